Source: an optimization exercise on an open RTL-to-GDS flow (aim: small area, a short achievable clock period and few clock cycles per item). Production flows keep margins and buffers that such runs may drop. At most, simulation tests tie the RTL to the original design; equivalence was not proved. Runs are listed by start time; runs that overlapped did not see each other's results, and the first one shown may already differ from the original design. The series may have gaps, and a smaller design here may also do less where the tests do not look. Only the layout flow was run in runs 3 and 4; the RTL was not checked for function there. Power figures rest on the tool's default switching activity, not on a simulated workload.

<file path="design/flow/run.sh">
#!/bin/bash
# synth_recipe.tcl (not shown) runs the flow's synth.tcl, then flattens the netlist and writes it again
# the make line also repeats each setting of config.mk as NAME=value (left out here)
make -C /OpenROAD-flow-scripts/flow DESIGN_CONFIG=/design/flow/config.mk WORK_HOME=/design/flow/orfs CLKGATE_MAP_FILE= SYNTH_SCRIPT=/design/flow/synth_recipe.tcl finish
</file>
<file path="design/flow/config.mk">
export PLATFORM = sky130hd
export DESIGN_NAME = align_rectangle_border_check
export DESIGN_NICKNAME = align_rectangle_border_check
export VERILOG_FILES = /design/flow/design.v
export SDC_FILE = /design/flow/constraint.sdc
export NUM_CORES = 4
export LEC_CHECK = 0
export CAP_MARGIN = 20
export CORE_MARGIN = 2
export CORE_UTILIZATION = 40
export SLEW_MARGIN = 20
</file>
<file path="design/flow/constraint.sdc">
create_clock -name core_clock -period 4.5 [get_ports {clk_i}]
set_input_delay 0.9000 -clock core_clock [delete_from_list [all_inputs] [get_ports {clk_i}]]
set_output_delay 0.9000 -clock core_clock [all_outputs]
set_load 0.01 [all_outputs]
</file>
<file path="design/flow/design.v">
package arbc_pkg;
  localparam int IdxW       = 4;
  localparam int MatrixSize = 1 << IdxW;
  localparam int InTdataW  = 32;
  localparam int InTuserW  = 2;
  localparam int OutTdataW = 8;
  typedef logic [IdxW-1:0]       idx_t;
  typedef logic [MatrixSize-1:0] word_t;
  typedef enum logic [InTuserW-1:0] {
    CmdClear = 2'd0,
    CmdWrite = 2'd1,
    CmdQuery = 2'd2
  } cmd_e;
  typedef struct packed {
    logic clr;
    logic we;
    idx_t row;
    idx_t col;
    logic cell_val;
  } mat_wr_t;
  typedef struct packed {
    idx_t row_first;
    idx_t row_last;
    idx_t col_first;
    idx_t col_last;
  } rect_t;
  function automatic word_t span_mask(idx_t first, idx_t last);
    word_t upto;
    word_t from;
    upto = {MatrixSize{1'b1}} >> (idx_t'(MatrixSize - 1) - last);
    from = {MatrixSize{1'b1}} << first;
    span_mask = (first <= last) ? (upto & from) : '0;
  endfunction
  function automatic logic border_ok(word_t w, word_t m);
    border_ok = ((w & m) != '0) && ((w & ~m) == '0);
  endfunction
endpackage
module arbc_border (
  input  arbc_pkg::rect_t rect_i,
  input  arbc_pkg::word_t row_first_i,
  input  arbc_pkg::word_t row_last_i,
  input  arbc_pkg::word_t col_first_i,
  input  arbc_pkg::word_t col_last_i,
  output logic            ok_o
);
  arbc_pkg::word_t col_mask;
  arbc_pkg::word_t row_mask;
  assign col_mask = arbc_pkg::span_mask(rect_i.col_first, rect_i.col_last);
  assign row_mask = arbc_pkg::span_mask(rect_i.row_first, rect_i.row_last);
  assign ok_o = arbc_pkg::border_ok(row_first_i, col_mask)
             && arbc_pkg::border_ok(row_last_i,  col_mask)
             && arbc_pkg::border_ok(col_first_i, row_mask)
             && arbc_pkg::border_ok(col_last_i,  row_mask);
endmodule
module arbc_matrix (
  input  logic            clk_i,
  input  logic            rst_ni,
  input  arbc_pkg::mat_wr_t wr_i,
  input  arbc_pkg::rect_t   rect_i,
  output arbc_pkg::word_t   row_first_o,
  output arbc_pkg::word_t   row_last_o,
  output arbc_pkg::word_t   col_first_o,
  output arbc_pkg::word_t   col_last_o
);
  arbc_pkg::word_t [arbc_pkg::MatrixSize-1:0] row_q;
  arbc_pkg::word_t [arbc_pkg::MatrixSize-1:0] row_d;
  always_comb begin
    row_d = row_q;
    if (wr_i.clr) begin
      row_d = '0;
    end else if (wr_i.we) begin
      row_d[wr_i.row][wr_i.col] = wr_i.cell_val;
    end
  end
  always_ff @(posedge clk_i or negedge rst_ni) begin
    if (!rst_ni) begin
      row_q <= '0;
    end else begin
      row_q <= row_d;
    end
  end
  assign row_first_o = row_q[rect_i.row_first];
  assign row_last_o  = row_q[rect_i.row_last];
  always_comb begin
    for (int r = 0; r < arbc_pkg::MatrixSize; r++) begin
      col_first_o[r] = row_q[r][rect_i.col_first];
      col_last_o[r]  = row_q[r][rect_i.col_last];
    end
  end
endmodule
module align_rectangle_border_check (
  input  logic                           clk_i,
  input  logic                           rst_ni,
  input  logic                           s_axis_tvalid,
  output logic                           s_axis_tready,
  input  logic [arbc_pkg::InTdataW-1:0]  s_axis_tdata,
  input  logic [arbc_pkg::InTuserW-1:0]  s_axis_tuser,
  output logic                           m_axis_tvalid,
  input  logic                           m_axis_tready,
  output logic [arbc_pkg::OutTdataW-1:0] m_axis_tdata
);
  logic                s1_vld_q, s1_vld_d;
  logic [arbc_pkg::InTuserW-1:0] s1_cmd_q;
  arbc_pkg::idx_t                s1_row_q, s1_col_q;
  logic                s1_cell_q;
  arbc_pkg::rect_t               s1_rect_q;
  logic out_vld_q, out_vld_d;
  logic out_flag_q;
  logic    in_acc;
  logic    adv;
  logic    is_clr, is_wr, is_qry;
  arbc_pkg::mat_wr_t mat_wr;
  arbc_pkg::word_t   row_first, row_last, col_first, col_last;
  logic    rect_ok;
  assign adv           = s1_vld_q && (!out_vld_q || m_axis_tready);
  assign s_axis_tready = !s1_vld_q || adv;
  assign in_acc        = s_axis_tvalid && s_axis_tready;
  always_comb begin
    if (in_acc) begin
      s1_vld_d = 1'b1;
    end else if (adv) begin
      s1_vld_d = 1'b0;
    end else begin
      s1_vld_d = s1_vld_q;
    end
  end
  always_ff @(posedge clk_i or negedge rst_ni) begin
    if (!rst_ni) begin
      s1_vld_q <= 1'b0;
    end else begin
      s1_vld_q <= s1_vld_d;
    end
  end
  always_ff @(posedge clk_i) begin
    if (in_acc) begin
      s1_cmd_q            <= s_axis_tuser;
      s1_row_q            <= s_axis_tdata[3:0];
      s1_col_q            <= s_axis_tdata[7:4];
      s1_cell_q           <= s_axis_tdata[8];
      s1_rect_q.row_first <= s_axis_tdata[12:9];
      s1_rect_q.row_last  <= s_axis_tdata[16:13];
      s1_rect_q.col_first <= s_axis_tdata[20:17];
      s1_rect_q.col_last  <= s_axis_tdata[24:21];
    end
  end
  always_comb begin
    is_clr = 1'b0;
    is_wr  = 1'b0;
    is_qry = 1'b0;
    unique case (s1_cmd_q)
      arbc_pkg::CmdClear: is_clr = 1'b1;
      arbc_pkg::CmdWrite: is_wr  = 1'b1;
      arbc_pkg::CmdQuery: is_qry = 1'b1;
      default:  ;
    endcase
  end
  assign mat_wr.clr      = adv && is_clr;
  assign mat_wr.we       = adv && is_wr;
  assign mat_wr.row      = s1_row_q;
  assign mat_wr.col      = s1_col_q;
  assign mat_wr.cell_val = s1_cell_q;
  arbc_matrix u_matrix (
    .clk_i       (clk_i),
    .rst_ni      (rst_ni),
    .wr_i        (mat_wr),
    .rect_i      (s1_rect_q),
    .row_first_o (row_first),
    .row_last_o  (row_last),
    .col_first_o (col_first),
    .col_last_o  (col_last)
  );
  arbc_border u_border (
    .rect_i      (s1_rect_q),
    .row_first_i (row_first),
    .row_last_i  (row_last),
    .col_first_i (col_first),
    .col_last_i  (col_last),
    .ok_o        (rect_ok)
  );
  always_comb begin
    if (adv) begin
      out_vld_d = is_qry;
    end else if (m_axis_tready) begin
      out_vld_d = 1'b0;
    end else begin
      out_vld_d = out_vld_q;
    end
  end
  always_ff @(posedge clk_i or negedge rst_ni) begin
    if (!rst_ni) begin
      out_vld_q <= 1'b0;
    end else begin
      out_vld_q <= out_vld_d;
    end
  end
  always_ff @(posedge clk_i) begin
    if (adv && is_qry) begin
      out_flag_q <= rect_ok;
    end
  end
  assign m_axis_tvalid = out_vld_q;
  assign m_axis_tdata  = {{(arbc_pkg::OutTdataW - 1){1'b0}}, out_flag_q};
endmodule
</file>
==> results of run 1 <==
==> metrics by stage <==
| step | instances | utilization, % | hold WS, ns | total power, mW | worst slack [ns] |
|---|---|---|---|---|---|
| after global routing | 2880 | 44.8 | 0.498 | 11.2 | 0.335 |
| after detailed placement | 2814 | 42.5 | 0.558 | 7.48 | 0.683 |
| final | 2880 | 44.8 | 0.413 | 10.8 | 0.540 |
| after CTS | 2880 | 44.8 | 0.449 | 10.7 | 0.641 |
| after floorplan | 2159 | - | 0.513 | 6.06 | 0.579 |
| after global placement | 2814 | 42.5 | 0.521 | 7.38 | 0.648 |
==> cell usage in the layout (no fill, tap or decap), types with 4 or more instances in the layout <==
cell             netlist  layout
a2111oi_0             10      10
nor4_1                17      17
nor2_1                51      51
a21oi_1               15      13
inv_1                 17      17
nor2b_1               11       9
buf_12                 1      15
or3_1                 10      10
clkbuf_8               0      13
ha_1                  10      10
nand4_1                9       9
nand3_1               31      31
a22o_1               286     286
o211ai_1               4       4
and2_1                 9       8
nor3_1                32      32
or2_2                  6       5
nand2b_1              16      16
clkbuf_1             170       5
o21ai_0              523     523
o22ai_1               16      16
edfxtp_1              28      28
buf_4                 14      79
nor4b_1               12      12
nand2_1              120     120
a21o_1                 6       6
clkdlybuf4s50_1        0      32
clkbuf_16              0      38
a22oi_1              112     112
conb_1                 1       7
o31ai_1                9       9
and3_1                 5       5
dfrtp_1              258     258
mux4_1                12      12
mux4_2               244     244
==> final timing paths <==
check | endpoint | depth (start not counted)
setup reg to reg | out_flag_q | 12
hold reg to reg | out_vld_q | 2
setup / recovery | out_flag_q | 12
max in group asynchronous | u_matrix.row_q[31] | 2
hold / removal | u_matrix.row_q[242] | 1
min in group core_clock | out_vld_q | 2
==> critical path, stage by stage (launching register included) <==
cell	delay, ns
edfxtp_1	0.48
buf_12	0.25
buf_4	0.27
buf_4	0.33
mux4_2	0.54
a22oi_1	0.21
nand2_1	0.25
nor4b_1	0.25
a2111oi_0	0.53
nand4_1	0.18
o22ai_1	0.18
nor4_2	0.07
buf_4	0.16
==> routing by layer <==
metal | vias to the layer above | share of wire (%) | track usage, %
met1 | 11100 | 38 | 44.3
met4 | 2 | 5.3 | 14.6
met5 | - | 0.015 | 0
li1 | 8649 | - | -
met3 | 286 | 12 | 9.13
met2 | 1569 | 45 | 50.4
==> flip-flops by register name, indices dropped and copies added, names as in the netlist <==
register and count:
s1_cmd_q 2, out_flag_q 1, s1_row_q 4, out_vld_q 1, s1_vld_q 1, s1_cell_q 1, s1_col_q 4, s1_rect_q 16
u_matrix.row_q 256
==> cell families (layout without fill, tap and decap cells) <==
| group | after synthesis | after routing | synth area share, % |
|---|---|---|---|
| AOI/OAI and AO/OA | 1005 | 1005 | 29.1 |
| xor gates and xnor gates | 3 | 3 | 0.116 |
| adders and majority gates | 10 | 10 | 0.554 |
| buffers and inverters | 247 | 212 | 4.61 |
| DFF | 286 | 286 | 32.3 |
| muxes | 258 | 258 | 25.8 |
| other | 1 | 7 | 0.0166 |
| and+or+nand+nor | 343 | 343 | 7.51 |
==> power by group <==
group,leakage (nW),internal [mW],switching (mW),total [mW]
combinational,4.99,1.74,1.82,3.56
sequential,3.03,3.09,0.965,4.06
clock,0.624,1.88,1.29,3.17
==> area by class of cell <==
| class | count | area [µm²] | area share, % |
|---|---|---|---|
| clock buffers | 56 | 1150 | 4.58 |
| flip-flops and latches | 286 | 7300 | 29.1 |
| repair buffers | 127 | 1230 | 4.90 |
| well taps | 756 | 946 | 3.77 |
| inverters | 19 | 71.3 | 0.284 |
| multi-input cells | 1626 | 14300 | 56.9 |
| clock inverters | 10 | 120 | 0.479 |
==> metrics.md, run 1 <==
| Metric | Value |
|---|---|
| Status | finished clean |
| Root buffer cell | clkbuf_16 |
| Max-slew violation count | 0 |
| Row count | 87 |
| Initial antenna violation count | 2 |
| Pwr Density | 430 nW/µm² |
| Crit Path Class | register to register |
| Initial core utilization | about two fifths |
| Start point of the critical path | s1_rect_q[4] |
| First-pass GRT wire length | 144000 µm |
| CTS Buffer Depth | 3 |
| Cell count after synthesis | 2153 |
| Die area | slightly below 60000 µm² |
| Slew at the pin with the worst max-slew slack | 1.09 ns |
| RR Startpoint | s1_rect_q[4] |
| Commonest cells post-synth | 523 x o21ai_0, 286 x a22o_1, 258 x dfrtp_1, 244 x mux4_2, 170 x clkbuf_1 |
| WP data required | 4.83 ns |
| PostCTS Resize Cnt | 0 |
| Peak supply drop | around 230 µV |
| DIE HEIGHT | 242 µm |
| Crit path time final | 3.96 ns |
| Post-route DRC | 0 |
| Die W | 242 µm |
| Worst Path Max Fanout | 20 |
| Total grt overflow | 0 |
| Fmax | 253 MHz |
| Gr usage total | 33.1% |
| Max-slew headroom | 27.4% |
| Gp weighted congestion | 1.01 |
| Hold Fails Final Rpt | 0 |
| Unrepaired setup endpoints after global routing | false |
| Cts bufs inserted | 37 |
| Leading post-synthesis cells by cell area | dfrtp_1 29%, mux4_2 24%, o21ai_0 12% |
| Core area | 56100 µm² |
| Crit path capture type | register |
| Most used DFF post-synth | dfrtp_1 |
| Sequential fraction of the synthesis area | between 30% and 40% |
| Final wirelength | 98000 µm |
| Sink Count | 286 |
| Layout cell share with drive strength beyond 1 | 19.5% |
| Final Skew | 0.0289 ns |
| DR WL/cell | 34.0 µm |
| Fillers | between 5000 and 6000 |
| Final worst path period share | 88.0% |
| Top Ports | 48 |
| NumNets Final | 2145 |
| Post-CTS Setup Bufs | 0 |
| Final TNS setup | 0 ns |
| Hold Buf Count CTS | 0 |
| Hold Crit Class | input pin to asynchronous set/reset pin |
| Via count | 21600 |
| Synth async-reset ratio | 90.2% |
| Dpl hpwl | 69600 µm |
| Vias in the first global route | 19900 |
| Startpoint types | register |
| Antenna diodes | 0 |
| Syn. warnings | 3 |
| Placed instance area | 23800 µm² |
| First-pass DRT Iterations | 6 |
| Worst skew pair latency | 0.58 ns |
| Pleak | 8.64 nW |
| Final instance area | 25100 µm² |
| EDFF count, synth | 28 |
| Unique masters post-synth | between 60 and 70 |
| Final setup violation count | 0 |
| Area growth, synth to finish | 11.1% |
| Mapped cell area | 22600 µm² |
| CTS tree | built |
| Crit path arrival time | 4.29 ns |
| Maximum number of pins on one net before global-route repair | 140 |
| Reg2Reg Setup Slack | 0.54 ns |
| Most numerous cell in the Yosys netlist | o21ai_0 |
| DR iter-0 viols | 3562 |
| Avg Cell Area, Syn | 10.5 µm² |
| Post-synth top area share | approximately 29% |
| H-tree levels | 2 |
| Cell taking the most area after synthesis | dfrtp_1 |
| PortBufs | 33 |
| FF+latch count, synth | 286 |
| Maxcap violations | 0 |
| Post-route ant nets | 0 |
| Vias per cell | 7.49 |
| Clock transition at the registers of the reported paths | 0.06 ns |
Testbench counts, summed over its fixed seeds: cycles 24,091, items 24,075.
==> run 2, diff against run 1 <==
==> design/flow/design.v (replaced) <==
package arbc_pkg;
  localparam int IdxW       = 4;
  localparam int MatrixSize = 1 << IdxW;
  localparam int InTdataW  = 32;
  localparam int InTuserW  = 2;
  localparam int OutTdataW = 8;
  localparam int QDepth = 6;
  typedef logic [IdxW-1:0]       idx_t;
  typedef logic [MatrixSize-1:0] word_t;
  function automatic word_t onehot(idx_t i);
    word_t w;
    w = '0;
    w[i] = 1'b1;
    onehot = w;
  endfunction
  function automatic word_t span_mask(idx_t first, idx_t last);
    word_t w;
    for (int k = 0; k < 16; k++) begin
      w[k] = (k >= int'(first)) && (k <= int'(last));
    end
    span_mask = w;
  endfunction
endpackage
module arbc_border (
  input  arbc_pkg::idx_t  rf_i,
  input  arbc_pkg::idx_t  rl_i,
  input  arbc_pkg::idx_t  cf_i,
  input  arbc_pkg::idx_t  cl_i,
  input  arbc_pkg::word_t rows_i,
  input  logic            nz_rf_i,
  input  logic            nz_rl_i,
  input  arbc_pkg::word_t col_f_i,
  input  arbc_pkg::word_t col_l_i,
  output logic            ok_o
);
  arbc_pkg::word_t cm, rm;
  assign cm = arbc_pkg::span_mask(cf_i, cl_i);
  assign rm = arbc_pkg::span_mask(rf_i, rl_i);
  assign ok_o = nz_rf_i && nz_rl_i && ((rows_i & ~cm) == '0)
             && ((col_f_i & rm) != '0) && ((col_f_i & ~rm) == '0)
             && ((col_l_i & rm) != '0) && ((col_l_i & ~rm) == '0);
endmodule
module arbc_matrix (
  input  logic             clk_i,
  input  logic             rst_ni,
  input  logic             clr_i,
  input  logic             we_i,
  input  arbc_pkg::idx_t   row_i,
  input  arbc_pkg::idx_t   col_i,
  input  logic             cell_i,
  input  arbc_pkg::idx_t   rf_i,
  input  arbc_pkg::idx_t   rl_i,
  input  arbc_pkg::idx_t   cf_i,
  input  arbc_pkg::idx_t   cl_i,
  output arbc_pkg::word_t  rows_o,     
  output logic             nz_rf_o,    
  output logic             nz_rl_o,    
  output arbc_pkg::word_t  col_f_o,    
  output arbc_pkg::word_t  col_l_o     
);
  localparam int N = arbc_pkg::MatrixSize;
  logic [N-1:0][N-1:0] m_q;    
  logic [N-1:0]        rv_q;
  arbc_pkg::word_t row_dec, col_dec, wr_row;
  arbc_pkg::word_t dec_rf, dec_rl, dec_cf, dec_cl;
  arbc_pkg::word_t rsel, nzr;
  assign row_dec = arbc_pkg::onehot(row_i);
  assign col_dec = arbc_pkg::onehot(col_i);
  assign wr_row  = we_i ? row_dec : '0;
  always_ff @(posedge clk_i or negedge rst_ni) begin
    if (!rst_ni) begin
      rv_q <= '0;
    end else if (clr_i) begin
      rv_q <= '0;
    end else begin
      rv_q <= rv_q | wr_row;
    end
  end
  always_ff @(posedge clk_i) begin
    for (int r = 0; r < N; r++) begin
      for (int c = 0; c < N; c++) begin
        if (wr_row[r] && (col_dec[c] || !rv_q[r])) begin
          m_q[r][c] <= col_dec[c] && cell_i;
        end
      end
    end
  end
  assign dec_rf = arbc_pkg::onehot(rf_i);
  assign dec_rl = arbc_pkg::onehot(rl_i);
  assign dec_cf = arbc_pkg::onehot(cf_i);
  assign dec_cl = arbc_pkg::onehot(cl_i);
  assign rsel   = (dec_rf | dec_rl) & rv_q;
  always_comb begin
    rows_o = '0;
    for (int r = 0; r < N; r++) begin
      nzr[r]     = rv_q[r] && (m_q[r] != '0);
      rows_o     = rows_o | (rsel[r] ? m_q[r] : '0);
      col_f_o[r] = rv_q[r] && ((m_q[r] & dec_cf) != '0);
      col_l_o[r] = rv_q[r] && ((m_q[r] & dec_cl) != '0);
    end
  end
  assign nz_rf_o = (nzr & dec_rf) != '0;
  assign nz_rl_o = (nzr & dec_rl) != '0;
endmodule
module align_rectangle_border_check (
  input  logic                           clk_i,
  input  logic                           rst_ni,
  input  logic                           s_axis_tvalid,
  output logic                           s_axis_tready,
  input  logic [arbc_pkg::InTdataW-1:0]  s_axis_tdata,
  input  logic [arbc_pkg::InTuserW-1:0]  s_axis_tuser,
  output logic                           m_axis_tvalid,
  input  logic                           m_axis_tready,
  output logic [arbc_pkg::OutTdataW-1:0] m_axis_tdata
);
  localparam int D = arbc_pkg::QDepth;
  logic rdy_q;
  logic in_acc;
  logic           s0_clr_q, s0_we_q, s0_qry_q;
  arbc_pkg::idx_t s0_row_q, s0_col_q;
  logic           s0_cell_q;
  arbc_pkg::idx_t s0_rf_q, s0_rl_q, s0_cf_q, s0_cl_q;
  assign in_acc = s_axis_tvalid && rdy_q;
  always_ff @(posedge clk_i or negedge rst_ni) begin
    if (!rst_ni) begin
      s0_clr_q <= 1'b0;
      s0_we_q  <= 1'b0;
      s0_qry_q <= 1'b0;
    end else begin
      s0_clr_q <= in_acc && (s_axis_tuser == 2'd0);
      s0_we_q  <= in_acc && (s_axis_tuser == 2'd1);
      s0_qry_q <= in_acc && (s_axis_tuser == 2'd2);
    end
  end
  always_ff @(posedge clk_i) begin
    s0_row_q  <= s_axis_tdata[3:0];
    s0_col_q  <= s_axis_tdata[7:4];
    s0_cell_q <= s_axis_tdata[8];
    s0_rf_q   <= s_axis_tdata[12:9];
    s0_rl_q   <= s_axis_tdata[16:13];
    s0_cf_q   <= s_axis_tdata[20:17];
    s0_cl_q   <= s_axis_tdata[24:21];
  end
  arbc_pkg::word_t rows, col_f, col_l;
  logic            nz_rf, nz_rl;
  arbc_matrix u_matrix (
    .clk_i   (clk_i),
    .rst_ni  (rst_ni),
    .clr_i   (s0_clr_q),
    .we_i    (s0_we_q),
    .row_i   (s0_row_q),
    .col_i   (s0_col_q),
    .cell_i  (s0_cell_q),
    .rf_i    (s0_rf_q),
    .rl_i    (s0_rl_q),
    .cf_i    (s0_cf_q),
    .cl_i    (s0_cl_q),
    .rows_o  (rows),
    .nz_rf_o (nz_rf),
    .nz_rl_o (nz_rl),
    .col_f_o (col_f),
    .col_l_o (col_l)
  );
  logic            s2_qry_q;
  arbc_pkg::word_t s2_rows_q, s2_col_f_q, s2_col_l_q;
  logic            s2_nz_rf_q, s2_nz_rl_q;
  arbc_pkg::idx_t  s2_rf_q, s2_rl_q, s2_cf_q, s2_cl_q;
  always_ff @(posedge clk_i or negedge rst_ni) begin
    if (!rst_ni) begin
      s2_qry_q <= 1'b0;
    end else begin
      s2_qry_q <= s0_qry_q;
    end
  end
  always_ff @(posedge clk_i) begin
    s2_rows_q  <= rows;
    s2_col_f_q <= col_f;
    s2_col_l_q <= col_l;
    s2_nz_rf_q <= nz_rf;
    s2_nz_rl_q <= nz_rl;
    s2_rf_q    <= s0_rf_q;
    s2_rl_q    <= s0_rl_q;
    s2_cf_q    <= s0_cf_q;
    s2_cl_q    <= s0_cl_q;
  end
  logic ok;
  arbc_border u_border (
    .rf_i    (s2_rf_q),
    .rl_i    (s2_rl_q),
    .cf_i    (s2_cf_q),
    .cl_i    (s2_cl_q),
    .rows_i  (s2_rows_q),
    .nz_rf_i (s2_nz_rf_q),
    .nz_rl_i (s2_nz_rl_q),
    .col_f_i (s2_col_f_q),
    .col_l_i (s2_col_l_q),
    .ok_o    (ok)
  );
  logic s3_qry_q, s3_flag_q;
  always_ff @(posedge clk_i or negedge rst_ni) begin
    if (!rst_ni) begin
      s3_qry_q <= 1'b0;
    end else begin
      s3_qry_q <= s2_qry_q;
    end
  end
  always_ff @(posedge clk_i) begin
    s3_flag_q <= ok;
  end
  logic [D-1:0] q_v_q, q_d_q;
  logic [D-1:0] v_pop, v_hold, d_pop, d_hold;
  always_comb begin
    for (int i = 0; i < D; i++) begin
      if (i == D - 1) begin
        v_pop[i] = s3_qry_q && q_v_q[i];
        d_pop[i] = s3_flag_q;
      end else begin
        v_pop[i] = q_v_q[i+1] || (s3_qry_q && (q_v_q[i] || (i == 0)));
        d_pop[i] = q_v_q[i+1] ? q_d_q[i+1] : s3_flag_q;
      end
      if (i == 0) begin
        v_hold[i] = q_v_q[i] || s3_qry_q;
      end else begin
        v_hold[i] = q_v_q[i] || (s3_qry_q && q_v_q[i-1]);
      end
      d_hold[i] = q_v_q[i] ? q_d_q[i] : s3_flag_q;
    end
  end
  always_ff @(posedge clk_i or negedge rst_ni) begin
    if (!rst_ni) begin
      q_v_q <= '0;
    end else begin
      q_v_q <= m_axis_tready ? v_pop : v_hold;
    end
  end
  always_ff @(posedge clk_i) begin
    q_d_q <= m_axis_tready ? d_pop : d_hold;
  end
  logic [1:0] n_pipe;
  logic       rdy_d;
  assign n_pipe = 2'(s0_qry_q) + 2'(s2_qry_q) + 2'(s3_qry_q);
  assign rdy_d  = !q_v_q[D - 2 - 32'(n_pipe)];
  always_ff @(posedge clk_i or negedge rst_ni) begin
    if (!rst_ni) begin
      rdy_q <= 1'b0;
    end else begin
      rdy_q <= rdy_d;
    end
  end
  assign s_axis_tready = rdy_q;
  assign m_axis_tvalid = q_v_q[0];
  assign m_axis_tdata  = {{(arbc_pkg::OutTdataW - 1){1'b0}}, q_d_q[0]};
endmodule
==> run 2 against run 1 <==
Compared with the run above: still clean; register-to-register slack improved by 0.04 ns; global-route usage rose by 13 points; sequential power fell by 3%; fmax rose by 1.1%; clock skew fell by 0.011 ns; first-iteration DRC count rose by 37%; via count rose by 9.0%; clock-buffer cell count rose by 7; sequential share of layout area rose by 12 points; utilization rose by 1.7 points; total power fell by 20%; critical endpoint is now s2_rows_q[11].
==> metrics.md, run 2 <==
| Metric | Value |
|---|---|
| Post-synth top area share | 35.5% (+6.9 points) |
| Pwr Density | 345 nW/µm² (-20%) |
| Worst Path Max Fanout | 16 (-20%) |
| Layout cell share with drive strength beyond 1 | 12.4% (-7.1 points) |
| Initial antenna violation count | 9 (+7) |
| Leading post-synthesis cells by cell area | edfxtp_1 35%, dfxtp_1 8.9%, a21oi_1 7.9% |
| Reg2reg path depth | 9 (-3) |
| Mapped cell area | 21800 µm² (-3.6%) |
| Post-route DRC | 0 (unchanged) |
| Avg Cell Area, Syn | 9.68 µm² (-7.7%) |
| Post-CTS Setup Bufs | 0 (unchanged) |
| Crit path arrival time | 4.32 ns (+0.03 ns) |
| R2r endpoint | s2_rows_q[11] |
| RR Startpoint | s0_rf_q[1] |
| Internal power | 6.20 mW (-7.6%) |
| Final TNS setup | 0 ns (unchanged) |
| Logic gate share of total power | 11.0% (-22 points) |
| Cts bufs inserted | 46 (+24%) |
| Total power | 8.61 mW (-20%) |
| Unrepaired setup endpoints after global routing | false |
| Root buffer cell | clkbuf_16 |
| CTS Buffer Depth | 3 (unchanged) |
| PortBufs | 33 (unchanged) |
| Die W | 237 µm (-1.8%) |
| Final worst path period share | 87.0% (-0.99 points) |
| FF+latch count, synth | 382 (+34%) |
| Sequential fraction of the synthesis area | 47.6% (+15 points) |
| Fmax | 255 MHz (+1.1%) |
| Row count | 85 (-2.3%) |
| Die area | 56300 µm² (-3.6%) |
| Reg2Reg Setup Slack | 0.58 ns (+0.04 ns) |
| Crit path time final | 3.92 ns (-0.0445 ns) |
| Startpoint types | register |
| PostCTS Resize Cnt | 0 (unchanged) |
| WP data required | 4.90 ns (+0.07 ns) |
| Commonest cells post-synth | 342 x a21oi_1, 257 x edfxtp_1, 147 x clkbuf_1, 145 x a22oi_1, 142 x nand2_1 |
| Via count | 23500 (+9.0%) |
| Slew at the pin with the worst max-slew slack | 1.31 ns (+0.222 ns) |
| Sw frac | 28.0% (-9.7 points) |
| Dpl hpwl | 95800 µm (+38%) |
| Crit path capture type | register |
| Gp weighted congestion | 1.09 (+7.9%) |
| Hold Path Sink | s3_qry_q |
| Max-slew headroom | 11.7% (-16 points) |
| EDFF count, synth | 257 (+820%) |
| Synth async-reset ratio | 7.33% (-83 points) |
| Fillers | 5127 (-1.8%) |
| DP Worst Slack | 0.928 ns (+0.245 ns) |
| CTS tree | built |
| Min-delay src | s2_qry_q |
| Syn. warnings | 3 (unchanged) |
| Largest register FFs | 256 (unchanged) |
| Peak supply drop | 302 µV (+29%) |
| Final hold slack | 0.380 ns (-0.0326 ns) |
| Maxcap violations | 0 (unchanged) |
| Final WS setup | 0.584 ns (+0.0445 ns) |
| Initial core utilization | 40.4% (+0.16 points) |
| Crit Path Class | register to register |
| Maximum number of pins on one net before global-route repair | 43 (-69%) |
| Cell count after synthesis | 2248 (+4.4%) |
| Clock transition at the registers of the reported paths | 0.06 ns (about the same) |
| First-pass DRT Iterations | 7 (+1) |
| Gr usage total | 46.3% (+13 points) |
| Core area | 53800 µm² (-4.0%) |
| Top Ports | 48 (unchanged) |
| Pleak | 8.86 nW (+2.6%) |
| Vias in the first global route | 21800 (+9.2%) |
| Sink Count | 382 (+34%) |
| Max-slew violation count | 0 (unchanged) |
| DR iter-0 viols | 4892 (+37%) |
| Cell taking the most area after synthesis | edfxtp_1 |
| H-tree levels | 2 (unchanged) |
| Seq pwr share | 45.5% (+7.9 points) |
| Hold-critical path depth | 0 |
| Post-route ant nets | 0 (unchanged) |
| Clock power frac | 43.5% (+14 points) |
| Leading cell type in the layout, fill and taps excluded | a21oi_1 |
| Final Skew | 0.0178 ns (-0.0111 ns) |
| Total grt overflow | 0 (unchanged) |
| NumNets Final | 2359 (+10%) |
| DIE HEIGHT | 237 µm (-1.8%) |
| Area growth, synth to finish | 14.8% |
| Hold Buf Count CTS | 0 (unchanged) |
| Hold Crit Class | register to register |
| Final setup violation count | 0 (unchanged) |
| Final wirelength | 133000 µm (+36%) |
| Sw Pwr | 2.41 mW (-41%) |
| Unique masters post-synth | 93 (+52%) |
| DR WL/cell | 43.9 µm (+29%) |
| Most frequent cells in the layout | 340 x a21oi_1, 257 x edfxtp_1, 160 x buf_4, 145 x a22oi_1, 140 x nand2_1 |
| Vias per cell | 7.75 (+3.4%) |
| Worst skew pair latency | 0.61 ns (+0.03 ns) |
| Most flop-heavy register | u_matrix.m_q |
| Most used DFF post-synth | edfxtp_1 |
| Status | finished clean |
| First-pass GRT wire length | 180000 µm (+25%) |
| Most numerous cell in the Yosys netlist | a21oi_1 |
| Hold Fails Final Rpt | 0 (unchanged) |
## run 2: cell types whose count changed after synthesis, sizes merged, moves of 35 or more
cell,previous run,this run
a22o,286,65
a31oi,2,37
nor4,18,70
o21ai,525,57
edfxtp,28,257
nor2,51,114
a222oi,0,50
a21oi,15,345
a221oi,0,80
mux4,256,1
dfxtp,0,97
dfrtp,258,28
nand3,31,103
## run 2: cell families (layout without fill, tap and decap cells)
logic type,Yosys count,after routing,synth area share [%]
flip-flops,382,382,47.6
AND/OR/NAND/NOR,592,592,13.8
XOR/XNOR,8,8,0.356
adder cells (fa/ha/maj),27,27,1.55
multiplexers,9,9,0.489
AO/OA/AOI/OAI,980,980,31.4
buffers and inverters,249,326,4.78
other,1,14,0.0172
## run 2: layout make-up
type / instances / area, µm² / share of cell area (%)
Antenna cell: 7 / 17.5 / 0.0701
Clock buffer: 63 / 1310 / 5.23
Clock inverter: 22 / 178 / 0.711
Inverter: 42 / 158 / 0.631
Multi-Input combinational cell: 1623 / 10500 / 41.8
Sequential cell: 382 / 10400 / 41.5
Tap cell: 696 / 871 / 3.49
Timing Repair Buffer: 199 / 1640 / 6.57
## run 2: how the worst max path moves through the flow
stage	startpoint	endpoint	slack, ns	depth (start not counted)
after CTS	s0_rl_q[0]	s2_rows_q[10]	0.90	9
final	s0_rf_q[1]	s2_rows_q[11]	0.58	9
after detailed placement	s0_rl_q[0]	s2_rows_q[10]	0.93	9
after floorplan	s0_rl_q[1]	s2_rows_q[11]	2.02	11
after global placement	s0_rf_q[1]	s2_rows_q[11]	0.98	9
after global routing	s0_rf_q[1]	s2_rows_q[12]	0.55	9
## run 2: power by group through the flow
stage	Sequential (mW)	Clock, mW	Combinational [mW]
detailed placement	3.98	0	0.881
global placement	3.98	0	0.879
finish	3.92	3.75	0.946
CTS	3.91	3.76	0.886
global route	3.92	3.89	0.947
floorplan	3.88	0	0.490
## run 2: routing by layer
| metal | part of all wire, % | GRT usage [%] | wire length (µm) | vias up |
|---|---|---|---|---|
| li1 | - | - | - | 9209 |
| met1 | 36 | 58.7 | 48500 | 11500 |
| met2 | 41 | 65.7 | 54600 | 2225 |
| met3 | 15 | 18.9 | 20200 | 535 |
| met4 | 7.4 | 27.8 | 9880 | 4 |
| met5 | 0.020 | 0 | 26 | - |
## run 2: critical path: stages, from the launching register on
cell      delay, ns
dfxtp_1        0.44
inv_1          0.14
ha_1           0.39
or2_1          0.29
a21oi_1        0.13
o21ai_0        0.68
a21oi_2        0.43
a22o_1         0.32
a221oi_1       0.59
nand4_1        0.29
## run 2: stage by stage
stage / std cells / area, µm² / utilization (%)
floorplan: 2254 / 21800 / -
global placement: 2941 / 23500 / 43.6
detailed placement: 2941 / 23500 / 43.6
CTS: 3026 / 24900 / 46.4
global route: 3030 / 25000 / 46.4
finish: 3034 / 25000 / 46.4
Testbench counts for the RTL of run 2, summed over its fixed seeds: cycles 24,107, items 24,075.
==> run 3, diff against run 2 <==
--- a/design/flow/design.v
+++ b/design/flow/design.v
@@ -11,4 +11,3 @@
     word_t w;
-    w = '0;
-    w[i] = 1'b1;
+    for (int k = 0; k < 16; k++) w[k] = (i == idx_t'(k));
     onehot = w;
@@ -97,4 +96,4 @@
       rows_o     = rows_o | (rsel[r] ? m_q[r] : '0);
-      col_f_o[r] = rv_q[r] && ((m_q[r] & dec_cf) != '0);
-      col_l_o[r] = rv_q[r] && ((m_q[r] & dec_cl) != '0);
+      col_f_o[r] = rv_q[r] && m_q[r][cf_i];
+      col_l_o[r] = rv_q[r] && m_q[r][cl_i];
     end
--- a/design/flow/config.mk
+++ b/design/flow/config.mk
@@ -7,2 +7,3 @@
 export LEC_CHECK = 0
+export ABC_CLOCK_PERIOD_IN_PS = 1800
 export CAP_MARGIN = 20
@@ -10,2 +11,3 @@
 export CORE_UTILIZATION = 40
+export SETUP_SLACK_MARGIN = 2.5
 export SLEW_MARGIN = 20
==> run 3 against run 2 <==
Compared with the run above: critical path depth is 3 lower; die area decreased by 5.0%; via count is 24% lower; worst setup slack improved by 1.5 ns; cell count is 20% lower; global-route usage is 14 points lower; register-to-register slack improved by 1.5 ns; sequential cell count unchanged; first-iteration DRC count fell by 33%; non-clock buffer count increased by 43; area after synthesis fell by 5.1%; final area grew 5.4%.
==> metrics.md, run 3 <==
| Metric | Value |
|---|---|
| Status | finished clean |
| Commonest cells post-synth | 286 x a21oi_1, 257 x edfxtp_1, 117 x mux4_2, 97 x dfxtp_1, 93 x clkbuf_1 |
| Post-synthesis xor/xnor area fraction | 0% (-0.36 points) |
| Avg Cell Area, Syn | 12.9 µm² (+33%) |
| Area growth, synth to finish | 27.5% |
| Crit Path Class | register to register |
| First-pass DRT Iterations | 7 (unchanged) |
| Final TNS setup | 0 ns (unchanged) |
| Min-delay src | s2_qry_q |
| Syn. warnings | 3 (unchanged) |
| DR iter-0 viols | 3300 (-33%) |
| Simple-gate area share of the yosys netlist | 8.25% (-5.5 points) |
| Max-slew headroom | 18.4% (+6.7 points) |
| Sw frac | 24.8% (-3.2 points) |
| Hold Path Sink | s3_qry_q |
| Vias per cell | 7.29 (-5.9%) |
| Internal power | 6.10 mW (-1.6%) |
| Worst Path Max Fanout | 2 (-14) |
| Die W | 231 µm (-2.5%) |
| Logic gate share of total power | 9.3% (-1.7 points) |
| Final Skew | 0.0231 ns (+0.00534 ns) |
| Crit path arrival time | 2.86 ns (-1.46 ns) |
| DIE HEIGHT | 231 µm (-2.5%) |
| Mapped cell area | 20700 µm² (-5.1%) |
| Leading cell type in the layout, fill and taps excluded | a21oi_1 |
| Synth async-reset ratio | 7.33% (unchanged) |
| FF+latch count, synth | 382 (unchanged) |
| First-pass GRT wire length | 123000 µm (-32%) |
| Gp weighted congestion | 1.08 (-0.24%) |
| CTS Buffer Depth | 3 (unchanged) |
| Post-route DRC | 0 (unchanged) |
| Pwr Density | 308 nW/µm² (-11%) |
| Maxcap violations | 0 (unchanged) |
| Cell taking the most area after synthesis | edfxtp_1 |
| Pleak | 9.76 nW (+10%) |
| Most numerous cell in the Yosys netlist | a21oi_1 |
| EDFF count, synth | 257 (unchanged) |
| Gr usage total | 32.4% (-14 points) |
| Most used DFF post-synth | edfxtp_1 |
| Via count | 17800 (-24%) |
| Hold-critical path depth | 0 (unchanged) |
| Clock power frac | 42.8% (-0.7 points) |
| Largest family of logic cells by synthesized area | multiplexers |
| Fillers | 4193 (-18%) |
| Met2 Wirelength | 39100 µm (-28%) |
| Maximum number of pins on one net before global-route repair | 42 (-2.3%) |
| Hold Crit Class | register to register |
| Most frequent cells in the layout | 283 x a21oi_1, 257 x edfxtp_1, 151 x mux4_2, 120 x buf_4, 68 x dfxtp_1 |
| Reg2Reg Setup Slack | 2.10 ns (+1.52 ns) |
| Sink Count | 382 (unchanged) |
| Compound-gate portion of the synthesized area | 16.9% (-15 points) |
| Core area | 51200 µm² (-4.9%) |
| DR WL/cell | 36.0 µm (-18%) |
| Die area | 53500 µm² (-5.0%) |
| Start point of the critical path | u_matrix.m_q[123] |
| Top Ports | 48 (unchanged) |
| Dpl hpwl | 57000 µm (-40%) |
| Max-slew violation count | 0 (unchanged) |
| Post-route ant nets | 0 (unchanged) |
| Cell count after synthesis | 1599 (-29%) |
| Leading post-synthesis cells by cell area | edfxtp_1 37%, mux4_2 13%, dfxtp_1 9.4% |
| Top Metal Used | met5 |
| RR Startpoint | u_matrix.m_q[123] |
| Post-synthesis adder-cell area fraction | 0.182% (-1.4 points) |
| Multiplexer area fraction after synthesis | 19.1% (+19 points) |
| Post-synth top area share | 37.4% (+1.9 points) |
| Hold Fails Final Rpt | 0 (unchanged) |
| Sw Pwr | 2.02 mW (-16%) |
| Crit-path cells | nor4_4 > a41oi_4 > mux4_2 > inv_1 > o22ai_1 > or3_1 |
| CTS tree | built |
| Seq pwr share | 47.9% (+2.4 points) |
| Crit path capture type | register |
| Unique masters post-synth | 76 (-18%) |
| Startpoint types | register |
| CP max stage cell | nor4_4 |
| Cts bufs inserted | 43 (-6.5%) |
| Largest register FFs | 256 (unchanged) |
| Fmax | 417 MHz (+63%) |
| Unrepaired setup endpoints after global routing | true |
| WP data required | 4.96 ns (+0.06 ns) |
| Reg2reg path depth | 6 (-3) |
| Final wirelength | 87700 µm (-34%) |
| Initial antenna violation count | 4 (-5) |
| Slew at the pin with the worst max-slew slack | 1.22 ns (-0.0851 ns) |
| Sequential fraction of the synthesis area | 50.2% (+2.5 points) |
| Largest stage delay on the critical path | 0.59 ns (-0.09 ns) |
| H-tree levels | 2 (unchanged) |
| Routed wire length on met3 | 13200 µm (-34%) |
| Final setup violation count | 0 (unchanged) |
| Initial core utilization | 40.3% (-0.094 points) |
| Hold Buf Count CTS | 0 (unchanged) |
| R2r endpoint | s2_nz_rf_q |
| Vias in the first global route | 16600 (-24%) |
| Root buffer cell | clkbuf_16 |
| Finished Core Util | 51.4% (+5.0 points) |
| Row count | 83 (-2.4%) |
| NumNets Final | 1760 (-25%) |
| Total power | 8.12 mW (-5.7%) |
| Most flop-heavy register | u_matrix.m_q |
| Layout cell share with drive strength beyond 1 | 40.6% (+28 points) |
| PortBufs | 33 (unchanged) |
| Worst skew pair latency | 0.60 ns (about the same) |
| DRT met1 WL | 29300 µm (-40%) |
| Peak supply drop | 253 µV (-16%) |
| Crit path time final | 2.40 ns (-1.52 ns) |
| Final worst path period share | 53.3% (-34 points) |
| Clock transition at the registers of the reported paths | 0.06 ns (about the same) |
| Total grt overflow | 0 (unchanged) |
run 3: repair_timing:
action / in CTS / in global routing
setup buffers: 128 / 32
pin swaps: 58 / 38
resized for setup: 407 / 71
gates cloned: 19 / 0
endpoints found under the setup margin: 517 / 379
run 3: metal layers:
metal,vias to the layer above,global-route usage (%)
met2,1716,49.8
met3,389,12.4
li1,6825,-
met1,8828,39.7
met5,-,0
met4,2,16.4
run 3: worst max path at each step:
stage / endpoint / slack (ns) / depth (start not counted)
5_1_grt: s2_nz_rf_q / 2.11 / 6
3_5_place_dp: s2_nz_rf_q / 1.57 / 6
6_report: s2_nz_rf_q / 2.10 / 6
2_1_floorplan: s2_col_l_q[10] / 2.59 / 5
3_3_place_gp: s2_nz_rf_q / 1.56 / 6
4_1_cts: s2_nz_rf_q / 2.23 / 6
run 3: layout make-up:
| cell class | instances | area, µm² | share of cell area [%] |
|---|---|---|---|
| multi-input cells | 1020 | 10700 | 40.5 |
| flip-flops and latches | 382 | 10500 | 39.7 |
| repair buffers | 242 | 2860 | 10.9 |
| clock buffers | 55 | 1180 | 4.50 |
| well taps | 680 | 851 | 3.23 |
| clock inverters | 24 | 186 | 0.708 |
| inverters | 30 | 116 | 0.442 |
| diodes | 2 | 5.00 | 0.0190 |
run 3: worst max-delay path: cells and delay by family, from the launching register on:
| family | cells | cell delay [ns] |
|---|---|---|
| simple gates | 2 | 0.91 |
| mux | 1 | 0.52 |
| flops | 1 | 0.44 |
| compound gates | 2 | 0.34 |
| buf+inv | 1 | 0.07 |
run 3: metrics by stage:
step | area [µm²] | worst slack, ns | hold WS, ns | instances
final | 26300 | 2.10 | 0.386 | 2435
after global routing | 26300 | 2.11 | 0.408 | 2433
after CTS | 25700 | 2.23 | 0.385 | 2401
after detailed placement | 21100 | 1.57 | 0.372 | 2175
after global placement | 21100 | 1.56 | 0.365 | 2175
after floorplan | 20700 | 2.59 | 0.326 | 1605
run 3: cell families (layout without fill, tap and decap cells):
kind of cell             Yosys count  after routing
AO/OA/AOI/OAI                    533            533
adder cells (fa/ha/maj)            3              3
buffers and inverters            203            351
flip-flops                       382            382
multiplexers                     173            173
other                              1              9
AND/OR/NAND/NOR                  304            304
run 3: power groups by stage:
| stage | clock network (mW) | logic [mW] | registers [mW] |
|---|---|---|---|
| global route | 3.62 | 0.775 | 3.89 |
| floorplan | 0 | 0.401 | 3.86 |
| detailed placement | 0 | 0.442 | 3.98 |
| finish | 3.47 | 0.755 | 3.89 |
| global placement | 0 | 0.438 | 3.98 |
| CTS | 3.48 | 0.688 | 3.88 |
==> run 4, diff against run 3 <==
--- a/design/flow/config.mk
+++ b/design/flow/config.mk
@@ -7,7 +7,7 @@
 export LEC_CHECK = 0
-export ABC_CLOCK_PERIOD_IN_PS = 1800
+export ABC_CLOCK_PERIOD_IN_PS = 2000
 export CAP_MARGIN = 20
 export CORE_MARGIN = 2
-export CORE_UTILIZATION = 40
-export SETUP_SLACK_MARGIN = 2.5
+export CORE_UTILIZATION = 55
+export SETUP_SLACK_MARGIN = 2.0
 export SLEW_MARGIN = 20
==> run 4 against run 3 <==
Compared with the run above: sequential share of layout area rose by 5.6 points; register-to-register slack got worse by 0.14 ns; clock-buffer cell count rose by 2; via count shrank 8.4%; fmax decreased by 5.6%; combinational power down 35%; synthesized cell count unchanged; critical path depth decreased by 1; worst hold slack got worse by 0.0062 ns; critical path type unchanged; largest power group unchanged.
==> metrics.md, run 4 <==
| Metric | Value |
|---|---|
| Vias per cell | 7.94 (+8.9%) |
| Crit path capture type | register |
| Largest stage delay on the critical path | 0.57 ns (-0.02 ns) |
| Crit path buf inv count | 0 (-1) |
| Core area | 36800 µm² (-28%) |
| EDFF count, synth | 257 (unchanged) |
| DR WL/cell | 38.3 µm (+6.3%) |
| Total grt overflow | 0 (unchanged) |
| Max-slew violation count | 0 (unchanged) |
| Sw Pwr | 1.89 mW (-6.2%) |
| Unrepaired setup endpoints after global routing | true |
| Area of the multi-input gates | 9620 µm² (-9.8%) |
| Syn. warnings | 3 (unchanged) |
| Hold Path Sink | s2_qry_q |
| Top Ports | 48 (unchanged) |
| Commonest cells post-synth | 286 x a21oi_1, 257 x edfxtp_1, 117 x mux4_2, 97 x dfxtp_1, 93 x clkbuf_1 |
| Total power | 8.01 mW (-1.4%) |
| DP Worst Slack | 1.62 ns (+0.0426 ns) |
| Root buffer cell | clkbuf_16 |
| Via count | 16300 (-8.4%) |
| Vias in the first global route | 15200 (-8.2%) |
| Max-slew headroom | 20.3% (+1.9 points) |
| Maximum number of pins on one net before global-route repair | 37 (-12%) |
| Reg2Reg Setup Slack | 1.96 ns (-0.14 ns) |
| Crit path arrival time | 2.98 ns (+0.12 ns) |
| Hold-critical path depth | 0 (unchanged) |
| Pwr Density | 350 nW/µm² (+13%) |
| Seq pwr share | 48.8% (+0.9 points) |
| Final std cells w/o fill | 2048 (-16%) |
| Final setup violation count | 0 (unchanged) |
| Sequential fraction of the synthesis area | 50.2% (unchanged) |
| Unique masters post-synth | 76 (unchanged) |
| DR iter-0 viols | 3124 (-5.3%) |
| CP max stage cell | nor4_1 |
| Fillers | 2896 (-31%) |
| Final Skew | 0.0263 ns (+0.00317 ns) |
| Finished Core Util | 62.3% (+11 points) |
| Area growth, synth to finish | 10.9% |
| Most used DFF post-synth | edfxtp_1 |
| Die W | 198 µm (-14%) |
| Post-route ant nets | 0 (unchanged) |
| Initial core utilization | 56.2% (+16 points) |
| Final TNS setup | 0 ns (unchanged) |
| Sink Count | 382 (unchanged) |
| NumNets Final | 1587 (-9.8%) |
| Peak supply drop | 381 µV (+50%) |
| H-tree levels | 2 (unchanged) |
| Clock power frac | 45.1% (+2.3 points) |
| Logic gate share of total power | 6.1% (-3.2 points) |
| Crit Path Class | register to register |
| Reg2reg path depth | 5 (-1) |
| Most numerous cell in the Yosys netlist | a21oi_1 |
| Leading post-synthesis cells by cell area | edfxtp_1 37%, mux4_2 13%, dfxtp_1 9.4% |
| Most frequent cells in the layout | 286 x a21oi_1, 257 x edfxtp_1, 117 x mux4_2, 85 x dfxtp_1 |
| PortBufs | 33 (unchanged) |
| First-pass DRT Iterations | 8 (+1) |
| Final hold slack | 0.380 ns (-0.00622 ns) |
| Cts bufs inserted | 42 (-2.3%) |
| Sw frac | 23.6% (-1.2 points) |
| Final WS setup | 1.96 ns (-0.143 ns) |
| Final worst path period share | 56.5% (+3.2 points) |
| Synth async-reset ratio | 7.33% (unchanged) |
| Post-route DRC | 0 (unchanged) |
| Min-delay src | s0_qry_q |
| Clock transition at the registers of the reported paths | 0.06 ns (about the same) |
| WP data required | 4.94 ns (-0.02 ns) |
| Crit path time final | 2.54 ns (+0.143 ns) |
| Final wirelength | 78400 µm (-11%) |
| Avg Cell Area, Syn | 12.9 µm² (unchanged) |
| Sequential Area | 10400 µm² (-0.69%) |
| Worst Path Max Fanout | 4 (+2) |
| Cell taking the most area after synthesis | edfxtp_1 |
| Leading cell type in the layout, fill and taps excluded | a21oi_1 |
| DIE HEIGHT | 198 µm (-14%) |
| Pleak | 8.45 nW (-13%) |
| Die area | 39100 µm² (-27%) |
| Hold Fails Final Rpt | 0 (unchanged) |
| Initial antenna violation count | 5 (+1) |
| Placed instance area | 20900 µm² (-1.3%) |
| Worst skew pair latency | 0.59 ns (about the same) |
| RR Startpoint | u_matrix.m_q[142] |
| Status | finished clean |
| Hold Crit Class | register to register |
| CTS tree | built |
| Mapped cell area | 20700 µm² (unchanged) |
| Maxcap violations | 0 (unchanged) |
| Row count | 70 (-16%) |
| Slew at the pin with the worst max-slew slack | 1.19 ns (-0.0279 ns) |
| Most flop-heavy register | u_matrix.m_q |
| CP delay by family, top | simple AND/OR/NAND/NOR gates |
| Startpoint types | register |
| R2r endpoint | s2_nz_rl_q |
| Fmax | 394 MHz (-5.6%) |
| Post-synth top area share | 37.4% (unchanged) |
| Gr usage total | 40.6% (+8.2 points) |
| Hold Buf Count CTS | 0 (unchanged) |
| Placed cell count | 1958 (-10%) |
| FF+latch count, synth | 382 (unchanged) |
| Internal power | 6.12 mW (+0.23%) |
| Final instance area | 22900 µm² (-13%) |
| Dpl hpwl | 56600 µm (-0.83%) |
| Gp weighted congestion | 1.06 (-1.8%) |
| Layout cell share with drive strength beyond 1 | 19.6% (-21 points) |
| First-pass GRT wire length | 111000 µm (-10%) |
| Largest register FFs | 256 (unchanged) |
| Cell count after synthesis | 1599 (unchanged) |
| CTS Buffer Depth | 3 (unchanged) |
| Crit-path cells | nor4_1 > a41oi_2 > a2bb2oi_1 > o32ai_1 > or4b_1 |
==> run 4: cell counts after synthesis <==
No cell type changed its count.
==> run 4: cell type report <==
cell class	instances	area share (%)
Inverter	30	0.491
Multi-Input combinational cell	1020	42.0
Sequential cell	382	45.4
Antenna cell	1	0.0109
Clock buffer	57	5.52
Timing Repair Buffer	70	3.28
Clock inverter	20	0.770
Tap cell	468	2.56
==> run 4: cells by family (layout without fill, tap and decap cells) <==
logic type | after synthesis | count (layout) | synth area share [%]
mux | 173 | 173 | 19.1
compound gates | 533 | 533 | 16.9
flops | 382 | 382 | 50.2
buf+inv | 203 | 177 | 5.39
simple gates | 304 | 304 | 8.25
other cells | 1 | 8 | 0.0182
fa+ha+maj | 3 | 3 | 0.182
==> run 4: worst max path at each step <==
stage                            from                to  slack (ns)  depth (start not counted)
floorplan                  s0_cl_q[0]    s2_col_l_q[10]        2.59                          5
global placement     u_matrix.m_q[91]        s2_nz_rf_q        1.61                          6
detailed placement        s0_col_q[2]  u_matrix.m_q[23]        1.62                          3
CTS                 u_matrix.m_q[118]        s2_nz_rf_q        2.00                          6
global route              s0_col_q[3]  u_matrix.m_q[59]        1.98                          3
finish              u_matrix.m_q[142]        s2_nz_rl_q        1.96                          5
==> run 4: power groups by stage <==
stage | Sequential [mW] | Combinational (mW) | Clock [mW]
floorplan | 3.86 | 0.401 | 0
global placement | 3.99 | 0.431 | 0
detailed placement | 3.99 | 0.433 | 0
CTS | 3.90 | 0.468 | 3.63
global route | 3.92 | 0.507 | 3.76
finish | 3.91 | 0.487 | 3.61
==> run 4: worst reg2reg max path: cells and delay by family (launching register included) <==
kind             cells  cell delay [ns]
AO/OA/AOI/OAI        3             0.78
flip-flops           1             0.51
AND/OR/NAND/NOR      2             1.10
==> run 4: timing repair <==
item,CTS,global route
setup buffers,8,3
gates resized for setup,43,49
pin swaps,2,4
setup endpoints to repair,201,102
==> run 4: routing by layer <==
| metal | share of wire, % | wire, µm | GRT usage [%] |
|---|---|---|---|
| met5 | 0.042 | 33 | 0 |
| met4 | 5.6 | 4390 | 17.0 |
| met3 | 14 | 11200 | 14.2 |
| met1 | 35 | 27300 | 52.2 |
| met2 | 45 | 35400 | 62.9 |
==> run 5, diff against run 4 <==
==> design/flow/design.v (replaced) <==
package arbc_pkg;
  localparam int IdxW       = 4;
  localparam int MatrixSize = 1 << IdxW;
  localparam int InTdataW  = 32;
  localparam int InTuserW  = 2;
  localparam int OutTdataW = 8;
  localparam int QDepth = 5;
  typedef logic [IdxW-1:0]       idx_t;
  typedef logic [MatrixSize-1:0] word_t;
  function automatic word_t onehot(idx_t i);
    word_t w;
    for (int k = 0; k < 16; k++) w[k] = (i == idx_t'(k));
    onehot = w;
  endfunction
  function automatic word_t span_mask(idx_t first, idx_t last);
    word_t w;
    for (int k = 0; k < 16; k++) begin
      w[k] = (k >= int'(first)) && (k <= int'(last));
    end
    span_mask = w;
  endfunction
endpackage
module arbc_border (
  input  arbc_pkg::word_t rm_i,         
  input  arbc_pkg::word_t rows_out_i,   
  input  logic            nz_i,
  input  arbc_pkg::word_t col_f_i,
  input  arbc_pkg::word_t col_l_i,
  output logic            ok_o
);
  assign ok_o = nz_i && (rows_out_i == '0)
             && ((col_f_i & rm_i) != '0) && ((col_f_i & ~rm_i) == '0)
             && ((col_l_i & rm_i) != '0) && ((col_l_i & ~rm_i) == '0);
endmodule
module arbc_matrix (
  input  logic             clk_i,
  input  logic             rst_ni,
  input  logic             clr_i,
  input  logic             we_i,
  input  arbc_pkg::idx_t   row_i,
  input  arbc_pkg::idx_t   col_i,
  input  logic             cell_i,
  input  arbc_pkg::word_t  sel_r_i,    
  input  arbc_pkg::word_t  sel_cf_i,   
  input  arbc_pkg::word_t  sel_cl_i,   
  output arbc_pkg::word_t  rows_o,     
  output logic             nz_o,       
  output arbc_pkg::word_t  col_f_o,    
  output arbc_pkg::word_t  col_l_o     
);
  localparam int N = arbc_pkg::MatrixSize;
  logic [N-1:0][N-1:0] m_q;    
  logic [N-1:0]        rv_q;
  arbc_pkg::word_t row_dec, col_dec, wr_row, wdat;
  arbc_pkg::word_t rsel, nzr;
  assign row_dec = arbc_pkg::onehot(row_i);
  assign col_dec = arbc_pkg::onehot(col_i);
  assign wr_row  = we_i ? row_dec : '0;
  assign wdat    = cell_i ? col_dec : '0;
  always_ff @(posedge clk_i or negedge rst_ni) begin
    if (!rst_ni) begin
      rv_q <= '0;
    end else if (clr_i) begin
      rv_q <= '0;
    end else begin
      rv_q <= rv_q | wr_row;
    end
  end
  always_ff @(posedge clk_i) begin
    for (int r = 0; r < N; r++) begin
      for (int c = 0; c < N; c++) begin
        if (wr_row[r] && (col_dec[c] || !rv_q[r])) begin
          m_q[r][c] <= wdat[c];
        end
      end
    end
  end
  assign rsel = sel_r_i & rv_q;
  always_comb begin
    rows_o = '0;
    for (int r = 0; r < N; r++) begin
      nzr[r]     = rv_q[r] && (m_q[r] != '0);
      rows_o     = rows_o | (rsel[r] ? m_q[r] : '0);
      col_f_o[r] = rv_q[r] && ((m_q[r] & sel_cf_i) != '0);
      col_l_o[r] = rv_q[r] && ((m_q[r] & sel_cl_i) != '0);
    end
  end
  assign nz_o = (sel_r_i & ~nzr) == '0;
endmodule
module align_rectangle_border_check (
  input  logic                           clk_i,
  input  logic                           rst_ni,
  input  logic                           s_axis_tvalid,
  output logic                           s_axis_tready,
  input  logic [arbc_pkg::InTdataW-1:0]  s_axis_tdata,
  input  logic [arbc_pkg::InTuserW-1:0]  s_axis_tuser,
  output logic                           m_axis_tvalid,
  input  logic                           m_axis_tready,
  output logic [arbc_pkg::OutTdataW-1:0] m_axis_tdata
);
  localparam int D = arbc_pkg::QDepth;
  logic rdy_q;
  logic in_acc, in_clr, in_we, in_qry;
  arbc_pkg::idx_t in_rf, in_rl, in_cf, in_cl;
  assign in_acc = s_axis_tvalid && rdy_q;
  assign in_clr = in_acc && (s_axis_tuser == 2'd0);
  assign in_we  = in_acc && (s_axis_tuser == 2'd1);
  assign in_qry = in_acc && (s_axis_tuser == 2'd2);
  assign in_rf = s_axis_tdata[12:9];
  assign in_rl = s_axis_tdata[16:13];
  assign in_cf = s_axis_tdata[20:17];
  assign in_cl = s_axis_tdata[24:21];
  arbc_pkg::word_t rows, col_f, col_l;
  logic            nz;
  arbc_matrix u_matrix (
    .clk_i   (clk_i),
    .rst_ni  (rst_ni),
    .clr_i   (in_clr),
    .we_i    (in_we),
    .row_i   (s_axis_tdata[3:0]),
    .col_i   (s_axis_tdata[7:4]),
    .cell_i  (s_axis_tdata[8]),
    .sel_r_i (arbc_pkg::onehot(in_rf) | arbc_pkg::onehot(in_rl)),
    .sel_cf_i(arbc_pkg::onehot(in_cf)),
    .sel_cl_i(arbc_pkg::onehot(in_cl)),
    .rows_o  (rows),
    .nz_o    (nz),
    .col_f_o (col_f),
    .col_l_o (col_l)
  );
  logic            s2_qry_q;
  arbc_pkg::word_t s2_rows_out_q, s2_col_f_q, s2_col_l_q;
  logic            s2_nz_q;
  arbc_pkg::word_t s2_rm_q;
  always_ff @(posedge clk_i or negedge rst_ni) begin
    if (!rst_ni) begin
      s2_qry_q <= 1'b0;
    end else begin
      s2_qry_q <= in_qry;
    end
  end
  always_ff @(posedge clk_i) begin
    s2_rows_out_q <= rows & ~arbc_pkg::span_mask(in_cf, in_cl);
    s2_col_f_q    <= col_f;
    s2_col_l_q    <= col_l;
    s2_nz_q       <= nz;
    s2_rm_q       <= arbc_pkg::span_mask(in_rf, in_rl);
  end
  logic ok;
  arbc_border u_border (
    .rm_i       (s2_rm_q),
    .rows_out_i (s2_rows_out_q),
    .nz_i       (s2_nz_q),
    .col_f_i    (s2_col_f_q),
    .col_l_i    (s2_col_l_q),
    .ok_o       (ok)
  );
  logic s3_qry_q, s3_flag_q;
  always_ff @(posedge clk_i or negedge rst_ni) begin
    if (!rst_ni) begin
      s3_qry_q <= 1'b0;
    end else begin
      s3_qry_q <= s2_qry_q;
    end
  end
  always_ff @(posedge clk_i) begin
    s3_flag_q <= ok;
  end
  logic [D-1:0] q_v_q, q_d_q;
  logic [D-1:0] v_pop, v_hold, d_pop, d_hold;
  always_comb begin
    for (int i = 0; i < D; i++) begin
      if (i == D - 1) begin
        v_pop[i] = s3_qry_q && q_v_q[i];
        d_pop[i] = s3_flag_q;
      end else begin
        v_pop[i] = q_v_q[i+1] || (s3_qry_q && (q_v_q[i] || (i == 0)));
        d_pop[i] = q_v_q[i+1] ? q_d_q[i+1] : s3_flag_q;
      end
      if (i == 0) begin
        v_hold[i] = q_v_q[i] || s3_qry_q;
      end else begin
        v_hold[i] = q_v_q[i] || (s3_qry_q && q_v_q[i-1]);
      end
      d_hold[i] = q_v_q[i] ? q_d_q[i] : s3_flag_q;
    end
  end
  always_ff @(posedge clk_i or negedge rst_ni) begin
    if (!rst_ni) begin
      q_v_q <= '0;
    end else begin
      q_v_q <= m_axis_tready ? v_pop : v_hold;
    end
  end
  always_ff @(posedge clk_i) begin
    q_d_q <= m_axis_tready ? d_pop : d_hold;
  end
  logic [1:0] n_pipe;
  logic       rdy_d;
  assign n_pipe = 2'(s2_qry_q) + 2'(s3_qry_q);
  assign rdy_d  = !q_v_q[D - 2 - 32'(n_pipe)];
  always_ff @(posedge clk_i or negedge rst_ni) begin
    if (!rst_ni) begin
      rdy_q <= 1'b0;
    end else begin
      rdy_q <= rdy_d;
    end
  end
  assign s_axis_tready = rdy_q;
  assign m_axis_tvalid = q_v_q[0];
  assign m_axis_tdata  = {{(arbc_pkg::OutTdataW - 1){1'b0}}, q_d_q[0]};
endmodule
--- a/design/flow/config.mk
+++ b/design/flow/config.mk
@@ -7,7 +7,6 @@
 export LEC_CHECK = 0
-export ABC_CLOCK_PERIOD_IN_PS = 2000
 export CAP_MARGIN = 20
 export CORE_MARGIN = 2
-export CORE_UTILIZATION = 55
-export SETUP_SLACK_MARGIN = 2.0
+export CORE_UTILIZATION = 45
+export SETUP_SLACK_MARGIN = 1.5
 export SLEW_MARGIN = 20
==> run 5 against run 4 <==
Compared with the run above: highest routed layer unchanged; critical endpoint is now u_matrix.m_q[128]; via count grew 19%; utilization is 10 points lower; clock-buffer cell count stayed put; non-clock buffer count is 101 higher; largest cell class unchanged; clock power down 5%; critical path type is now input pin to register; worst setup slack lost 0.56 ns.
==> metrics.md, run 5 <==
| Metric | Value |
|---|---|
| DIE HEIGHT | 210 µm (+6.3%) |
| Avg Cell Area, Syn | 10.8 µm² (-16%) |
| Slew at the pin with the worst max-slew slack | 1.02 ns (-0.170 ns) |
| Maxcap violations | 0 (unchanged) |
| Met2 Use GR | 66.3% (+3.4 points) |
| CTS Buffer Depth | 3 (unchanged) |
| Hold Crit Class | register to register |
| Sw Pwr | 1.96 mW (+3.4%) |
| Logic gate share of total power | 8.9% (+2.8 points) |
| Most frequent cells in the layout | 272 x a21oi_1, 257 x edfxtp_1, 131 x buf_4, 117 x a22oi_1, 114 x a22o_1 |
| Clock transition at the registers of the reported paths | 0.06 ns (about the same) |
| Crit Path Class | input pin to register |
| RR Startpoint | rdy_q |
| Unrepaired setup endpoints after global routing | true |
| Leading cell type in the layout, fill and taps excluded | a21oi_1 |
| Sink Count | 351 (-8.1%) |
| Reg2Reg Setup Slack | 1.78 ns (-0.18 ns) |
| Vias in the first global route | 17800 (+17%) |
| Commonest cells post-synth | 272 x a21oi_1, 257 x edfxtp_1, 117 x a22oi_1, 114 x a22o_1, 102 x a221oi_1 |
| Placed cell count | 2290 (+17%) |
| Sequential fraction of the synthesis area | 50.8% (+0.66 points) |
| Syn. warnings | 2 (-1) |
| Most flop-heavy register | u_matrix.m_q |
| PortBufs | 33 (unchanged) |
| Gr usage total | 48.0% (+7.4 points) |
| Crit path capture type | register |
| Min-delay src | s2_qry_q |
| Initial antenna violation count | 7 (+2) |
| NumNets Final | 1835 (+16%) |
| Row count | 75 (+7.1%) |
| FF+latch count, synth | 351 (-8.1%) |
| Post-route DRC | 0 (unchanged) |
| Final hold slack | 0.407 ns (+0.0276 ns) |
| First-pass GRT wire length | 145000 µm (+31%) |
| Sw frac | 25.4% (+1.8 points) |
| Area growth, synth to finish | 14.7% |
| Via count | 19400 (+19%) |
| Final worst path period share | 69.0% (+13 points) |
| Hold Buf Count CTS | 0 (unchanged) |
| Vias per cell | 8.20 (+3.2%) |
| Startpoint types | input pin |
| Cts bufs inserted | 40 (-4.8%) |
| Global Route met1 Usage | 62.2% (+9.9 points) |
| Leading post-synthesis cells by cell area | edfxtp_1 40%, dfxtp_1 7.3%, a21oi_1 7.1% |
| Final Skew | 0.0186 ns (-0.00767 ns) |
| Die area | 44200 µm² (+13%) |
| Start point of the critical path | s_axis_tuser[0] |
| Top Ports | 48 (unchanged) |
| Die W | 210 µm (+6.3%) |
| Status | finished clean |
| Pwr Density | 351 nW/µm² (+0.49%) |
| Clock power frac | 44.6% (-0.5 points) |
| Total grt overflow | 0 (unchanged) |
| DR iter-0 viols | 4338 (+39%) |
| Peak supply drop | 269 µV (-29%) |
| Pleak | 7.69 nW (-8.9%) |
| Most used DFF post-synth | edfxtp_1 |
| Initial core utilization | 45.6% (-11 points) |
| Largest register FFs | 256 (unchanged) |
| Crit path time final | 3.10 ns (+0.564 ns) |
| Maximum number of pins on one net before global-route repair | 29 (-22%) |
| Worst Path Max Fanout | 17 (+13) |
| Gp weighted congestion | 1.10 (+3.9%) |
| H-tree levels | 2 (unchanged) |
| Most numerous cell in the Yosys netlist | a21oi_1 |
| Final wirelength | 108000 µm (+37%) |
| GR Util met3 | 20.9% (+6.7 points) |
| Cell taking the most area after synthesis | edfxtp_1 |
| Post-synth top area share | 40.4% (+3.0 points) |
| WP data required | 4.77 ns (-0.17 ns) |
| Crit path arrival time | 3.37 ns (+0.39 ns) |
| Hold Fails Final Rpt | 0 (unchanged) |
| First-pass DRT Iterations | 10 (+2) |
| Dpl hpwl | 72700 µm (+28%) |
| Unique masters post-synth | 73 (-3.9%) |
| GRT Max-Usage Layer | met2 |
| Fmax | 322 MHz (-18%) |
| Layout cell share with drive strength beyond 1 | 15.2% (-4.3 points) |
| Root buffer cell | clkbuf_16 |
| Synth async-reset ratio | 6.84% (-0.49 points) |
| Final std cells w/o fill | 2369 (+16%) |
| Cell count after synthesis | 1765 (+10%) |
| Worst skew pair latency | 0.59 ns (about the same) |
| DR WL/cell | 45.4 µm (+19%) |
| Post-route ant nets | 0 (unchanged) |
| CTS tree | built |
| Seq pwr share | 46.5% (-2.3 points) |
| Core area | 41900 µm² (+14%) |
| Internal power | 5.75 mW (-6.0%) |
| Max-slew violation count | 0 (unchanged) |
| Mapped cell area | 19100 µm² (-7.4%) |
| Final TNS setup | 0 ns (unchanged) |
| EDFF count, synth | 257 (unchanged) |
| Final setup violation count | 0 (unchanged) |
| Max-slew headroom | 31.7% (+11 points) |
[run 5: repair_timing]
item	CTS	global route
endpoints found under the setup margin	18	102
resized for setup	14	18
pin swaps	2	0
setup buffers	3	0
[run 5: final cells by class]
type | count | area, µm²
antenna | 4 | 10.0
clock buffer | 57 | 1240
clock inverter | 15 | 133
fill | 3760 | 20000
inverter | 32 | 120
multi-input combinational | 1200 | 8580
sequential | 351 | 9720
tap | 539 | 674
timing repair buffer | 171 | 1450
[run 5: routing by layer]
metal	vias to the layer above	part of all wire [%]
met4	6	7.4
met5	-	0.033
met2	2095	40
met3	516	17
li1	7352	-
met1	9456	36
[run 5: critical path, stage by stage]
cell and delay [ns]:
clkdlybuf4s50_1 0.49, and4b_1 0.31, nand2_1 0.08, nor2_1 0.52, nand2_1 0.67, a21oi_1 0.38
[run 5: power groups by stage]
stage	registers [mW]	logic [mW]	clock network (mW)
after floorplan	3.58	0.381	0
after global placement	3.64	0.637	0
after detailed placement	3.65	0.639	0
after CTS	3.58	0.640	3.43
after global routing	3.59	0.691	3.54
final	3.59	0.684	3.43
[run 5: cells by family (layout without fill, tap and decap cells)]
kind of cell	Yosys count	count (layout)	share of synthesized area [%]
other	1	11	0.0196
adder cells (fa/ha/maj)	1	1	0.0654
flip-flops	351	351	50.8
multiplexers	15	15	0.864
buffers and inverters	220	275	5.49
AND/OR/NAND/NOR	355	355	12.4
AO/OA/AOI/OAI	822	822	30.3
[run 5: worst paths after layout]
check	end	depth (start not counted)
min	s3_qry_q	0
min reg2reg	s3_qry_q	0
max	u_matrix.m_q[128]	6
max in group asynchronous	u_matrix.rv_q[2]	1
max reg2reg	u_matrix.m_q[128]	5
min in group asynchronous	u_matrix.rv_q[3]	1
[run 5: per-stage QoR]
stage	worst slack, ns	util, %	area [µm²]	power [mW]
2_1_floorplan	1.98	-	19100	3.96
3_3_place_gp	0.745	48.8	20500	4.28
3_5_place_dp	0.746	48.8	20500	4.28
4_1_cts	1.49	52.1	21900	7.64
5_1_grt	1.32	52.3	21900	7.81
6_report	1.40	52.3	21900	7.70
Testbench counts for the RTL of run 5, summed over its fixed seeds: cycles 24,099, items 24,075.
==> run 6, diff against run 5 <==
--- a/design/flow/config.mk
+++ b/design/flow/config.mk
@@ -10,3 +10,3 @@
 export CORE_UTILIZATION = 45
-export SETUP_SLACK_MARGIN = 1.5
+export SETUP_SLACK_MARGIN = 2.0
 export SLEW_MARGIN = 20
==> run 6 against run 5 <==
Compared with the run above: still clean; die area unchanged; area after synthesis stayed put; sequential power about the same; sequential share of layout area fell by 1.0 points; critical endpoint is now u_matrix.m_q[99]; largest power group unchanged; highest routed layer unchanged.
==> metrics.md, run 6 <==
| Metric | Value |
|---|---|
| Status | finished clean |
| CP delay by family, top | buffers and inverters |
| Max-slew violation count | 0 (unchanged) |
| First-pass DRT Iterations | 7 (-3) |
| Post-route DRC | 0 (unchanged) |
| Hold Crit Class | register to register |
| Fmax | 389 MHz (+21%) |
| Worst skew pair latency | 0.59 ns (about the same) |
| Final Skew | 0.0185 ns (-0.000139 ns) |
| PortBufs | 33 (unchanged) |
| Fillers | 3717 (-1.1%) |
| Final std cells w/o fill | 2387 (+0.76%) |
| Final setup violation count | 0 (unchanged) |
| Largest register FFs | 256 (unchanged) |
| Crit path buf inv count | 1 (unchanged) |
| Top Metal Used | met5 |
| Most numerous cell in the Yosys netlist | a21oi_1 |
| NumNets Final | 1850 (+0.82%) |
| Dpl hpwl | 73400 µm (+1.1%) |
| Sequential Area | 9730 µm² (+0.15%) |
| Sequential fraction of the synthesis area | 50.8% (unchanged) |
| Placed cell count | 2292 (+0.087%) |
| Most frequent cells in the layout | 272 x a21oi_1, 257 x edfxtp_1, 121 x buf_4, 115 x a22oi_1, 114 x a22o_1 |
| Mapped cell area | 19100 µm² (unchanged) |
| Worst Path Max Fanout | 17 (unchanged) |
| Crit-path cells | clkdlybuf4s50_1 > nor2b_4 > nand2_2 > a21oi_1 |
| Gr usage total | 48.2% (+0.16 points) |
| CTS Buffer Depth | 3 (unchanged) |
| Most flop-heavy register | u_matrix.m_q |
| Crit Path Class | input pin to register |
| Met2 Wirelength | 44500 µm (+4.6%) |
| DR WL/cell | 45.3 µm (-0.24%) |
| Final TNS setup | 0 ns (unchanged) |
| Die W | 210 µm (unchanged) |
| Sink Count | 351 (unchanged) |
| Row count | 75 (unchanged) |
| WP data required | 4.78 ns (about the same) |
| Most used DFF post-synth | edfxtp_1 |
| Slew at the pin with the worst max-slew slack | 0.962 ns (-0.0619 ns) |
| Total power | 7.54 mW (-2.1%) |
| Root buffer cell | clkbuf_16 |
| Area of the multi-input gates | 8860 µm² (+3.2%) |
| First-pass GRT wire length | 145000 µm (+0.17%) |
| Final WS setup | 1.93 ns (+0.536 ns) |
| DP Worst Slack | 0.707 ns (-0.0394 ns) |
| Gp weighted congestion | 1.05 (-4.8%) |
| Routed wire length on met3 | 16600 µm (-11%) |
| Clock transition at the registers of the reported paths | 0.06 ns (about the same) |
| DRT met1 WL | 38600 µm (+0.31%) |
| DIE HEIGHT | 210 µm (unchanged) |
| CTS tree | built |
| Leading post-synthesis cells by cell area | edfxtp_1 40%, dfxtp_1 7.3%, a21oi_1 7.1% |
| Area growth, synth to finish | 17.5% |
| CP max stage cell | clkdlybuf4s50_1 |
| Final worst path period share | 57.1% (-12 points) |
| Hold Fails Final Rpt | 0 (unchanged) |
| H-tree levels | 2 (unchanged) |
| Crit path arrival time | 2.85 ns (-0.52 ns) |
| Syn. warnings | 2 (unchanged) |
| Cell count after synthesis | 1765 (unchanged) |
| DR iter-0 viols | 4088 (-5.8%) |
| Layout cell share with drive strength beyond 1 | 19.6% (+4.4 points) |
| Via count | 19700 (+1.3%) |
| Max-slew headroom | 35.8% (+4.1 points) |
| Post-route ant nets | 0 (unchanged) |
| Pwr Density | 335 nW/µm² (-4.5%) |
| Initial core utilization | 45.6% (unchanged) |
| Hold Buf Count CTS | 0 (unchanged) |
| FF+latch count, synth | 351 (unchanged) |
| Initial antenna violation count | 8 (+1) |
| Synth async-reset ratio | 6.84% (unchanged) |
| Maxcap violations | 0 (unchanged) |
| Top Ports | 48 (unchanged) |
| Maximum number of pins on one net before global-route repair | 29 (unchanged) |
| Largest stage delay on the critical path | 0.95 ns (+0.28 ns) |
| Leading cell type in the layout, fill and taps excluded | a21oi_1 |
| Avg Cell Area, Syn | 10.8 µm² (unchanged) |
| Cell taking the most area after synthesis | edfxtp_1 |
| Peak supply drop | 264 µV (-2.1%) |
| Finished Core Util | 53.6% (+1.3 points) |
| Core area | 41900 µm² (unchanged) |
| Crit path capture type | register |
| Die area | 44200 µm² (unchanged) |
| Pleak | 7.84 nW (+1.9%) |
| Unrepaired setup endpoints after global routing | true |
| Final wirelength | 108000 µm (+0.52%) |
| Total grt overflow | 0 (unchanged) |
| EDFF count, synth | 257 (unchanged) |
| Vias per cell | 8.24 (+0.52%) |
| Cts bufs inserted | 39 (-2.5%) |
| Crit path time final | 2.57 ns (-0.536 ns) |
| Startpoint types | input pin |
| Unique masters post-synth | 73 (unchanged) |
| Post-synth top area share | 40.4% (unchanged) |
| Commonest cells post-synth | 272 x a21oi_1, 257 x edfxtp_1, 117 x a22oi_1, 114 x a22o_1, 102 x a221oi_1 |
| Vias in the first global route | 18000 (+1.2%) |
-- run 6: changes by cell type in the layout (fill, tap and decap cells not counted), moves of 6 or more --
cell	change
a31oi_1	-7
buf_12	+9
nor2_1	-7
nand2_1	-12
dfrtp_2	+12
buf_4	-10
nand2_2	+10
buf_6	+9
dlygate4sd2_1	-6
a31oi_2	+6
dfrtp_1	-12
-- run 6: timing repair --
item | 4_1_cts | 5_1_grt
setup endpoints to repair | 361 | 254
setup buffers | 4 | 10
endpoints found under the hold margin | 0 | 0
resized for setup | 122 | 72
cloned | 1 | 2
pin swaps | 2 | 1
-- run 6: final timing paths --
| check | startpoint | endpoint | slack [ns] | cells past startpoint |
|---|---|---|---|---|
| max | s_axis_tdata[1] | u_matrix.m_q[99] | 1.93 | 4 |
| min | s2_qry_q | s3_qry_q | 0.39 | 0 |
| max reg2reg | u_matrix.rv_q[6] | s2_nz_q | 1.96 | 5 |
| min reg2reg | s2_qry_q | s3_qry_q | 0.39 | 0 |
| max in group asynchronous | rst_ni | u_matrix.rv_q[2] | 3.36 | 1 |
| min in group asynchronous | rst_ni | u_matrix.rv_q[14] | 0.47 | 1 |
-- run 6: kinds of logic after synthesis --
family	Yosys count	synth area share, %
compound gates	822	30.3
fa+ha+maj	1	0.0654
buf+inv	220	5.49
flops	351	50.8
mux	15	0.864
other cells	1	0.0196
simple gates	355	12.4
-- run 6: routing by layer --
layer / up-vias / global-route usage [%]
met5: - / 0.222
met4: 8 / 28.9
met3: 559 / 21.0
met2: 2029 / 68.2
met1: 9676 / 60.8
li1: 7403 / -
-- run 6: power by group --
group	internal [mW]	total (mW)	switching, mW
registers	3.49	3.59	0.0989
clock network	1.86	3.23	1.37
logic	0.244	0.719	0.475
total	5.60	7.54	1.94
-- run 6: area by class of cell --
| class | instances | share of cell area [%] |
|---|---|---|
| flip-flops and latches | 351 | 43.3 |
| multi-input cells | 1200 | 39.4 |
| repair buffers | 187 | 7.98 |
| clock buffers | 58 | 5.39 |
| well taps | 539 | 3.00 |
| inverters | 32 | 0.534 |
| clock inverters | 13 | 0.317 |
| diodes | 7 | 0.0779 |
-- run 6: through the flow --
stage	hold slack, ns	instance area (µm²)
6_report	0.385	22500
4_1_cts	0.386	22000
3_5_place_dp	0.371	20400
2_1_floorplan	0.360	19200
3_3_place_gp	0.375	20400
5_1_grt	0.403	22500
==> run 7, diff against run 6 <==
--- a/design/flow/config.mk
+++ b/design/flow/config.mk
@@ -10,3 +10,3 @@
 export CORE_UTILIZATION = 45
-export SETUP_SLACK_MARGIN = 2.0
+export SETUP_SLACK_MARGIN = 2.4
 export SLEW_MARGIN = 20
==> run 7 against run 6 <==
Compared with the run above: first-iteration DRC count rose by 9.9%; utilization rose by 7.4 points; area after synthesis did not move; critical path depth rose by 4; non-clock buffer count rose by 106; wire length rose by 3.6%; synthesized cell count did not move; critical path type unchanged; critical endpoint is now s2_rows_out_q[7]; largest power group unchanged; highest routed layer unchanged.
==> metrics.md, run 7 <==
| Metric | Value |
|---|---|
| Placed instance area | 20900 µm² (+2.3%) |
| Synth async-reset ratio | 6.84% (unchanged) |
| Final Skew | 0.0212 ns (+0.00268 ns) |
| Simple-gate area share of the yosys netlist | 12.4% (unchanged) |
| Max-slew violation count | 0 (unchanged) |
| Mapped cell area | 19100 µm² (unchanged) |
| Post-synthesis adder-cell area fraction | 0.0654% (unchanged) |
| Post-synthesis xor/xnor area fraction | 0% (unchanged) |
| Dpl hpwl | 71500 µm (-2.7%) |
| Worst Path Max Fanout | 8 (-9) |
| Initial core utilization | 45.6% (unchanged) |
| Peak supply drop | 299 µV (+14%) |
| Area of the multi-input gates | 10400 µm² (+17%) |
| Final wirelength | 112000 µm (+3.6%) |
| Area growth, synth to finish | 33.8% |
| Hold Crit Class | input pin to asynchronous set/reset pin |
| Post-route DRC | 0 (unchanged) |
| Cts bufs inserted | 40 (+2.6%) |
| Crit path capture type | register |
| Pwr Density | 310 nW/µm² (-7.6%) |
| Initial antenna violation count | 9 (+1) |
| Most flop-heavy register | u_matrix.m_q |
| PortBufs | 33 (unchanged) |
| Avg Cell Area, Syn | 10.8 µm² (unchanged) |
| Sw Pwr | 2.10 mW (+8.1%) |
| Total grt overflow | 0 (unchanged) |
| Row count | 75 (unchanged) |
| Post-synth top area share | 40.4% (unchanged) |
| Leading post-synthesis cells by cell area | edfxtp_1 40%, dfxtp_1 7.3%, a21oi_1 7.1% |
| Most frequent cells in the layout | 257 x edfxtp_1, 199 x a21oi_1, 154 x buf_4, 111 x a22o_1, 110 x a22oi_1 |
| First-pass DRT Iterations | 11 (+4) |
| Crit path time final | 2.23 ns (-0.342 ns) |
| Crit Path Class | input pin to register |
| Sequential fraction of the synthesis area | 50.8% (unchanged) |
| Die W | 210 µm (unchanged) |
| Largest family of logic cells by synthesized area | compound AO/OA/AOI/OAI gates |
| Core area | 41900 µm² (unchanged) |
| CTS Buffer Depth | 3 (unchanged) |
| First-pass GRT wire length | 150000 µm (+3.2%) |
| Status | finished clean |
| Slew at the pin with the worst max-slew slack | 0.927 ns (-0.0357 ns) |
| Sequential Area | 9750 µm² (+0.18%) |
| Clock transition at the registers of the reported paths | 0.06 ns (about the same) |
| FF+latch count, synth | 351 (unchanged) |
| Final setup violation count | 0 (unchanged) |
| Hold Buf Count CTS | 0 (unchanged) |
| Via count | 20300 (+3.4%) |
| Die area | 44200 µm² (unchanged) |
| Unrepaired setup endpoints after global routing | true |
| Logic gate share of total power | 11.4% (+1.9 points) |
| DR iter-0 viols | 4491 (+9.9%) |
| Maxcap violations | 0 (unchanged) |
| Layout cell share with drive strength beyond 1 | 35.1% (+15 points) |
| CTS tree | built |
| Hold Fails Final Rpt | 0 (unchanged) |
| Startpoint types | input pin |
| Clock power frac | 43.4% (+0.5 points) |
| Most used DFF post-synth | edfxtp_1 |
| Compound-gate portion of the synthesized area | 30.3% (unchanged) |
| Cell taking the most area after synthesis | edfxtp_1 |
| Sw frac | 26.5% (+0.70 points) |
| Post-route ant nets | 0 (unchanged) |
| Final worst path period share | 49.5% (-7.6 points) |
| Maximum number of pins on one net before global-route repair | 29 (unchanged) |
| Cell count after synthesis | 1765 (unchanged) |
| Leading cell type in the layout, fill and taps excluded | edfxtp_1 |
| WP data required | 4.93 ns (+0.15 ns) |
| Pleak | 8.92 nW (+14%) |
| Multiplexer area fraction after synthesis | 0.864% (unchanged) |
| Largest register FFs | 256 (unchanged) |
| Internal power | 5.84 mW (+4.3%) |
| Final TNS setup | 0 ns (unchanged) |
| Root buffer cell | clkbuf_16 |
| Gr usage total | 49.4% (+1.3 points) |
| Vias in the first global route | 18600 (+3.3%) |
| Fillers | 3397 (-8.6%) |
| Top Ports | 48 (unchanged) |
| Max-slew headroom | 38.2% (+2.4 points) |
| Crit path arrival time | 2.65 ns (-0.20 ns) |
| Final instance area | 25600 µm² (+14%) |
| Syn. warnings | 2 (unchanged) |
| Worst skew pair latency | 0.60 ns (about the same) |
| Seq pwr share | 45.2% (-2.4 points) |
| Fmax | 449 MHz (+15%) |
| Gp weighted congestion | 1.08 (+2.9%) |
| EDFF count, synth | 257 (unchanged) |
| H-tree levels | 2 (unchanged) |
| Most numerous cell in the Yosys netlist | a21oi_1 |
| Sink Count | 351 (unchanged) |
| DR WL/cell | 45.0 µm (-0.76%) |
| NumNets Final | 1962 (+6.1%) |
| Vias per cell | 8.16 (-0.98%) |
| DIE HEIGHT | 210 µm (unchanged) |
| Unique masters post-synth | 73 (unchanged) |
| Commonest cells post-synth | 272 x a21oi_1, 257 x edfxtp_1, 117 x a22oi_1, 114 x a22o_1, 102 x a221oi_1 |
run 7: cell counts after synthesis:
Identical to the previous run, type by type.
run 7: cell families (layout without fill, tap and decap cells):
logic type               after synthesis  count (layout)
AO/OA/AOI/OAI                        822             827
AND/OR/NAND/NOR                      355             355
flip-flops                           351             351
buffers and inverters                220             397
multiplexers                          15              15
adder cells (fa/ha/maj)                1               1
other                                  1               8
run 7: what timing repair did:
item | 4_1_cts | 5_1_grt
setup endpoints to repair | 582 | 354
cloned | 8 | 6
pin swaps | 64 | 56
gates resized for setup | 337 | 160
setup buffers | 93 | 38
run 7: per-layer routing:
metal  wire length (µm)  global-route usage [%]  vias to the layer above
met2              44900                    69.3                     2150
li1                   -                       -                     7634
met1              38200                    60.8                     9871
met3              18800                    23.4                      680
met5                128                       0                        -
met4              10100                    31.9                       12
run 7: worst paths after layout:
path,start,end,slack [ns],depth (start not counted)
min,rst_ni,u_matrix.rv_q[14],0.25,1
max reg2reg,u_matrix.rv_q[9],s2_nz_q,2.35,5
min in group core_clock,s2_qry_q,s3_qry_q,0.39,0
max,s_axis_tdata[10],s2_rows_out_q[7],2.27,8
max in group asynchronous,rst_ni,u_matrix.rv_q[12],3.71,2
min reg2reg,s2_qry_q,s3_qry_q,0.39,0
run 7: per-stage QoR:
step                      hold slack, ns  setup slack (ns)  instances  power [mW]  utilization [%]
after floorplan                    0.360              2.22       1771        4.02                -
after global placement             0.373             0.673       2274        4.31             49.8
after detailed placement           0.385             0.680       2274        4.31             49.8
after CTS                          0.401              2.35       2447        7.78             58.3
after global routing               0.269              2.30       2492        8.05             61.0
final                              0.245              2.27       2493        7.94             61.0
run 7: layout make-up:
type / instances / area share, %
multi-input combinational: 1205 / 40.5
clock buffer: 51 / 4.39
sequential: 351 / 38.1
timing repair buffer: 293 / 13.0
clock inverter: 21 / 0.904
tap: 539 / 2.63
inverter: 32 / 0.469
antenna: 1 / 0.00978
run 7: worst max-delay path: stages:
cell and delay, ns:
buf_12 0.09, buf_12 0.14, buf_12 0.15, and4bb_2 0.27
o21a_4 0.24, a22o_1 0.23, a221oi_4 0.41, a31oi_2 0.20
run 7: power by group through the flow:
stage / Clock (mW) / Sequential, mW / Combinational, mW
after floorplan: 0 / 3.58 / 0.436
after global placement: 0 / 3.64 / 0.663
after detailed placement: 0 / 3.65 / 0.667
after CTS: 3.42 / 3.58 / 0.786
after global routing: 3.55 / 3.59 / 0.908
final: 3.45 / 3.59 / 0.903
==> run 8, diff against run 7 <==
--- a/design/flow/config.mk
+++ b/design/flow/config.mk
@@ -9,3 +9,5 @@
 export CORE_MARGIN = 2
-export CORE_UTILIZATION = 45
+export CORE_UTILIZATION = 55
+export CTS_CLUSTER_DIAMETER = 60
+export CTS_CLUSTER_SIZE = 30
 export SETUP_SLACK_MARGIN = 2.4
==> run 8 against run 7 <==
Compared with the run above: final area fell by 6.1%; clock power fell by about 20%; via count rose by 1.5%; critical path depth fell by 3; global-route usage rose by 8.1 points; largest cell class unchanged; die area fell by 18%; clock skew rose by 0.017 ns; sequential cell count did not move; sequential power barely moved; worst setup slack got worse by 0.016 ns; combinational power fell by about 10%.
==> metrics.md, run 8 <==
| Metric | Value |
|---|---|
| Cts bufs inserted | 28 (-30%) |
| Post-synth top area share | 40.4% (unchanged) |
| Slew at the pin with the worst max-slew slack | 1.04 ns (+0.114 ns) |
| CP delay by family, top | simple AND/OR/NAND/NOR gates |
| Pleak | 8.30 nW (-7.0%) |
| Top Ports | 48 (unchanged) |
| Gp weighted congestion | 1.19 (+9.6%) |
| Clock power frac | 38.5% (-4.9 points) |
| Internal power | 5.06 mW (-13%) |
| Commonest cells post-synth | 272 x a21oi_1, 257 x edfxtp_1, 117 x a22oi_1, 114 x a22o_1, 102 x a221oi_1 |
| WP data required | 5.07 ns (+0.14 ns) |
| Crit path capture type | register |
| Worst Path Max Fanout | 19 (+11) |
| Final setup violation count | 0 (unchanged) |
| Hold Path Sink | s3_qry_q |
| Crit-path cells | inv_1 > a41oi_2 > o22ai_1 > or4_1 > nor2_1 |
| R2r endpoint | s2_nz_q |
| Vias in the first global route | 19100 (+2.6%) |
| Sw frac | 29.5% (+3.0 points) |
| H-tree levels | 1 (-1) |
| DR iter-0 viols | 5163 (+15%) |
| Post-route DRC | 0 (unchanged) |
| Final wirelength | 106000 µm (-5.2%) |
| Worst skew pair latency | 0.62 ns (+0.02 ns) |
| Row count | 68 (-9.3%) |
| RR Startpoint | u_matrix.rv_q[8] |
| Syn. warnings | 2 (unchanged) |
| Dpl hpwl | 68500 µm (-4.1%) |
| Placed instance area | 20800 µm² (-0.55%) |
| Hold Crit Class | register to register |
| EDFF count, synth | 257 (unchanged) |
| Mapped cell area | 19100 µm² (unchanged) |
| Initial core utilization | 55.6% (+10 points) |
| Crit path time final | 2.24 ns (+0.0159 ns) |
| PortBufs | 33 (unchanged) |
| Reg2reg path depth | 5 (unchanged) |
| Most flop-heavy register | u_matrix.m_q |
| CTS tree | built |
| Vias per cell | 8.79 (+7.7%) |
| Initial antenna violation count | 15 (+6) |
| Pwr Density | 298 nW/µm² (-3.8%) |
| DR WL/cell | 45.2 µm (+0.55%) |
| Leading cell type in the layout, fill and taps excluded | edfxtp_1 |
| Status | finished clean |
| Leading post-synthesis cells by cell area | edfxtp_1 40%, dfxtp_1 7.3%, a21oi_1 7.1% |
| Reg2Reg Setup Slack | 2.26 ns (-0.09 ns) |
| Maxcap violations | 0 (unchanged) |
| CTS Buffer Depth | 3 (unchanged) |
| Hold-critical path depth | 0 |
| FF+latch count, synth | 351 (unchanged) |
| Root buffer cell | clkbuf_16 |
| Hold Fails Final Rpt | 0 (unchanged) |
| Min-delay src | s2_qry_q |
| NumNets Final | 1903 (-3.0%) |
| Logic gate share of total power | 11.3% (about the same) |
| Layout cell share with drive strength beyond 1 | 32.0% (-3.0 points) |
| Final worst path period share | 49.8% (+0.35 points) |
| Most numerous cell in the Yosys netlist | a21oi_1 |
| Crit path buf inv count | 1 (-2) |
| WP depth | 5 (-3) |
| Total grt overflow | 0 (unchanged) |
| Unrepaired setup endpoints after global routing | true |
| Startpoint types | register |
| Maximum number of pins on one net before global-route repair | 29 (unchanged) |
| Clock transition at the registers of the reported paths | 0.09 ns (+0.03 ns) |
| Gr usage total | 57.5% (+8.1 points) |
| Cell count after synthesis | 1765 (unchanged) |
| Crit path arrival time | 2.81 ns (+0.16 ns) |
| Avg Cell Area, Syn | 10.8 µm² (unchanged) |
| Unique masters post-synth | 73 (unchanged) |
| Finished Core Util | 70.0% (+8.9 points) |
| Cell taking the most area after synthesis | edfxtp_1 |
| Sw Pwr | 2.11 mW (+0.58%) |
| Final Skew | 0.0386 ns (+0.0174 ns) |
| Crit Path Class | register to register |
| Area growth, synth to finish | 25.7% |
| Max-slew headroom | 30.6% (-7.6 points) |
| Post-route ant nets | 0 (unchanged) |
| First-pass GRT wire length | 144000 µm (-3.8%) |
| Die area | 36300 µm² (-18%) |
| Sequential fraction of the synthesis area | 50.8% (unchanged) |
| Largest register FFs | 256 (unchanged) |
| Core area | 34400 µm² (-18%) |
| CP max stage cell | dfrtp_2 |
| Final instance area | 24100 µm² (-6.1%) |
| Fmax | 446 MHz (-0.71%) |
| Most used DFF post-synth | edfxtp_1 |
| Peak supply drop | 379 µV (+27%) |
| DIE HEIGHT | 190 µm (-9.4%) |
| Final TNS setup | 0 ns (unchanged) |
| Most frequent cells in the layout | 257 x edfxtp_1, 177 x a21oi_1, 157 x buf_4, 114 x a22oi_1, 113 x a22o_1 |
| Max-slew violation count | 0 (unchanged) |
| Final hold slack | 0.393 ns (+0.148 ns) |
| Die W | 190 µm (-9.4%) |
| Largest stage delay on the critical path | 0.67 ns (+0.26 ns) |
| Via count | 20700 (+1.5%) |
| Final std cells w/o fill | 2350 (-5.7%) |
| Synth async-reset ratio | 6.84% (unchanged) |
| Placed cell count | 2187 (-3.8%) |
| Seq pwr share | 50.2% (+5.0 points) |
| Sink Count | 351 (unchanged) |
| First-pass DRT Iterations | 14 (+3) |
[run 8: cell counts after synthesis]
Identical to the previous run, type by type.
[run 8: cell families after synthesis]
kind of cell	count (synthesis)	synth area share (%)
simple gates	355	12.4
mux	15	0.864
buf+inv	220	5.49
flops	351	50.8
compound gates	822	30.3
fa+ha+maj	1	0.0654
other cells	1	0.0196
[run 8: worst register-to-register path, cell delays in order (launching register included)]
cell     delay [ns]
dfrtp_2        0.67
inv_1          0.19
a41oi_2        0.41
o22ai_1        0.21
or4_1          0.60
nor2_1         0.12
[run 8: cell type report]
class                      count  area, µm²
fill                        2466      10300
multi-input combinational   1202       9990
sequential                   351       9750
timing repair buffer         249       2570
clock buffer                  29        714
tap                          455        569
clock inverter                23        307
inverter                      32        123
antenna                        9       22.5
[run 8: per-layer routing]
metal	part of all wire, %	vias to the layer above	track usage (%)	routed length, µm
met1	31	9547	66.8	33300
met4	12	20	42.2	12300
met3	19	989	33.3	20000
met2	38	2570	77.8	40200
li1	-	7525	-	-
met5	0.42	-	5.08	450
[run 8: power by group through the flow]
stage	Sequential [mW]	Combinational, mW	Clock [mW]
after CTS	3.58	0.706	2.71
final	3.60	0.812	2.76
after floorplan	3.58	0.436	0
after global placement	3.65	0.632	0
after global routing	3.60	0.810	2.82
after detailed placement	3.65	0.638	0
[run 8: how the worst max path moves through the flow]
| stage | from | slack (ns) | end |
|---|---|---|---|
| 2_1_floorplan | s_axis_tdata[11] | 2.22 | s2_rows_out_q[10] |
| 3_3_place_gp | s_axis_tdata[12] | 0.73 | s2_rows_out_q[15] |
| 3_5_place_dp | s_axis_tdata[18] | 0.72 | s2_col_f_q[9] |
| 4_1_cts | s_axis_tdata[21] | 2.30 | s2_col_l_q[10] |
| 5_1_grt | u_matrix.rv_q[9] | 2.33 | s2_nz_q |
| 6_report | u_matrix.rv_q[8] | 2.26 | s2_nz_q |
[run 8: what timing repair did]
action / in CTS / in global routing
cloned: 4 / 2
hold buffers: 0 / 0
setup buffers: 73 / 23
pin swaps: 36 / 23
gates resized for setup: 267 / 121
setup endpoints to repair: 585 / 365
[run 8: through the flow]
| step | power [mW] | setup WS (ns) |
|---|---|---|
| 4_1_cts | 7.00 | 2.30 |
| 2_1_floorplan | 4.02 | 2.22 |
| 6_report | 7.17 | 2.26 |
| 3_5_place_dp | 4.29 | 0.723 |
| 3_3_place_gp | 4.28 | 0.730 |
| 5_1_grt | 7.23 | 2.33 |
==> run 9, diff against run 8 <==
--- a/design/flow/config.mk
+++ b/design/flow/config.mk
@@ -12,3 +12,3 @@
 export CTS_CLUSTER_SIZE = 30
-export SETUP_SLACK_MARGIN = 2.4
+export SETUP_SLACK_MARGIN = 2.3
 export SLEW_MARGIN = 20
==> run 9 against run 8 <==
Compared with the run above: worst setup slack worse by 0.083 ns; area after synthesis stayed put; clock power is 1% higher; highest routed layer unchanged; clock skew is 0.012 ns lower; total power is 0.77% lower; wire length is 2.9% lower; first-iteration DRC count is 4.3% lower; utilization is 4.6 points lower; final area is 6.5% lower; die area stayed put; global-route usage is 2.5 points lower.
==> metrics.md, run 9 <==
| Metric | Value |
|---|---|
| Most used DFF post-synth | edfxtp_1 |
| Maximum number of pins on one net before global-route repair | 29 (unchanged) |
| First-pass GRT wire length | 138000 µm (-4.3%) |
| Crit path arrival time | 2.87 ns (+0.06 ns) |
| Dpl hpwl | 66700 µm (-2.7%) |
| CP max stage cell | a41oi_1 |
| Total grt overflow | 0 (unchanged) |
| DIE HEIGHT | 190 µm (unchanged) |
| FF+latch count, synth | 351 (unchanged) |
| Placed cell count | 2169 (-0.82%) |
| Core area | 34400 µm² (unchanged) |
| Most flop-heavy register | u_matrix.m_q |
| Max-slew violation count | 0 (unchanged) |
| Leading post-synthesis cells by cell area | edfxtp_1 40%, dfxtp_1 7.3%, a21oi_1 7.1% |
| Final TNS setup | 0 ns (unchanged) |
| Sequential fraction of the synthesis area | 50.8% (unchanged) |
| Max-slew headroom | 31.7% (+1.1 points) |
| Vias in the first global route | 18100 (-5.4%) |
| Total power | 7.12 mW (-0.77%) |
| Avg Cell Area, Syn | 10.8 µm² (unchanged) |
| Die area | 36300 µm² (unchanged) |
| Initial core utilization | 55.6% (unchanged) |
| Root buffer cell | clkbuf_16 |
| Finished Core Util | 65.4% (-4.6 points) |
| Clock transition at the registers of the reported paths | 0.09 ns (about the same) |
| First-pass DRT Iterations | 13 (-1) |
| CTS tree | built |
| Crit-path cells | inv_1 > a41oi_1 > o22ai_1 > or4_1 > nor2_1 |
| Slew at the pin with the worst max-slew slack | 1.02 ns (-0.0158 ns) |
| Post-route ant nets | 0 (unchanged) |
| Routed wire length on met3 | 20000 µm (+0.33%) |
| Unique masters post-synth | 73 (unchanged) |
| Die W | 190 µm (unchanged) |
| Post-route DRC | 0 (unchanged) |
| Worst Path Max Fanout | 18 (-1) |
| Leading cell type in the layout, fill and taps excluded | a21oi_1 |
| Row count | 68 (unchanged) |
| Largest stage delay on the critical path | 0.66 ns (about the same) |
| Final wirelength | 103000 µm (-2.9%) |
| Syn. warnings | 2 (unchanged) |
| Final std cells w/o fill | 2257 (-4.0%) |
| Final WS setup | 2.17 ns (-0.0828 ns) |
| Cell count after synthesis | 1765 (unchanged) |
| DP Worst Slack | 0.759 ns (+0.0358 ns) |
| Maxcap violations | 0 (unchanged) |
| PortBufs | 33 (unchanged) |
| Crit path time final | 2.33 ns (+0.0828 ns) |
| Worst skew pair latency | 0.62 ns (about the same) |
| Largest register FFs | 256 (unchanged) |
| Vias per cell | 8.90 (+1.3%) |
| Hold Fails Final Rpt | 0 (unchanged) |
| Most numerous cell in the Yosys netlist | a21oi_1 |
| WP data required | 5.05 ns (-0.02 ns) |
| Pleak | 7.76 nW (-6.5%) |
| Final setup violation count | 0 (unchanged) |
| Crit Path Class | register to register |
| Startpoint types | register |
| Hold Crit Class | register to register |
| Gp weighted congestion | 1.14 (-4.1%) |
| DRT met1 WL | 33500 µm (+0.46%) |
| Cell taking the most area after synthesis | edfxtp_1 |
| Via count | 20100 (-2.7%) |
| Mapped cell area | 19100 µm² (unchanged) |
| Top Ports | 48 (unchanged) |
| Post-synth top area share | 40.4% (unchanged) |
| Sink Count | 351 (unchanged) |
| Peak supply drop | 342 µV (-9.7%) |
| DR iter-0 viols | 4939 (-4.3%) |
| EDFF count, synth | 257 (unchanged) |
| Unrepaired setup endpoints after global routing | true |
| Synth async-reset ratio | 6.84% (unchanged) |
| CP delay by family, top | compound AO/OA/AOI/OAI gates |
| Status | finished clean |
| Crit path buf inv count | 1 (unchanged) |
| Commonest cells post-synth | 272 x a21oi_1, 257 x edfxtp_1, 117 x a22oi_1, 114 x a22o_1, 102 x a221oi_1 |
| Layout cell share with drive strength beyond 1 | 21.2% (-11 points) |
| Cts bufs inserted | 27 (-3.6%) |
| Most frequent cells in the layout | 269 x a21oi_1, 257 x edfxtp_1, 114 x a22o_1, 113 x a22oi_1, 89 x buf_4 |
| Area growth, synth to finish | 17.5% |
| Pwr Density | 317 nW/µm² (+6.2%) |
| Gr usage total | 55.1% (-2.5 points) |
| NumNets Final | 1816 (-4.6%) |
| Initial antenna violation count | 15 (unchanged) |
| Met2 Wirelength | 39100 µm (-2.7%) |
| Hold Buf Count CTS | 0 (unchanged) |
| CTS Buffer Depth | 3 (unchanged) |
| Fmax | 430 MHz (-3.6%) |
| Final worst path period share | 51.7% (+1.8 points) |
| H-tree levels | 1 (unchanged) |
| Top Metal Used | met5 |
| DR WL/cell | 45.7 µm (+1.1%) |
| Final Skew | 0.0261 ns (-0.0125 ns) |
| Crit path capture type | register |
-- run 9: cell counts after synthesis --
Identical to the previous run, type by type.
-- run 9: cell families (layout without fill, tap and decap cells) --
logic type | count (synthesis) | in the layout | synth area share (%)
AND/OR/NAND/NOR | 355 | 358 | 12.4
other | 1 | 11 | 0.0196
flip-flops | 351 | 351 | 50.8
multiplexers | 15 | 15 | 0.864
AO/OA/AOI/OAI | 822 | 822 | 30.3
adder cells (fa/ha/maj) | 1 | 1 | 0.0654
buffers and inverters | 220 | 244 | 5.49
-- run 9: repair_timing --
action,in CTS,in global routing
resized for setup,217,77
setup endpoints to repair,580,435
setup buffers,23,8
cloned,2,1
pin swaps,16,5
-- run 9: power by group --
part           total [mW]  internal, mW  switching [mW]  leakage (nW)
Combinational       0.741         0.243           0.499          3.87
Clock                2.80          1.26            1.53         0.497
Sequential           3.58          3.49          0.0927          3.39
-- run 9: per-layer routing --
metal  vias to the layer above  global-route usage [%]
met4                        26                    36.6
met1                      9442                    67.1
met3                       795                    30.3
met2                      2506                    74.0
li1                       7329                       -
met5                         -                    3.57
-- run 9: area by class of cell --
class	count	area, µm²
inverter	32	120
sequential	351	9730
timing repair buffer	162	1620
clock inverter	23	354
multi-input combinational	1203	9400
clock buffer	27	676
fill	2636	11900
antenna	4	10.0
tap	455	569
-- run 9: stage by stage --
stage | hold slack (ns) | area [µm²]
floorplan | 0.360 | 19500
CTS | 0.398 | 22100
finish | 0.395 | 22500
detailed placement | 0.376 | 20300
global placement | 0.370 | 20200
global route | 0.424 | 22500
-- run 9: final timing paths --
check / from / end / slack [ns] / depth (start not counted)
min: s2_qry_q / s3_qry_q / 0.39 / 0
max: u_matrix.rv_q[10] / s2_nz_q / 2.17 / 5
max in group asynchronous: rst_ni / u_matrix.rv_q[6] / 3.31 / 1
min in group asynchronous: rst_ni / u_matrix.rv_q[14] / 0.46 / 1
min reg2reg: s2_qry_q / s3_qry_q / 0.39 / 0
max reg2reg: u_matrix.rv_q[10] / s2_nz_q / 2.17 / 5
-- run 9: worst reg2reg max path, cell delays in order, from the launching register on --
cell and delay [ns]:
dfrtp_2 0.64, inv_1 0.21, a41oi_1 0.66, o22ai_1 0.17
or4_1 0.48, nor2_1 0.10

## separate check: timing with driven ports
The results above use ideal ports. As a check the final layouts listed here were re-extracted and re-timed, cells and wires unchanged. Step 1: set_driving_cell puts a clkbuf_16 on clk_i and a buf_2 on each other input, an assumption about the parent block. Step 2 adds t to the input delays and takes it off the output delays; t is the mean of the earliest and latest rising clock arrival at the registers after step 1. Input paths then give back, and output paths get back, about the clock's delay inside the block. Slacks: ideal ports / drivers / drivers and shift; pairs: ideal ports / drivers.
run	shift t [ns]	setup WS [ns]	worst setup path after step 2	clock arrival spread, ns	slew at the worst register clock pin (ns)
run 1	0.633	0.540 / 0.540 / 0.540	register to register	0.035 / 0.036	0.07 / 0.07
run 2	0.660	0.584 / 0.584 / 0.584	register to register	0.018 / 0.018	0.07 / 0.07
run 3	0.649	2.103 / 2.103 / 2.103	register to register	0.026 / 0.027	0.07 / 0.07
run 4	0.639	1.959 / 1.959 / 1.848	input to register	0.026 / 0.027	0.07 / 0.07
run 5	0.634	1.396 / 1.423 / 0.789	input to register	0.020 / 0.020	0.07 / 0.07
run 6	0.639	1.932 / 1.945 / 1.306	input to register	0.019 / 0.019	0.07 / 0.07
run 7	0.647	2.273 / 2.267 / 1.620	input to register	0.023 / 0.022	0.07 / 0.07
run 8	0.665	2.258 / 2.258 / 1.641	input to register	0.040 / 0.040	0.09 / 0.09
run 9	0.661	2.175 / 2.175 / 1.587	input to register	0.028 / 0.027	0.10 / 0.10
After both steps every run listed still meets setup and hold. For run 7, which loses most, drivers alone change the setup slack by -0.006 ns; drivers and shift together by -0.653 ns.
